What follows belongs to an exercise in optimizing a design on an open flow for small area; a production flow would make more cautious choices.
Where RTL was checked, it was by simulation tests only, not by an equivalence proof against the original.
The runs stand in the order in which they began. Some may have run side by side, so a run need not build on the results above it, and the first need not be the original design.
Some runs may be left out. An edit can pass the tests and still lose a function that they never use.
The RTL of runs 3 and 4 was laid out without a check of its function.
The flow treats the clock pin as an ideal source, which a real chip does not have.
No activity file was given, so power comes from the tool's default toggle rates.

[design/flow/config.mk]
export PLATFORM = sky130hd
export DESIGN_NAME = servo_pwm_multi
export DESIGN_NICKNAME = servo_pwm_multi
export VERILOG_FILES = /design/flow/design.v
export SDC_FILE = /design/flow/constraint.sdc
export NUM_CORES = 4
export LEC_CHECK = 0
export CAP_MARGIN = 20
export CORE_MARGIN = 2
export CORE_UTILIZATION = 40
export SLEW_MARGIN = 20
[design/flow/constraint.sdc]
create_clock -name core_clock -period 20.0 [get_ports {clk}]
set_input_delay 4.0000 -clock core_clock [delete_from_list [all_inputs] [get_ports {clk}]]
set_output_delay 4.0000 -clock core_clock [all_outputs]
set_load 0.01 [all_outputs]
[design/flow/design.v]
package servo_pkg;
   localparam int DEF_MIN_PW    = 500;
   localparam int DEF_CENTER_PW = 1_500;
   localparam int DEF_MAX_PW    = 2_500;
   localparam logic [1:0] CMD_NONE   = 2'd0;
   localparam logic [1:0] CMD_INC    = 2'd1;
   localparam logic [1:0] CMD_DEC    = 2'd2;
   localparam logic [1:0] CMD_CENTER = 2'd3;
   function automatic int calcPeriod(input int clkFreq, input int pwmFreq);
      if (pwmFreq > 0) calcPeriod = clkFreq / pwmFreq;
      else calcPeriod = 0;
   endfunction
   function automatic int chWidth(input int numCh);
      if (numCh <= 1) chWidth = 1;
      else chWidth = $clog2(numCh);
   endfunction
   function automatic logic [63:0] satAdd(input logic [63:0] value,
                                          input logic [63:0] step,
                                          input logic [63:0] limit);
      logic [64:0] sum;
      sum = {1'b0, value} + {1'b0, step};
      if (sum > {1'b0, limit}) satAdd = limit;
      else satAdd = sum[63:0];
   endfunction
   function automatic logic [63:0] satSub(input logic [63:0] value,
                                          input logic [63:0] step,
                                          input logic [63:0] limit);
      logic [64:0] floorVal;
      floorVal = {1'b0, limit} + {1'b0, step};
      if ({1'b0, value} < floorVal) satSub = limit;
      else satSub = value - step;
   endfunction
endpackage
module servo_pwm_multi
#(
   parameter int CLK_FREQ  = 1_000_000,
   parameter int PWM_FREQ  = 50,
   parameter int NUM_CH    = 4,
   parameter int MIN_PW    = servo_pkg::DEF_MIN_PW,
   parameter int MAX_PW    = servo_pkg::DEF_MAX_PW,
   parameter int CENTER_PW = servo_pkg::DEF_CENTER_PW,
   parameter int STEP      = 200,
   parameter int SLEW      = 50,
   parameter int CNT_W     = 32
) (
   input  logic              clk,
   input  logic              rst,
   input  logic              inc_pulse,
   input  logic              dec_pulse,
   input  logic              center_pulse,
   input  logic              sel_pulse,
   output logic [NUM_CH-1:0] pwm_out,
   output logic [NUM_CH-1:0] sel_onehot,
   output logic              at_min,
   output logic              at_max,
   output logic              frame_start
);
   localparam int PERIOD = servo_pkg::calcPeriod(CLK_FREQ, PWM_FREQ);
   localparam int CH_W   = servo_pkg::chWidth(NUM_CH);
   if (!((MIN_PW <= CENTER_PW) && (CENTER_PW <= MAX_PW) && (MAX_PW < PERIOD))) begin : gen_errPw
      $error("servo_pwm_multi: need MIN_PW <= CENTER_PW <= MAX_PW < PERIOD");
   end
   if (STEP <= 0) begin : gen_errStep
      $error("servo_pwm_multi: STEP must be positive");
   end
   if ((NUM_CH < 1) || (NUM_CH > 16)) begin : gen_errCh
      $error("servo_pwm_multi: NUM_CH must be 1..16");
   end
   if ((CNT_W < 2) || (CNT_W > 64) || ((64'(PERIOD - 1) >> CNT_W) != 64'd0)) begin : gen_errW
      $error("servo_pwm_multi: CNT_W must be 2..64 and hold PERIOD-1");
   end
   logic [CNT_W-1:0] cnt_q, cnt_d;
   logic [CH_W-1:0]  sel_q, sel_d;
   logic             frameStart_q;
   logic             frameEnd;
   logic [1:0]       cmd;
   logic [CNT_W-1:0] targetArr [NUM_CH];
   assign frameEnd = (cnt_q == CNT_W'(PERIOD - 1));
   always_comb begin
      cnt_d = frameEnd ? '0 : cnt_q + CNT_W'(1);
      sel_d = sel_q;
      if (sel_pulse) begin
         sel_d = (sel_q == CH_W'(NUM_CH - 1)) ? '0 : sel_q + CH_W'(1);
      end
   end
   always_ff @(posedge clk or negedge rst) begin
      if (!rst) begin
         cnt_q        <= '0;
         sel_q        <= '0;
         frameStart_q <= 1'b0;
      end else begin
         cnt_q        <= cnt_d;
         sel_q        <= sel_d;
         frameStart_q <= frameEnd;
      end
   end
   always_comb begin
      cmd = servo_pkg::CMD_NONE;
      if (center_pulse) begin
         cmd = servo_pkg::CMD_CENTER;
      end else if (inc_pulse && !dec_pulse) begin
         cmd = servo_pkg::CMD_INC;
      end else if (dec_pulse && !inc_pulse) begin
         cmd = servo_pkg::CMD_DEC;
      end
   end
   for (genvar i = 0; i < NUM_CH; i++) begin : gen_ch
      logic [1:0] chCmd;
      assign chCmd = (sel_q == CH_W'(i)) ? cmd : servo_pkg::CMD_NONE;
      servo_channel #(
         .CNT_W     (CNT_W),
         .MIN_PW    (MIN_PW),
         .MAX_PW    (MAX_PW),
         .CENTER_PW (CENTER_PW),
         .STEP      (STEP),
         .SLEW      (SLEW)
      ) u_channel (
         .clk_i      (clk),
         .rst_ni     (rst),
         .cnt_i      (cnt_q),
         .frameEnd_i (frameEnd),
         .cmd_i      (chCmd),
         .pwm_o      (pwm_out[i]),
         .target_o   (targetArr[i])
      );
   end
   always_comb begin
      sel_onehot        = '0;
      sel_onehot[sel_q] = 1'b1;
      at_min            = (targetArr[sel_q] == CNT_W'(MIN_PW));
      at_max            = (targetArr[sel_q] == CNT_W'(MAX_PW));
   end
   assign frame_start = frameStart_q;
endmodule
module servo_channel
#(
   parameter int CNT_W     = 32,
   parameter int MIN_PW    = servo_pkg::DEF_MIN_PW,
   parameter int MAX_PW    = servo_pkg::DEF_MAX_PW,
   parameter int CENTER_PW = servo_pkg::DEF_CENTER_PW,
   parameter int STEP      = 10_000,
   parameter int SLEW      = 2_500
) (
   input  logic             clk_i,
   input  logic             rst_ni,
   input  logic [CNT_W-1:0] cnt_i,
   input  logic             frameEnd_i,
   input  logic [1:0]       cmd_i,
   output logic             pwm_o,
   output logic [CNT_W-1:0] target_o
);
   localparam logic [CNT_W-1:0] CENTER_C = CNT_W'(CENTER_PW);
   localparam logic [CNT_W-1:0] SLEW_C   = CNT_W'(SLEW);
   logic [CNT_W-1:0] target_q, target_d;
   logic [CNT_W-1:0] current_q, current_d;
   logic             pwm_q;
   always_comb begin
      target_d = target_q;
      case (cmd_i)
         servo_pkg::CMD_CENTER: target_d = CENTER_C;
         servo_pkg::CMD_INC:    target_d = CNT_W'(servo_pkg::satAdd(64'(target_q), 64'(STEP), 64'(MAX_PW)));
         servo_pkg::CMD_DEC:    target_d = CNT_W'(servo_pkg::satSub(64'(target_q), 64'(STEP), 64'(MIN_PW)));
         default:    target_d = target_q;
      endcase
   end
   always_comb begin
      current_d = current_q;
      if (frameEnd_i) begin
         if (target_q >= current_q) begin
            if ((SLEW == 0) || ((target_q - current_q) <= SLEW_C)) begin
               current_d = target_q;
            end else begin
               current_d = current_q + SLEW_C;
            end
         end else begin
            if ((SLEW == 0) || ((current_q - target_q) <= SLEW_C)) begin
               current_d = target_q;
            end else begin
               current_d = current_q - SLEW_C;
            end
         end
      end
   end
   always_ff @(posedge clk_i or negedge rst_ni) begin
      if (!rst_ni) begin
         target_q  <= CENTER_C;
         current_q <= CENTER_C;
         pwm_q     <= 1'b0;
      end else begin
         target_q  <= target_d;
         current_q <= current_d;
         pwm_q     <= (cnt_i < current_q);
      end
   end
   assign pwm_o    = pwm_q;
   assign target_o = target_q;
endmodule
[design/flow/run.sh]
#!/bin/bash
# synth_recipe.tcl (not shown) runs the flow's synth.tcl, then flattens the netlist and writes it again
# the make line also repeats each setting of config.mk as NAME=value (left out here)
make -C /OpenROAD-flow-scripts/flow DESIGN_CONFIG=/design/flow/config.mk WORK_HOME=/design/flow/orfs CLKGATE_MAP_FILE= SYNTH_SCRIPT=/design/flow/synth_recipe.tcl finish
==> notes.md, run 1 <==
setup bufs post-CTS 0; fmax 117 MHz; number of global-route vias before repair 39800; FILL cells 10300; Avg Synthesized Cell Area 7.24 um^2; P_leak 17.6 nW; Hold Path Sink gen_ch[2].u_channel.current_q[2]$_DFFE_PN1P_; Routability Congestion 0.965; startpoint class of the critical path register; worst slack, placed 12.13 ns; Worst path slowest cell a221oi_1; die area 103000 um^2; Reg-to-Reg End gen_ch[3].u_channel.current_q[24]$_DFFE_PN0P_; GRT Util Overall 29.3%; DRC errors left 0; Clock Path Buffers 3; Final Slew Violations 0; Clock Latency Late Sink 0.59 ns; setup_tns 0 ns; Post-Syn Instances 5555; Setup CP Type reg2out; Hold Violations, Final 0; most numerous cell on the critical path nand3_1; Root Driver clkbuf_16; Worst-path clk slew 0.06 ns; Final setup violation count 0; CP Capture Type output port; vias per inst 6.55; top-area cell type share of the netlist area 14.4%; Synth async-reset ratio 100%; critical path arrival 4.52 ns; gr ovfl total 0; CP cell instances inv_1 -> nand3_1 -> or4_1 -> nor3_1 -> nand3_1 -> a221oi_1 -> a21oi_1 -> or2_2 -> nor4_1 -> clkdlybuf4s50_1; DR pass1 iterations 6; crit-path max cell delay 0.58 ns; FF-to-FF Start gen_ch[3].u_channel.current_q[2]$_DFFE_PN1P_; placed cell count 6585; Syn Std Cell Area 40200 um^2; leading area contributor after synthesis dfrtp_1; hold path startpoint gen_ch[2].u_channel.current_q[2]$_DFFE_PN1P_; cts hold-fix bufs 0; Core Box Area 99900 um^2; P&R area growth vs syn 5.45%; register-to-register setup slack 13.35 ns; Iteration-0 DRC Markers 4930; input/output buffers 16; slack of the critical path 11.48 ns; Non-Filler Instances 6660; standard-cell rows 116; first-pass GRT wire length 241000 um; Peak VDD IR 0.0000651 V; largest net degree at the start of global routing 141; EDFF count, synth 0; most frequent cell after synthesis a21oi_1; largest cells by area after synthesis dfrtp_1, ha_1, a21oi_1; Relative slew margins 22.2%; Yosys warning count 3; die extent in x 321 um; FF+latch count, synth 287; Period Utilization, post-route 42.6%; Slew @ Worst Pin 1.17 ns; Fin Clk Skew 0.0271 ns; CTS Buf Count 40; initial antenna violation count 5; CP Data Required Time 16.00 ns; detailed placer's ending HPWL 119000 um; Routed WL per cell 23.7 um; drt total wl 158000 um; status finished clean; CTS tree built; Crit path max-delay family simple AND/OR/NAND/NOR gates; cell area power density 60.0 nW/um^2; Hold WC Path Type reg2reg; H-Tree Depth 2; IO Pins 17; maximum fanout along the worst path 13; Yosys cell types 104; final core occ 42.5%; RSZ-0062 raised after global routing false; leading register cell type out of synthesis dfrtp_1; R2R cell count 14; total of max-cap violations 0; fraction of layout cells with a size suffix above 1 5.13%; sequential area share after synthesis 18.0%; die height 321 um; CP bufs+invs 2; Starting Density 40.3%; CTS Sinks 287; crit path time final 8.52 ns; vias 43600; NumNets Final 5757; cts repair resizes 0; hold depth 2; Synth top cells by count a21oi_1, o21ai_0, nand2_1; ANT nets after route 0
stage by stage:
stage	area [um^2]	hold slack [ns]	total power, mW
after floorplan	40200	0.479	1.44
after global placement	41000	0.508	1.74
after detailed placement	41000	0.515	1.74
after CTS	42400	0.523	2.52
after global routing	42400	0.537	2.66
final	42400	0.525	2.54
area by class of cell:
cell class,instances,area (um^2),area share [%]
clock inverter,20,211,0.499
inverter,332,1250,2.94
timing repair buffer,65,553,1.30
antenna,1,2.50,0.00590
sequential,287,7250,17.1
multi-input combinational,4604,30400,71.7
tap,1298,1620,3.83
clock buffer,53,1130,2.67
report_power, final:
part	switching, mW	leakage [nW]	internal, mW
logic	0.685	13.5	0.359
clock network	0.318	0.676	0.450
registers	0.103	3.39	0.627
total	1.11	17.6	1.44
flip-flops by register name, indices dropped and copies added (netlist names):
register,flops
cnt_q,32
frameStart_q,1
gen_ch.u_channel.current_q,128
gen_ch.u_channel.pwm_q,4
gen_ch.u_channel.target_q,120
sel_q,2
per-layer routing:
metal / GRT usage, % / part of all wire (%) / routed length (um)
met1: 41.5 / 44 / 69400
met4: 8.98 / 3.3 / 5140
met2: 45.7 / 44 / 69300
met5: 0 / 0.0082 / 13
met3: 4.39 / 8.7 / 13700
worst max path at each step:
stage | end | slack, ns | startpoint | cells past startpoint
6_report | at_min | 11.48 | gen_ch[3].u_channel.target_q[24]$_DFFE_PN0P_ | 10
5_1_grt | at_min | 11.34 | gen_ch[3].u_channel.target_q[24]$_DFFE_PN0P_ | 10
2_1_floorplan | at_min | 13.41 | gen_ch[3].u_channel.target_q[25]$_DFFE_PN0P_ | 10
4_1_cts | at_min | 11.50 | gen_ch[3].u_channel.target_q[24]$_DFFE_PN0P_ | 10
3_5_place_dp | at_min | 12.13 | gen_ch[3].u_channel.target_q[24]$_DFFE_PN0P_ | 10
3_3_place_gp | gen_ch[1].u_channel.target_q[25]$_DFFE_PN0P_ | 12.02 | inc_pulse | 10
tightest hold or removal path: stages, from the launching register on:
cell	delay [ns]
dfstp_2	0.40
nand2_1	0.06
o31ai_1	0.06
cell families after synthesis:
kind of cell / Yosys count / synth area share [%]
adders and majority gates: 421 / 13.1
xor gates and xnor gates: 280 / 6.10
buffers and inverters: 670 / 6.65
AOI/OAI and AO/OA: 1930 / 30.8
other: 2 / 0.0187
muxes: 72 / 1.96
and+or+nand+nor: 1893 / 23.3
DFF: 287 / 18.0
cells in the final DEF (no fill, tap or decap), drive strengths merged, types with 50 or more instances in the layout:
| cell | instances |
|---|---|
| a211oi | 62 |
| a21o | 120 |
| a21oi | 532 |
| a31oi | 78 |
| buf | 50 |
| clkbuf | 53 |
| dfrtp | 231 |
| dfstp | 56 |
| ha | 421 |
| inv | 327 |
| nand2 | 471 |
| nand2b | 59 |
| nand3 | 203 |
| nand4 | 149 |
| nor2 | 424 |
| nor3 | 209 |
| nor4 | 90 |
| o211ai | 52 |
| o21a | 62 |
| o21ai | 485 |
| o22ai | 55 |
| o31ai | 53 |
| or3 | 54 |
| xnor2 | 205 |
| xor2 | 75 |
==> inputs of run 2 (changes only) <==
==> design/flow/design.v (replaced) <==
package servo_pkg;
   localparam int DEF_MIN_PW    = 500;
   localparam int DEF_CENTER_PW = 1_500;
   localparam int DEF_MAX_PW    = 2_500;
   localparam logic [3:0] TGT_CENTER = 4'd5;
   localparam logic [5:0] CUR_CENTER = 6'd20;
endpackage
module servo_pwm_multi (
   input  logic       clk,
   input  logic       rst,
   input  logic       inc_pulse,
   input  logic       dec_pulse,
   input  logic       center_pulse,
   input  logic       sel_pulse,
   output logic [3:0] pwm_out,
   output logic [3:0] sel_onehot,
   output logic       at_min,
   output logic       at_max,
   output logic       frame_start
);
   logic [5:0] lo_q;
   logic [8:0] g_q;
   logic [1:0] sel_q;
   logic       loWrap, gEnd, frameEnd;
   assign loWrap   = lo_q[5] & lo_q[4] & lo_q[0];               
   assign gEnd     = g_q[8] & g_q[7] & ~g_q[6] & g_q[2] & g_q[0];  
   assign frameEnd = gEnd & lo_q[5] & lo_q[4] & ~lo_q[0];        
   always_ff @(posedge clk or negedge rst) begin
      if (!rst) begin
         lo_q  <= 6'd63;
         g_q   <= 9'd389;
         sel_q <= 2'd0;
      end else begin
         lo_q  <= loWrap ? 6'd0 : lo_q + 6'd1;
         if (loWrap) g_q <= gEnd ? 9'd502 : g_q + 9'd1;
         if (sel_pulse) sel_q <= sel_q + 2'd1;
      end
   end
   assign frame_start = gEnd & lo_q[5] & lo_q[4] & lo_q[0] & ~lo_q[1];  
   logic       anyCmd;
   logic       gLow, gNeg;
   logic [3:0] tgt [4];
   assign anyCmd = center_pulse | (inc_pulse ^ dec_pulse);
   assign gLow   = (g_q[8:6] == 3'b000);
   assign gNeg   = (g_q[8:6] == 3'b111);
   for (genvar i = 0; i < 4; i++) begin : gen_ch
      servo_channel u_channel (
         .clk_i      (clk),
         .rst_ni     (rst),
         .frameEnd_i (frameEnd),
         .we_i       (anyCmd && (sel_q == 2'(i))),
         .center_i   (center_pulse),
         .inc_i      (inc_pulse),
         .dec_i      (dec_pulse),
         .g_i        (g_q[5:0]),
         .gLow_i     (gLow),
         .gNeg_i     (gNeg),
         .pwm_o      (pwm_out[i]),
         .target_o   (tgt[i])
      );
   end
   logic [3:0] tgtSel;
   assign tgtSel = tgt[sel_q];
   always_comb begin
      sel_onehot        = '0;
      sel_onehot[sel_q] = 1'b1;
   end
   assign at_min = (tgtSel == 4'd0);
   assign at_max = tgtSel[3] & tgtSel[1];
endmodule
module servo_channel (
   input  logic       clk_i,
   input  logic       rst_ni,
   input  logic       frameEnd_i,
   input  logic       we_i,        
   input  logic       center_i,
   input  logic       inc_i,
   input  logic       dec_i,
   input  logic [5:0] g_i,         
   input  logic       gLow_i,      
   input  logic       gNeg_i,      
   output logic       pwm_o,
   output logic [3:0] target_o
);
   logic [3:0] tgt_q, tgt_d;
   logic [5:0] cur_q, cur_d;
   logic       tgtMax, tgtMin;
   assign tgtMax = tgt_q[3] & tgt_q[1];
   assign tgtMin = (tgt_q == 4'd0);
   always_comb begin
      tgt_d = tgt_q;
      if (we_i) begin
         if (center_i)                tgt_d = servo_pkg::TGT_CENTER;
         else if (inc_i && !dec_i)    tgt_d = tgtMax ? tgt_q : tgt_q + 4'd1;
         else if (dec_i && !inc_i)    tgt_d = tgtMin ? tgt_q : tgt_q - 4'd1;
      end
   end
   logic up, down;
   assign up   = (cur_q[5:2] < tgt_q);
   assign down = (cur_q[5:2] > tgt_q) || ((cur_q[5:2] == tgt_q) && (cur_q[1:0] != 2'd0));
   always_comb begin
      cur_d = cur_q;
      if (frameEnd_i) begin
         if (up)        cur_d = cur_q + 6'd1;
         else if (down) cur_d = cur_q - 6'd1;
      end
   end
   always_ff @(posedge clk_i or negedge rst_ni) begin
      if (!rst_ni) begin
         tgt_q <= servo_pkg::TGT_CENTER;
         cur_q <= servo_pkg::CUR_CENTER;
      end else begin
         tgt_q <= tgt_d;
         cur_q <= cur_d;
      end
   end
   assign pwm_o    = gNeg_i | (gLow_i & (g_i < cur_q));
   assign target_o = tgt_q;
endmodule
==> run 2 against run 1 <==
Compared with the run above: total power down 82%; non-clock buffer count fell by 48; final cell count is 90% lower; first-iteration DRC count fell by 97%; maximum frequency increased by 28%; largest power group is now sequential cells; sequential power is 78% lower; sequential share of layout area up 12 points.
==> notes.md, run 2 <==
setup_tns 0 ns; R2R cell count 11; setup bufs post-CTS 0; EDFF count, synth 0; P_leak 2.20 nW; Clock Path Buffers 2; vias 3495; DRC errors left 0; status finished clean; cts hold-fix bufs 0; P&R area growth vs syn 11.5%; Yosys cell types 40; Iteration-0 DRC Markers 168; startpoint class of the critical path register; leading register cell type out of synthesis dfrtp_1; critical path startpoint g_q[1]$_DFFE_PN0P_; cell area power density 92.9 nW/um^2; Relative slew margins 50.6%; input/output buffers 16; Peak VDD IR 0.0000396 V; most frequent cell after synthesis ha_1; fraction of layout cells with a size suffix above 1 10.3%; CP Capture Type output port; first-pass GRT wire length 16000 um; number of global-route vias before repair 3431; FILL cells 1044; FF+latch count, synth 57; ANT nets after route 0; sequential area share after synthesis 32.8%; RSZ-0062 raised after global routing false; Fin Clk Skew 0.0109 ns; vias per inst 5.42; gr ovfl total 0; most frequent cells in the layout ha_1, inv_1, a21oi_1, xnor2_1, nand2_1; Slew @ Worst Pin 0.734 ns; Hold Worst Slack 0.503 ns; Starting Density 41.0%; Synth async-reset ratio 100%; leading area contributor after synthesis ha_1; Setup CP Type reg2out; Core Box Area 10800 um^2; Hold Violations, Final 0; CTS tree built; Largest Register gen_ch.u_channel.cur_q; Period Utilization, post-route 33.3%; IO Pins 17; largest cells by area after synthesis ha_1, dfrtp_1, dfstp_2; register-to-register setup slack 17.20 ns; commonest non-fill, non-tap cell in the layout ha_1; maximum fanout along the worst path 8; Routed WL per cell 14.4 um; critical path arrival 2.66 ns; Root Driver clkbuf_8; diode count 0; fmax 150 MHz; detailed placer's ending HPWL 6650 um; total of max-cap violations 0; standard-cell rows 38; H-Tree Depth 3; top-area cell type share of the netlist area 17.7%; CP Data Required Time 16.00 ns; die area 12000 um^2; largest net degree at the start of global routing 58; die extent in x 109 um; NumNets Final 573; Critical Path End pwm_out[0]; Yosys warning count 3; largest registers gen_ch.u_channel.cur_q (24), gen_ch.u_channel.tgt_q (16), g_q (9); cts repair resizes 0; DR pass1 iterations 4; drt total wl 9320 um; Syn Std Cell Area 4440 um^2; Clock Latency Late Sink 0.36 ns; FF-to-FF Start gen_ch[1].u_channel.tgt_q[2]$_DFFE_PN1P_; Hold WC Path Type reg2reg; GRT Util Overall 17.1%; crit path time final 6.66 ns; Avg Synthesized Cell Area 9.12 um^2; die height 109 um; Routability Congestion 0.789; Reg-to-Reg End gen_ch[1].u_channel.cur_q[4]$_DFFE_PN1P_; initial antenna violation count 0; Worst-path clk slew 0.06 ns; Post-Syn Instances 487; Final Slew Violations 0; CTS Buf Count 9; CTS Sinks 57; Synth top cells by count ha_1, inv_1, a21oi_1, xnor2_1, nand2_1; Final setup violation count 0; Largest register FFs 24
==> run 2: cell count changes after synthesis, moves of 140 or more <==
cell | previous run | this run
ha_1 | 421 | 63
a21oi_1 | 530 | 35
nor2_1 | 422 | 29
nand4_1 | 149 | 9
o21ai_0 | 473 | 31
inv_1 | 323 | 48
nand2_1 | 468 | 34
nand3_1 | 203 | 19
clkbuf_1 | 251 | 10
nor3_1 | 208 | 14
dfrtp_1 | 231 | 31
xnor2_1 | 205 | 35
==> run 2: cell families (layout without fill, tap and decap cells) <==
group                      count (synthesis)  count (layout)  share of synthesized area [%]
AOI/OAI and AO/OA                        115             115                           16.9
xor gates and xnor gates                  38              38                           7.49
adders and majority gates                 67              67                           19.5
buffers and inverters                     63              81                           5.69
DFF                                       57              57                           32.8
muxes                                     10              10                           2.37
and+or+nand+nor                          137             137                           15.2
==> run 2: power by group <==
part	internal, mW	switching [mW]	total [mW]	leakage [nW]
logic	0.0748	0.0876	0.162	1.39
clock network	0.0860	0.0501	0.136	0.120
registers	0.137	0.0246	0.162	0.689
total	0.298	0.162	0.460	2.20
==> run 2: metal layers <==
metal	wire length (um)	up-vias	track usage, %	share of wire (%)
li1	-	1750	-	-
met1	4320	1690	22.0	46
met2	4510	40	28.0	48
met3	293	15	2.79	3.1
met4	191	0	7.96	2.0
met5	0	-	0	0
==> run 2: worst min path at each step <==
stage                             startpoint            endpoint  slack (ns)  cells after the start
final                      lo_q[0]$_DFF_PN1_   lo_q[0]$_DFF_PN1_        0.50                      1
after floorplan            lo_q[0]$_DFF_PN1_   lo_q[0]$_DFF_PN1_        0.47                      1
after global routing      g_q[8]$_DFFE_PN1P_  g_q[8]$_DFFE_PN1P_        0.52                      1
after global placement     lo_q[0]$_DFF_PN1_   lo_q[0]$_DFF_PN1_        0.48                      1
after detailed placement   lo_q[0]$_DFF_PN1_   lo_q[0]$_DFF_PN1_        0.49                      1
after CTS                 g_q[8]$_DFFE_PN1P_  g_q[8]$_DFFE_PN1P_        0.51                      1
==> run 2: critical path, stage by stage (launching register included) <==
cell	delay, ns
dfrtp_1	0.61
ha_1	0.31
a21o_1	0.16
a21o_1	0.17
a21o_1	0.17
a21oi_1	0.18
o21a_1	0.17
clkdlybuf4s50_1	0.53
==> run 2: stage by stage <==
stage	setup slack, ns	utilization [%]	total power, mW	instance area (um^2)	instances
finish	13.34	45.7	0.460	4950	645
global route	13.23	45.7	0.498	4950	645
CTS	13.32	45.7	0.465	4950	645
detailed placement	13.34	43.4	0.327	4710	629
global placement	13.40	43.4	0.322	4710	629
floorplan	14.08	-	0.280	4440	487
==> run 2: final cells by class <==
class                   count  area [um^2]  share of cell area [%]
multi-input cells         367         2730                    55.2
flip-flops and latches     57         1460                    29.5
inverters                  48          180                    3.64
well taps                 140          175                    3.54
repair buffers             17          163                    3.28
clock buffers              11          141                    2.85
clock inverters             5          103                    2.07
==> inputs of run 3 (changes only) <==
==> design/flow/design.v (replaced) <==
package servo_pkg;
   localparam int DEF_MIN_PW    = 500;
   localparam int DEF_CENTER_PW = 1_500;
   localparam int DEF_MAX_PW    = 2_500;
   localparam logic [3:0] TGT_CENTER = 4'd5;
   localparam logic [5:0] CUR_CENTER = 6'd20;
endpackage
module servo_pwm_multi (
   input  logic       clk,
   input  logic       rst,
   input  logic       inc_pulse,
   input  logic       dec_pulse,
   input  logic       center_pulse,
   input  logic       sel_pulse,
   output logic [3:0] pwm_out,
   output logic [3:0] sel_onehot,
   output logic       at_min,
   output logic       at_max,
   output logic       frame_start
);
   logic [5:0] lo_q, lo_d;
   logic [8:0] g_q, g_d;
   logic [1:0] sel_q;
   logic       loWrap, gEnd, frameEnd;
   assign loWrap   = lo_q[5] & lo_q[4] & lo_q[0];                  
   assign gEnd     = g_q[8] & g_q[7] & ~g_q[6] & g_q[2] & g_q[0];   
   assign frameEnd = gEnd & lo_q[5] & lo_q[4] & ~lo_q[0];           
   always_comb begin
      lo_d = lo_q + 6'd1;
      if (loWrap) begin
         lo_d[5] = 1'b0;
         lo_d[4] = 1'b0;
         lo_d[1] = 1'b0;
      end
      g_d = g_q + 9'(loWrap);
      if (loWrap & gEnd) g_d[6:4] = 3'b111;
   end
   always_ff @(posedge clk or negedge rst) begin
      if (!rst) begin
         lo_q  <= 6'd63;
         g_q   <= 9'd389;
         sel_q <= 2'd0;
      end else begin
         lo_q  <= lo_d;
         g_q   <= g_d;
         sel_q <= sel_q + 2'(sel_pulse);
      end
   end
   assign frame_start = gEnd & lo_q[5] & lo_q[4] & lo_q[0] & ~lo_q[1];  
   logic       cmdInc, cmdDec;
   logic       gLow, gNeg;
   logic [3:0] selDec, atMinCh, atMaxCh;
   assign cmdInc = inc_pulse & ~dec_pulse & ~center_pulse;
   assign cmdDec = dec_pulse & ~inc_pulse & ~center_pulse;
   assign gLow   = (g_q[8:6] == 3'b000);
   assign gNeg   = (g_q[8:6] == 3'b111);
   always_comb begin
      selDec        = '0;
      selDec[sel_q] = 1'b1;
   end
   for (genvar i = 0; i < 4; i++) begin : gen_ch
      servo_channel u_channel (
         .clk_i      (clk),
         .rst_ni     (rst),
         .frameEnd_i (frameEnd),
         .sel_i      (selDec[i]),
         .center_i   (center_pulse),
         .inc_i      (cmdInc),
         .dec_i      (cmdDec),
         .g_i        (g_q[5:0]),
         .gLow_i     (gLow),
         .gNeg_i     (gNeg),
         .pwm_o      (pwm_out[i]),
         .atMin_o    (atMinCh[i]),
         .atMax_o    (atMaxCh[i])
      );
   end
   assign sel_onehot = selDec;
   assign at_min     = atMinCh[sel_q];
   assign at_max     = atMaxCh[sel_q];
endmodule
module servo_channel (
   input  logic       clk_i,
   input  logic       rst_ni,
   input  logic       frameEnd_i,
   input  logic       sel_i,       
   input  logic       center_i,    
   input  logic       inc_i,       
   input  logic       dec_i,       
   input  logic [5:0] g_i,         
   input  logic       gLow_i,      
   input  logic       gNeg_i,      
   output logic       pwm_o,
   output logic       atMin_o,
   output logic       atMax_o
);
   logic [3:0] tgt_q, tgt_d, tgtT;
   logic [5:0] cur_q, cur_d, curT;
   logic       tgtMax, tgtMin, doInc, doDec;
   assign tgtMax = tgt_q[3] & tgt_q[1];
   assign tgtMin = ~(tgt_q[3] | tgt_q[2] | tgt_q[1] | tgt_q[0]);
   assign doInc  = sel_i & inc_i & ~tgtMax;
   assign doDec  = sel_i & dec_i & ~tgtMin;
   always_comb begin
      for (int b = 0; b < 4; b++) begin
         tgtT[b] = (doInc & (&(tgt_q & 4'((1 << b) - 1)))) |
                   (doDec & ~(|(tgt_q & 4'((1 << b) - 1))));
      end
      tgt_d = (sel_i & center_i) ? servo_pkg::TGT_CENTER : (tgt_q ^ tgtT);
   end
   logic up, down;
   assign up   = (cur_q[5:2] < tgt_q);
   assign down = (cur_q > {tgt_q, 2'b00});
   always_comb begin
      for (int b = 0; b < 6; b++) begin
         curT[b] = frameEnd_i & ((up & (&(cur_q | ~6'((1 << b) - 1)))) |
                                 (down & ~(|(cur_q & 6'((1 << b) - 1)))));
      end
      cur_d = cur_q ^ curT;
   end
   always_ff @(posedge clk_i or negedge rst_ni) begin
      if (!rst_ni) begin
         tgt_q <= servo_pkg::TGT_CENTER;
         cur_q <= servo_pkg::CUR_CENTER;
      end else begin
         tgt_q <= tgt_d;
         cur_q <= cur_d;
      end
   end
   assign pwm_o   = gNeg_i | (gLow_i & (g_i < cur_q));
   assign atMin_o = tgtMin;
   assign atMax_o = tgtMax;
endmodule
==> design/flow/flow/run.sh (new file) <==
#!/bin/bash
# Own layout flow: the standard synthesis, then the combinational cells of
# that netlist re-mapped by ABC for area (registers untouched), then the standard flow's
# standard layout from floorplan on, with small port buffers and a small clock
# tree. Each tool's output goes to a log file in the work folder.
set -euo pipefail
W=$(pwd)
F=$W/flow
LIB=$FLOW_HOME/platforms/sky130hd/lib/sky130_fd_sc_hd__tt_025C_1v80.lib
R=$W/orfs/results/sky130hd/servo_pwm_multi/base

bash standard.sh synth > $W/log_synth.txt 2>&1

# re-map the combinational logic for area
cp $R/1_2_yosys.v $W/netlist_standard.v
python3 $F/gen_cellmap.py $LIB $W/cellmap.v > $W/log_cellmap.txt 2>&1
DU=$(sed -n '/DONT_USE_CELLS/,/^$/p' $FLOW_HOME/platforms/sky130hd/config.mk | grep -o 'sky130_fd_sc_hd__[A-Za-z0-9_]*' | sed 's/^/-dont_use /' | tr '\n' ' ')
sed -e "s#@LIB@#$LIB#g" -e "s#@IN@#$W/netlist_standard.v#" -e "s#@TOP@#$FLOW_TOP#" \
    -e "s#@MAP@#$W/cellmap.v#" -e "s#@SCRIPT@#$F/area.abc#" -e "s#@DONTUSE@#$DU#" \
    -e "s#@STAT@#$W/remap_stat.txt#" -e "s#@OUT@#$W/netlist_remap.v#" $F/remap.ys.in > $W/remap.ys
yosys -l $W/log_remap.txt -q -s $W/remap.ys > /dev/null 2>&1
cp $W/netlist_remap.v $R/1_2_yosys.v

bash standard.sh \
  "BUFFER_PORTS_ARGS=-buffer_cell sky130_fd_sc_hd__buf_1" \
  "CTS_ARGS=-sink_clustering_enable -repair_clock_nets -dont_use_dummy_load -buf_list sky130_fd_sc_hd__clkbuf_8 -sink_clustering_size 60 -sink_clustering_max_diameter 400" \
  finish > $W/log_layout.txt 2>&1
==> design/flow/flow/area.abc (new file) <==
strash
&get -n
&deepsyn -T 30
&put
dch -f
amap
==> design/flow/flow/gen_cellmap.py (new file) <==
#!/usr/bin/env python3
"""Write a Yosys techmap file that turns each combinational standard cell of a
liberty file into its logic function (flip-flops, latches and tie cells are left)."""
import re, sys
lib = open(sys.argv[1]).read()
out = open(sys.argv[2], 'w')
pos = 0
cells = []
for m in re.finditer(r'\n\s*cell\s*\(\s*"?([\w]+)"?\s*\)\s*\{', lib):
    cells.append((m.group(1), m.start()))
cells.append((None, len(lib)))
for (name, s), (_, e) in zip(cells, cells[1:]):
    body = lib[s:e]
    if re.search(r'\b(ff|latch|ff_bank|statetable)\s*\(', body):
        continue
    ins, outs = [], []
    # crude pin parse: split at 'pin (' occurrences
    parts = re.split(r'\n\s*pin\s*\(\s*"?(\w+)"?\s*\)\s*\{', body)
    for i in range(1, len(parts), 2):
        pn, pb = parts[i], parts[i + 1]
        d = re.search(r'direction\s*:\s*"?(\w+)"?', pb)
        if not d:
            continue
        f = re.search(r'\bfunction\s*:\s*"([^"]*)"', pb)
        if d.group(1) == 'input':
            ins.append(pn)
        elif d.group(1) == 'output':
            outs.append((pn, f.group(1) if f else None))
    if not outs or any(f is None for _, f in outs) or not ins:
        continue
    if any(re.search(r'VPWR|VGND|KAPWR', f) for _, f in outs):
        continue
    out.write(f"module {name} ({', '.join(ins + [o for o, _ in outs])});\n")
    for p in ins:
        out.write(f"  input {p};\n")
    for o, f in outs:
        expr = f.replace('!', '~')
        expr = re.sub(r'(\w)\s+(?=[\w(~])', r'\1 & ', expr)
        out.write(f"  output {o};\n  assign {o} = {expr};\n")
    out.write("endmodule\n\n")
==> design/flow/flow/remap.ys.in (new file) <==
read_liberty -lib @LIB@
read_verilog @IN@
hierarchy -top @TOP@
techmap -map @MAP@
simplemap
opt -purge
abc -script @SCRIPT@ -liberty @LIB@ @DONTUSE@
opt_clean -purge
hilomap -singleton -hicell sky130_fd_sc_hd__conb_1 HI -locell sky130_fd_sc_hd__conb_1 LO
tee -o @STAT@ stat -liberty @LIB@
write_verilog -noattr -noexpr -nohex -nodec @OUT@
==> design/flow/standard.sh (new file) <==
#!/bin/bash
# synth_recipe.tcl (not shown) runs the flow's synth.tcl, then flattens the netlist and writes it again
# the make line also repeats each setting of config.mk as NAME=value (left out here)
make -C /OpenROAD-flow-scripts/flow DESIGN_CONFIG=/design/flow/config.mk WORK_HOME=/design/flow/orfs CLKGATE_MAP_FILE= SYNTH_SCRIPT=/design/flow/synth_recipe.tcl "${@:-finish}"
--- a/design/flow/config.mk
+++ b/design/flow/config.mk
@@ -7,5 +7,5 @@
 export LEC_CHECK = 0
 export CAP_MARGIN = 20
 export CORE_MARGIN = 2
-export CORE_UTILIZATION = 40
+export CORE_UTILIZATION = 60
 export SLEW_MARGIN = 20
removed: design/flow/run.sh
==> run 3 against run 2 <==
Compared with the run above: first-iteration DRC count is 15% lower; utilization is 21 points higher; design area is 37% lower; clock skew is 0.0091 ns higher; die area is 55% lower; final cell count is 35% lower; hold slack worse by 0.037 ns; sequential cell count stayed put; non-clock buffer count stayed put; sequential power is 12% lower; critical path type unchanged; critical endpoint is now frame_start; largest cell class is now flip-flops and latches; highest routed layer unchanged.
==> notes.md, run 3 <==
status finished clean; Largest Register gen_ch.u_channel.cur_q; gr ovfl total 0; CTS tree built; CP Capture Type output port; cts hold-fix bufs 0; Switch Pwr 0.0765 mW; most frequent cells in the layout nor2_1, clkinv_1, o21ai_0, dfrtp_1, dfstp_2; standard-cell rows 25; Yosys warning count 2; initial antenna violation count 0; NumNets Final 375; Starting Density 61.4%; Largest register FFs 24; Post-Syn Instances 341; hold path startpoint lo_q[0]$_DFF_PN1_; FF-to-FF Start g_q[0]$_DFF_PN1_; diode count 0; Period Utilization, post-route 30.4%; vias per inst 5.82; Seq pwr share 54.5%; H-Tree Depth 3; fmax 164 MHz; Final setup violation count 0; hold depth 1; Setup CP Type reg2out; Slew @ Worst Pin 0.697 ns; Routed WL per cell 14.7 um; Worst-path clk slew 0.06 ns; total of max-cap violations 0; crit path time final 6.08 ns; cts repair resizes 0; first-pass GRT wire length 10200 um; drt total wl 6170 um; Final Slew Violations 0; Fin Clk Skew 0.0199 ns; Design Power 0.263 mW; CTS Sinks 57; Clock Latency Late Sink 0.33 ns; largest registers gen_ch.u_channel.cur_q (24), gen_ch.u_channel.tgt_q (16), g_q (9); detailed placer's ending HPWL 4560 um; CP Data Required Time 16.00 ns; Iteration-0 DRC Markers 143; largest net degree at the start of global routing 58; Int Pwr 0.186 mW; GRT Util Overall 25.4%; Core Box Area 4660 um^2; Hold Violations, Final 0; Area after DPL 3000 um^2; ANT nets after route 0; die height 73.0 um; Hold WC Path Type reg2reg; cell area power density 84.2 nW/um^2; final core occ 67.0%; R2R cell count 10; critical path arrival 2.08 ns; Peak VDD IR 0.0000502 V; Relative slew margins 53.5%; Avg Synthesized Cell Area 8.39 um^2; input/output buffers 16; die area 5340 um^2; vias 2452; number of global-route vias before repair 2174; setup_tns 0 ns; RSZ-0062 raised after global routing false; startpoint class of the critical path register; register-to-register setup slack 16.80 ns; Syn Std Cell Area 2860 um^2; clock power share 29.0%; Root Driver clkbuf_8; setup bufs post-CTS 0; Combinational Power Share 16.5%; die extent in x 73.0 um; DRC errors left 0; Design Area, Final 3120 um^2; Reg-to-Reg End gen_ch[2].u_channel.cur_q[5]$_DFF_PN0_; commonest non-fill, non-tap cell in the layout nor2_1; P_leak 1.31 nW; Sw Share 29.1%; CTS Buf Count 9; P&R area growth vs syn 9.10%; maximum fanout along the worst path 5; FILL cells 407; Hold Path Sink lo_q[0]$_DFF_PN1_; Clock Path Buffers 2; DR pass1 iterations 4; Routability Congestion 0.856; IO Pins 17; fraction of layout cells with a size suffix above 1 10.1%
-- run 3: area by class of cell --
class	instances	area [um^2]	share of cell area [%]
timing repair buffer	17	68.8	2.21
multi-input combinational	221	1160	37.3
tap	54	67.6	2.17
inverter	63	236	7.58
sequential	57	1460	46.8
clock buffer	9	124	3.97
-- run 3: per-stage QoR --
stage          worst slack, ns  std cells  hold WS [ns]
4_1_cts                  13.90        421         0.469
2_1_floorplan            14.47        341         0.439
5_1_grt                  13.70        421         0.483
3_5_place_dp             14.27        412         0.454
6_report                 13.92        421         0.467
3_3_place_gp             14.30        412         0.448
-- run 3: routing by layer --
| metal | part of all wire [%] | global-route usage (%) |
|---|---|---|
| met5 | 0 | 0 |
| met3 | 4.3 | 4.97 |
| met1 | 47 | 35.4 |
| met2 | 47 | 38.7 |
| met4 | 0.99 | 10.9 |
-- run 3: critical path, stage by stage, from the launching register on --
cell,delay [ns]
dfstp_2,0.54
clkinv_1,0.09
nor2_1,0.28
clkinv_1,0.17
or3_1,0.42
nor2_1,0.10
buf_1,0.15
-- run 3: power by group through the flow --
stage / logic (mW) / clock network, mW / registers, mW
3_3_place_gp: 0.0419 / 0 / 0.144
5_1_grt: 0.0489 / 0.0842 / 0.145
6_report: 0.0433 / 0.0763 / 0.143
4_1_cts: 0.0434 / 0.0788 / 0.143
2_1_floorplan: 0.0321 / 0 / 0.141
3_5_place_dp: 0.0432 / 0 / 0.145
-- run 3: worst max path at each step --
stage,start,to,slack [ns]
floorplan,lo_q[0]$_DFF_PN1_,frame_start,14.47
global placement,lo_q[0]$_DFF_PN1_,frame_start,14.30
detailed placement,lo_q[0]$_DFF_PN1_,frame_start,14.27
CTS,lo_q[0]$_DFF_PN1_,frame_start,13.90
global route,g_q[1]$_DFF_PN0_,pwm_out[0],13.70
finish,lo_q[0]$_DFF_PN1_,frame_start,13.92
==> inputs of run 4 (changes only) <==
--- a/design/flow/flow/run.sh
+++ b/design/flow/flow/run.sh
@@ -1,8 +1,8 @@
 #!/bin/bash
 # Own layout flow: the standard synthesis, then the combinational cells of
 # that netlist re-mapped by ABC for area (registers untouched), then the standard flow's
-# standard layout from floorplan on, with small port buffers and a small clock
-# tree. Each tool's output goes to a log file in the work folder.
+# standard layout from floorplan on, with small port buffers and its own small
+# clock tree. Each tool's output goes to a log file in the work folder.
 set -euo pipefail
 W=$(pwd)
 F=$W/flow
@@ -21,7 +21,13 @@
 yosys -l $W/log_remap.txt -q -s $W/remap.ys > /dev/null 2>&1
 cp $W/netlist_remap.v $R/1_2_yosys.v
 
-bash standard.sh \
-  "BUFFER_PORTS_ARGS=-buffer_cell sky130_fd_sc_hd__buf_1" \
-  "CTS_ARGS=-sink_clustering_enable -repair_clock_nets -dont_use_dummy_load -buf_list sky130_fd_sc_hd__clkbuf_8 -sink_clustering_size 60 -sink_clustering_max_diameter 400" \
-  finish > $W/log_layout.txt 2>&1
+PORTBUF="BUFFER_PORTS_ARGS=-buffer_cell sky130_fd_sc_hd__buf_1"
+bash standard.sh "$PORTBUF" place > $W/log_place.txt 2>&1
+
+# clock buffers: the clock port drives four clkbuf_8, one per quarter of the flip-flops
+RESULTS=$R LIBFILE=$LIB PLATFORM_DIR=$FLOW_HOME/platforms/sky130hd CLKPORT=clk \
+  CLKBUF=sky130_fd_sc_hd__clkbuf_8 openroad -no_init -exit $F/clock.tcl > $W/log_clock.txt 2>&1
+cp $R/4_1_cts.odb $R/4_cts.odb
+touch $R/4_cts.sdc
+
+bash standard.sh "$PORTBUF" finish > $W/log_route.txt 2>&1
==> design/flow/flow/clock.tcl (new file) <==
# Clock buffering for a small design: the clock port drives NGROUP clock
# buffers, each driving the flip-flops of one region (a balanced split by y,
# then by x). Reads 3_place.odb, writes 4_1_cts.odb and 4_cts.sdc.
set R $::env(RESULTS)
read_liberty $::env(LIBFILE)
read_db $R/3_place.odb
read_sdc $R/3_place.sdc
source $::env(PLATFORM_DIR)/setRC.tcl
set block [ord::get_db_block]
set clkport $::env(CLKPORT)
set buf $::env(CLKBUF)

set sinks {}
foreach it [[$block findNet $clkport] getITerms] {
  set bb [[$it getInst] getBBox]
  lappend sinks [list [expr {([$bb xMin]+[$bb xMax])/2}] [expr {([$bb yMin]+[$bb yMax])/2}] \
    "[[$it getInst] getName]/[[$it getMTerm] getName]"]
}
proc halve {lst idx} {
  set s [lsort -integer -index $idx $lst]
  set h [expr {[llength $s] / 2}]
  return [list [lrange $s 0 [expr {$h-1}]] [lrange $s $h end]]
}
set groups {}
foreach half [halve $sinks 1] {
  foreach q [halve $half 0] { lappend groups $q }
}
set i 0
foreach g $groups {
  set sx 0; set sy 0; set pins {}
  foreach s $g { set sx [expr {$sx + [lindex $s 0]}]; set sy [expr {$sy + [lindex $s 1]}]; lappend pins [get_pins [lindex $s 2]] }
  set n [llength $g]
  set loc [list [expr {$sx / $n / 1000.0}] [expr {$sy / $n / 1000.0}]]
  puts "clock group $i: $n sinks at $loc"
  insert_buffer -buffer_cell $buf -net $clkport -load_pins $pins -location $loc -buffer_name clkbuf_$i -net_name clknet_$i
  incr i
}
set_propagated_clock [all_clocks]
detailed_placement
check_placement -verbose
estimate_parasitics -placement
report_clock_skew
set worst 0
foreach pin [get_pins -hierarchical */CLK] {
  set s [get_property $pin slew_max]
  if {$s > $worst} {set worst $s}
}
puts "worst clock pin slew $worst"
report_check_types -max_slew -max_capacitance -violators
report_worst_slack -max
report_worst_slack -min
write_db $R/4_1_cts.odb
write_sdc -no_timestamp $R/4_cts.sdc
--- a/design/flow/config.mk
+++ b/design/flow/config.mk
@@ -7,5 +7,5 @@
 export LEC_CHECK = 0
 export CAP_MARGIN = 20
 export CORE_MARGIN = 2
-export CORE_UTILIZATION = 60
+export CORE_UTILIZATION = 70
 export SLEW_MARGIN = 20
==> run 4 against run 3 <==
Compared with the run above: die area shrank 14%; sequential share of layout area grew 1.1 points; critical path depth is the same; sequential cell count is the same; first-iteration DRC count grew 39%; largest cell class unchanged; count of clock-buffer cells in the layout shrank 5; synthesized cell count is the same; area after synthesis is the same; utilization grew 9.8 points; critical path type unchanged; non-clock buffer count is the same.
==> notes.md, run 4 <==
RSZ-0062 raised after global routing false; Clock Latency Late Sink 0.15 ns; setup_tns 0 ns; FILL cells 298; slack of the critical path 14.04 ns; Peak VDD IR 0.0000608 V; die extent in x 67.9 um; worst slack, placed 14.21 ns; GRT Util Overall 28.0%; Avg Synthesized Cell Area 8.39 um^2; Fin Clk Skew 0.0103 ns; largest net degree at the start of global routing 58; Design Area, Final 3050 um^2; cell area power density 76.4 nW/um^2; DRC errors left 0; Sw Share 29.3%; die area 4610 um^2; hold depth 1; Final setup violation count 0; P&R area growth vs syn 6.52%; crit path time final 5.96 ns; die height 67.9 um; initial antenna violation count 0; placed cell count 408; Slew @ Worst Pin 0.685 ns; met2 wire len 3050 um; startpoint class of the critical path register; CP Capture Type output port; NumNets Final 370; Int Pwr 0.165 mW; ANT nets after route 0; P_leak 1.28 nW; Starting Density 72.0%; Final Slew Violations 0; vias 2522; DR pass1 iterations 5; M1 WL 2720 um; Routed met3 length 312 um; Area after DPL 2990 um^2; IO Pins 17; standard-cell rows 23; hold path startpoint lo_q[0]$_DFF_PN1_; maximum fanout along the worst path 5; Reg-to-Reg End gen_ch[2].u_channel.cur_q[5]$_DFF_PN0_; Core Box Area 3970 um^2; Hold Path Sink lo_q[0]$_DFF_PN1_; commonest non-fill, non-tap cell in the layout nor2_1; FF-to-FF Start g_q[0]$_DFF_PN1_; final core occ 76.7%; Period Utilization, post-route 29.8%; clock power share 19.9%; total of max-cap violations 0; most frequent cells in the layout nor2_1, clkinv_1, o21ai_0, dfrtp_1, dfstp_2; Largest register FFs 24; vias per inst 6.12; Iteration-0 DRC Markers 199; Hold Worst Slack 0.481 ns; Post-Syn Instances 341; Seq pwr share 61.4%; diode count 0; input/output buffers 16; Switch Pwr 0.0682 mW; status finished clean; Syn Std Cell Area 2860 um^2; Non-Filler Instances 412; largest registers gen_ch.u_channel.cur_q (24), gen_ch.u_channel.tgt_q (16), g_q (9); Routability Congestion 0.804; number of global-route vias before repair 2243; top layer in use met4; Reg area 1460 um^2; Worst-path clk slew 0.08 ns; Largest Register gen_ch.u_channel.cur_q; critical path arrival 1.96 ns; gr ovfl total 0; Design Power 0.233 mW; area of the multi-input gates 1160 um^2; Hold Violations, Final 0; fmax 168 MHz; drt total wl 6140 um; Combinational Power Share 18.7%; Routed WL per cell 14.9 um; detailed placer's ending HPWL 4620 um; register-to-register setup slack 16.84 ns; Setup CP Type reg2out; CP Data Required Time 16.00 ns; Yosys warning count 2; fraction of layout cells with a size suffix above 1 8.84%; R2R cell count 10; Hold WC Path Type reg2reg; first-pass GRT wire length 10100 um; Relative slew margins 54.3%
## run 4: per-layer routing
layer	GRT usage (%)	vias up
li1	-	1231
met1	39.8	1194
met3	2.14	14
met2	48.7	83
met5	0	-
met4	3.50	0
## run 4: worst max-delay path by stage
stage,cells after the start,start,endpoint
2_1_floorplan,5,lo_q[0]$_DFF_PN1_,frame_start
3_3_place_gp,8,g_q[0]$_DFF_PN1_,pwm_out[3]
3_5_place_dp,6,lo_q[0]$_DFF_PN1_,frame_start
5_1_grt,6,lo_q[0]$_DFF_PN1_,frame_start
6_report,6,lo_q[0]$_DFF_PN1_,frame_start
## run 4: power groups by stage
stage          Sequential [mW]  Clock [mW]  Combinational, mW
5_1_grt                  0.144      0.0510             0.0500
2_1_floorplan            0.141           0             0.0321
3_3_place_gp             0.144           0             0.0416
6_report                 0.143      0.0463             0.0436
3_5_place_dp             0.145           0             0.0434
## run 4: area by class of cell
| type | count | share of cell area, % |
|---|---|---|
| multi-input combinational | 221 | 38.2 |
| sequential | 57 | 47.9 |
| timing repair buffer | 17 | 2.26 |
| inverter | 63 | 7.76 |
| tap | 50 | 2.05 |
| clock buffer | 4 | 1.81 |
## run 4: worst max-delay path, stage by stage, from the launching register on
cell      delay [ns]
dfstp_2         0.55
clkinv_1        0.10
nor2_1          0.31
clkinv_1        0.18
or3_1           0.43
nor2_1          0.10
buf_1           0.15
==> inputs of run 5 (changes only) <==
==> design/flow/design.v (replaced) <==
package servo_pkg;
   localparam int DEF_MIN_PW    = 500;
   localparam int DEF_CENTER_PW = 1_500;
   localparam int DEF_MAX_PW    = 2_500;
   localparam logic [3:0] TGT_CENTER = 4'd5;
   localparam logic [5:0] CUR_CENTER = 6'd20;
endpackage
module servo_pwm_multi (
   input  logic       clk,
   input  logic       rst,
   input  logic       inc_pulse,
   input  logic       dec_pulse,
   input  logic       center_pulse,
   input  logic       sel_pulse,
   output logic [3:0] pwm_out,
   output logic [3:0] sel_onehot,
   output logic       at_min,
   output logic       at_max,
   output logic       frame_start
);
   logic [5:0] lo_q;
   logic [8:0] g_q, g_d;
   logic [1:0] sel_q;
   logic       loLast, loWrap, gEnd, frameEnd;
   assign loLast   = (lo_q == 6'd46);                               
   assign loWrap   = (lo_q[4:0] == 5'b01110);                       
   assign gEnd     = g_q[8] & g_q[7] & ~g_q[6] & g_q[2] & g_q[0];   
   assign frameEnd = gEnd & (lo_q == 6'd55);                        
   always_comb begin
      g_d = g_q + 9'(loWrap);
      if (loWrap & gEnd) g_d[6:4] = 3'b111;
   end
   always_ff @(posedge clk or negedge rst) begin
      if (!rst) begin
         lo_q  <= 6'd14;
         g_q   <= 9'd389;
         sel_q <= 2'd0;
      end else begin
         lo_q  <= {lo_q[4:0], lo_q[5] ^ lo_q[0] ^ loLast};
         g_q   <= g_d;
         sel_q <= sel_q + 2'(sel_pulse);
      end
   end
   assign frame_start = gEnd & loLast;                              
   logic       gLow, gNeg, anyCmd;
   logic [3:0] selDec, tgt [4], tgtSel, tgtNew;
   logic       selMax, selMin;
   assign gLow   = (g_q[8:6] == 3'b000);
   assign gNeg   = (g_q[8:6] == 3'b111);
   assign tgtSel = tgt[sel_q];
   assign selMax = tgtSel[3] & tgtSel[1];         
   assign selMin = (tgtSel == 4'd0);
   assign anyCmd = center_pulse | (inc_pulse ^ dec_pulse);
   always_comb begin
      if (center_pulse)   tgtNew = servo_pkg::TGT_CENTER;
      else if (inc_pulse) tgtNew = selMax ? tgtSel : tgtSel + 4'd1;
      else                tgtNew = selMin ? tgtSel : tgtSel - 4'd1;
   end
   always_comb begin
      selDec        = '0;
      selDec[sel_q] = 1'b1;
   end
   for (genvar i = 0; i < 4; i++) begin : gen_ch
      servo_channel u_channel (
         .clk_i      (clk),
         .rst_ni     (rst),
         .frameEnd_i (frameEnd),
         .load_i     (anyCmd & selDec[i]),
         .tgtNew_i   (tgtNew),
         .g_i        (g_q[5:0]),
         .gLow_i     (gLow),
         .gNeg_i     (gNeg),
         .pwm_o      (pwm_out[i]),
         .target_o   (tgt[i])
      );
   end
   assign sel_onehot = selDec;
   assign at_min     = selMin;
   assign at_max     = selMax;
endmodule
module servo_channel (
   input  logic       clk_i,
   input  logic       rst_ni,
   input  logic       frameEnd_i,
   input  logic       load_i,      
   input  logic [3:0] tgtNew_i,
   input  logic [5:0] g_i,         
   input  logic       gLow_i,      
   input  logic       gNeg_i,      
   output logic       pwm_o,
   output logic [3:0] target_o
);
   logic [3:0] tgt_q;
   logic [5:0] cur_q, cur_d, curT;
   logic       cAll1, cAll0;
   logic up, down;
   assign up   = (cur_q[5:2] < tgt_q);
   assign down = ~up & ((cur_q[5:2] != tgt_q) | (cur_q[1:0] != 2'b00));
   always_comb begin
      cAll1 = 1'b1;
      cAll0 = 1'b1;
      for (int b = 0; b < 6; b++) begin
         curT[b] = frameEnd_i & ((up & cAll1) | (down & cAll0));
         cAll1   = cAll1 & cur_q[b];
         cAll0   = cAll0 & ~cur_q[b];
      end
      cur_d = cur_q ^ curT;
   end
   always_ff @(posedge clk_i or negedge rst_ni) begin
      if (!rst_ni) begin
         tgt_q <= servo_pkg::TGT_CENTER;
         cur_q <= servo_pkg::CUR_CENTER;
      end else begin
         if (load_i) tgt_q <= tgtNew_i;
         cur_q <= cur_d;
      end
   end
   assign pwm_o    = gNeg_i | (gLow_i & (g_i < cur_q));
   assign target_o = tgt_q;
endmodule
==> design/flow/flow/run.sh (replaced) <==
#!/bin/bash
# Own layout flow: the standard synthesis; then the combinational cells of
# that netlist re-mapped by ABC for area with a few scripts, keeping the
# smallest result (registers untouched); then the standard layout from
# floorplan on, with small port buffers and its own small clock tree.
# Each tool's output goes to a log file in the work folder.
set -euo pipefail
W=$(pwd)
F=$W/flow
LIB=$FLOW_HOME/platforms/sky130hd/lib/sky130_fd_sc_hd__tt_025C_1v80.lib
R=$W/orfs/results/sky130hd/servo_pwm_multi/base

bash standard.sh synth > $W/log_synth.txt 2>&1

# re-map the combinational logic for area
cp $R/1_2_yosys.v $W/netlist_standard.v
python3 $F/gen_cellmap.py $LIB $W/cellmap.v > $W/log_cellmap.txt 2>&1
DU=$(sed -n '/DONT_USE_CELLS/,/^$/p' $FLOW_HOME/platforms/sky130hd/config.mk | grep -o 'sky130_fd_sc_hd__[A-Za-z0-9_]*' | sed 's/^/-dont_use /' | tr '\n' ' ')
best=""; bestArea=""
for S in $F/abc*.script; do
  n=$(basename $S .script)
  sed -e "s#@LIB@#$LIB#g" -e "s#@IN@#$W/netlist_standard.v#" -e "s#@TOP@#$FLOW_TOP#" \
      -e "s#@MAP@#$W/cellmap.v#" -e "s#@SCRIPT@#$S#" -e "s#@DONTUSE@#$DU#" \
      -e "s#@STAT@#$W/remap_$n.stat#" -e "s#@OUT@#$W/remap_$n.v#" $F/remap.ys.in > $W/remap_$n.ys
  if yosys -l $W/log_remap_$n.txt -q -s $W/remap_$n.ys > /dev/null 2>&1; then
    a=$(grep "Chip area" $W/remap_$n.stat | awk '{print $NF}')
    echo "$n $a" >> $W/remap_areas.txt
    if [[ -n "$a" ]] && { [[ -z "$bestArea" ]] || awk "BEGIN{exit !($a < $bestArea)}"; }; then
      best=$n; bestArea=$a
    fi
  fi
done
echo "chosen $best $bestArea" >> $W/remap_areas.txt
cp $W/remap_$best.v $R/1_2_yosys.v

PORTBUF="BUFFER_PORTS_ARGS=-buffer_cell sky130_fd_sc_hd__buf_1"
bash standard.sh "$PORTBUF" place > $W/log_place.txt 2>&1

# clock buffers: the clock port drives four clkbuf_8, one per quarter of the flip-flops
RESULTS=$R LIBFILE=$LIB PLATFORM_DIR=$FLOW_HOME/platforms/sky130hd CLKPORT=clk \
  CLKBUF=sky130_fd_sc_hd__clkbuf_8 openroad -no_init -exit $F/clock.tcl > $W/log_clock.txt 2>&1
cp $R/4_1_cts.odb $R/4_cts.odb
touch $R/4_cts.sdc

bash standard.sh "$PORTBUF" finish > $W/log_route.txt 2>&1
==> design/flow/flow/abc1.script (new file) <==
strash
&get -n
&deepsyn -T 20
&put
dch -f
amap
==> design/flow/flow/abc2.script (new file) <==
strash
&get -n
&deepsyn -T 20 -S 2
&put
dch -f
amap
==> design/flow/flow/abc3.script (new file) <==
strash
dch -f
amap
==> design/flow/flow/abc4.script (new file) <==
&get -n
&st
&syn2
&dch -f
&nf -a -R 20
&st
&syn2
&dch -f
&nf -a -R 20
&put
==> design/flow/flow/abc5.script (new file) <==
strash
&get -n
&deepsyn -T 20
&put
dch -f
amap -F 5 -A 5
removed: design/flow/flow/area.abc
==> run 5 against run 4 <==
Compared with the run above: still clean; synthesized cell count is 7.3% higher; design area is 6.9% higher; count of clock-buffer cells in the layout unchanged; critical path depth up 1; register-to-register slack lost 0.25 ns; first-iteration DRC count rose by 75%; largest cell class unchanged.
==> notes.md, run 5 <==
status finished clean; Starting Density 71.3%; maximum fanout along the worst path 6; cell area power density 91.0 nW/um^2; startpoint class of the critical path register; Largest Register gen_ch.u_channel.cur_q; fmax 169 MHz; Syn Std Cell Area 3060 um^2; Period Utilization, post-route 29.6%; die height 70.1 um; GRT Util Overall 30.6%; standard-cell rows 24; P_leak 1.28 nW; input/output buffers 16; Clock Latency Late Sink 0.15 ns; clock power share 15.8%; CP Capture Type output port; initial antenna violation count 0; DR pass1 iterations 5; CP cell instances clkinv_1 -> nor2_1 -> a22o_1 -> a221oi_1 -> clkinv_1 -> nor3_1 -> buf_1; total of max-cap violations 0; RSZ-0062 raised after global routing false; P&R area growth vs syn 6.42%; IO Pins 17; largest registers gen_ch.u_channel.cur_q (24), gen_ch.u_channel.tgt_q (16), g_q (9); Largest register FFs 24; ANT nets after route 0; number of global-route vias before repair 2689; Setup CP Type reg2out; Combinational Power Share 31.8%; Peak VDD IR 0.0000719 V; gr ovfl total 0; Iteration-0 DRC Markers 348; Int Pwr 0.191 mW; NumNets Final 396; hold path startpoint lo_q[1]$_DFF_PN1_; Worst path slowest cell dfrtp_1; crit path time final 5.92 ns; largest net degree at the start of global routing 58; DRC errors left 0; Avg Synthesized Cell Area 8.37 um^2; Worst-path clk slew 0.09 ns; Slew @ Worst Pin 0.690 ns; final core occ 75.9%; Area after DPL 3200 um^2; Hold Worst Slack 0.368 ns; Hold Path Sink lo_q[2]$_DFF_PN1_; commonest non-fill, non-tap cell in the layout clkinv_1; first-pass GRT wire length 12400 um; Fin Clk Skew 0.00992 ns; FILL cells 322; vias per inst 6.57; worst slack, placed 14.26 ns; R2R cell count 12; Switch Pwr 0.105 mW; Final Slew Violations 0; Final setup violation count 0; slack of the critical path 14.08 ns; Relative slew margins 53.5%; die area 4920 um^2; CP Data Required Time 16.00 ns; FF-to-FF Start g_q[0]$_DFF_PN1_; hold depth 0; most numerous cell on the critical path clkinv_1; Core Box Area 4290 um^2; vias 2892; setup_tns 0 ns; Design Area, Final 3260 um^2; Yosys warning count 3; Reg-to-Reg End gen_ch[0].u_channel.cur_q[4]$_DFF_PN1_; most frequent cells in the layout clkinv_1, nor2_1, dfrtp_1, o21ai_0, o22ai_1; drt total wl 7270 um; Routability Congestion 0.886; detailed placer's ending HPWL 5520 um; die extent in x 70.1 um; Hold WC Path Type reg2reg; register-to-register setup slack 16.59 ns; Hold Violations, Final 0; Seq pwr share 52.4%; fraction of layout cells with a size suffix above 1 7.73%; Routed WL per cell 16.5 um; Post-Syn Instances 366; critical path arrival 1.92 ns; diode count 0; Sw Share 35.5%; crit-path max cell delay 0.43 ns
[run 5: metrics by stage]
step / cells / total power [mW]
after floorplan: 366 / 0.222
after global placement: 436 / 0.247
after detailed placement: 436 / 0.250
after global routing: 440 / 0.316
final: 440 / 0.296
[run 5: how the worst max path moves through the flow]
| stage | start | to | slack, ns | cells after the start |
|---|---|---|---|---|
| after floorplan | sel_q[0]$_DFF_PN0_ | at_min | 14.42 | 6 |
| after global placement | g_q[0]$_DFF_PN1_ | pwm_out[2] | 14.30 | 8 |
| after detailed placement | sel_q[0]$_DFF_PN0_ | at_min | 14.26 | 7 |
| after global routing | sel_q[0]$_DFF_PN0_ | at_min | 13.89 | 7 |
| final | sel_q[0]$_DFF_PN0_ | at_min | 14.08 | 7 |
[run 5: power groups by stage]
stage / Combinational, mW / Clock, mW / Sequential, mW
global placement: 0.0905 / 0 / 0.156
detailed placement: 0.0930 / 0 / 0.157
floorplan: 0.0713 / 0 / 0.150
global route: 0.106 / 0.0518 / 0.158
finish: 0.0941 / 0.0469 / 0.155
[run 5: final cells by class]
class	count	area [um^2]	area share [%]
Multi-Input combinational cell	242	1360	41.6
Timing Repair Buffer	18	76.3	2.34
Inverter	67	251	7.72
Clock buffer	4	55.1	1.69
Tap cell	52	65.1	2.00
Sequential cell	57	1460	44.7
[run 5: worst max-delay path, delay by kind of cell (launching register included)]
kind | cells | cell delay [ns]
DFF | 1 | 0.43
AOI/OAI and AO/OA | 2 | 0.58
and+or+nand+nor | 2 | 0.30
buffers and inverters | 3 | 0.47
[run 5: metal layers]
metal,up-vias,track usage (%),wire [um]
met5,-,0,0
met4,0,5.56,105
met3,14,1.30,478
met2,123,51.7,3520
met1,1379,44.9,3160
li1,1376,-,-
==> inputs of run 6 (changes only) <==
--- a/design/flow/config.mk
+++ b/design/flow/config.mk
@@ -7,5 +7,5 @@
 export LEC_CHECK = 0
 export CAP_MARGIN = 20
 export CORE_MARGIN = 2
-export CORE_UTILIZATION = 70
+export CORE_UTILIZATION = 85
 export SLEW_MARGIN = 20
==> run 6 against run 5 <==
Compared with the run above: the run now fails in 3_1_place_gp_skip_io; area after synthesis is 0.69% lower; synthesized cell count grew 2.2%.
==> notes.md, run 6 <==
Avg Synthesized Cell Area 8.13 um^2; Post-Syn Instances 374; Syn Std Cell Area 3040 um^2; die height 63.8 um; Run Error [ERROR GPL-0301] Utilization 103.950 % exceeds 100%.; halt point of the flow 3_1_place_gp_skip_io; status stopped before the end; Starting Density 89.7%; standard-cell rows 21; die extent in x 63.8 um; Yosys warning count 3
==> inputs of run 7 (changes only) <==
--- a/design/flow/design.v
+++ b/design/flow/design.v
@@ -92,17 +92,14 @@
 );
    logic [3:0] tgt_q;
    logic [5:0] cur_q, cur_d, curT;
-   logic       cAll1, cAll0;
-   logic up, down;
-   assign up   = (cur_q[5:2] < tgt_q);
-   assign down = ~up & ((cur_q[5:2] != tgt_q) | (cur_q[1:0] != 2'b00));
+   logic move, dn, run;
+   assign dn   = ~(cur_q[5:2] < tgt_q);
+   assign move = (cur_q != {tgt_q, 2'b00});
    always_comb begin
-      cAll1 = 1'b1;
-      cAll0 = 1'b1;
+      run = frameEnd_i & move;
       for (int b = 0; b < 6; b++) begin
-         curT[b] = frameEnd_i & ((up & cAll1) | (down & cAll0));
-         cAll1   = cAll1 & cur_q[b];
-         cAll0   = cAll0 & ~cur_q[b];
+         curT[b] = run;
+         run     = run & (cur_q[b] ^ dn);
       end
       cur_d = cur_q ^ curT;
    end
--- a/design/flow/flow/run.sh
+++ b/design/flow/flow/run.sh
@@ -36,9 +36,9 @@
 PORTBUF="BUFFER_PORTS_ARGS=-buffer_cell sky130_fd_sc_hd__buf_1"
 bash standard.sh "$PORTBUF" place > $W/log_place.txt 2>&1
 
-# clock buffers: the clock port drives four clkbuf_8, one per quarter of the flip-flops
-RESULTS=$R LIBFILE=$LIB PLATFORM_DIR=$FLOW_HOME/platforms/sky130hd CLKPORT=clk \
-  CLKBUF=sky130_fd_sc_hd__clkbuf_8 openroad -no_init -exit $F/clock.tcl > $W/log_clock.txt 2>&1
+# clock buffers: the clock port drives two buf_12, one per half of the flip-flops
+RESULTS=$R LIBFILE=$LIB PLATFORM_DIR=$FLOW_HOME/platforms/sky130hd CLKPORT=clk NGROUP=2 \
+  CLKBUF=sky130_fd_sc_hd__buf_12 openroad -no_init -exit $F/clock.tcl > $W/log_clock.txt 2>&1
 cp $R/4_1_cts.odb $R/4_cts.odb
 touch $R/4_cts.sdc
 
--- a/design/flow/flow/clock.tcl
+++ b/design/flow/flow/clock.tcl
@@ -1,6 +1,7 @@
 # Clock buffering for a small design: the clock port drives NGROUP clock
-# buffers, each driving the flip-flops of one region (a balanced split by y,
-# then by x). Reads 3_place.odb, writes 4_1_cts.odb and 4_cts.sdc.
+# buffers, each driving the flip-flops of one region (four: a balanced split
+# by y, then by x; otherwise equal slices by x). Reads 3_place.odb, writes
+# 4_1_cts.odb and 4_cts.sdc.
 set R $::env(RESULTS)
 read_liberty $::env(LIBFILE)
 read_db $R/3_place.odb
@@ -22,8 +23,17 @@
   return [list [lrange $s 0 [expr {$h-1}]] [lrange $s $h end]]
 }
 set groups {}
-foreach half [halve $sinks 1] {
-  foreach q [halve $half 0] { lappend groups $q }
+set NG $::env(NGROUP)
+if {$NG == 4} {
+  foreach half [halve $sinks 1] {
+    foreach q [halve $half 0] { lappend groups $q }
+  }
+} else {
+  set s [lsort -integer -index 0 $sinks]
+  set n [llength $s]
+  for {set k 0} {$k < $NG} {incr k} {
+    lappend groups [lrange $s [expr {$k*$n/$NG}] [expr {($k+1)*$n/$NG-1}]]
+  }
 }
 set i 0
 foreach g $groups {
--- a/design/flow/config.mk
+++ b/design/flow/config.mk
@@ -7,5 +7,5 @@
 export LEC_CHECK = 0
 export CAP_MARGIN = 20
 export CORE_MARGIN = 2
-export CORE_UTILIZATION = 85
+export CORE_UTILIZATION = 70
 export SLEW_MARGIN = 20
==> run 7 against run 6 <==
Compared with the run above: now clean on timing, DRC and antenna; synthesized cell count down 2.7%; area after synthesis shrank 0.82%.
==> notes.md, run 7 <==
largest registers gen_ch.u_channel.cur_q (24), gen_ch.u_channel.tgt_q (16), g_q (9); Area after DPL 3150 um^2; die height 69.6 um; first-pass GRT wire length 12600 um; Routed WL per cell 16.3 um; CP Data Required Time 16.00 ns; Hold Violations, Final 0; Core Box Area 4090 um^2; Worst-path clk slew 0.11 ns; ANT nets after route 0; Final Slew Violations 0; largest net degree at the start of global routing 58; Routed met3 length 467 um; FILL cells 305; commonest non-fill, non-tap cell in the layout nor2_1; Switch Pwr 0.0905 mW; Final setup violation count 0; area of the multi-input gates 1320 um^2; detailed placer's ending HPWL 5280 um; Yosys warning count 3; cell area power density 84.0 nW/um^2; DR pass1 iterations 5; P&R area growth vs syn 5.68%; placed cell count 431; critical path arrival 2.10 ns; initial antenna violation count 0; clock power share 16.6%; Clock Latency Late Sink 0.14 ns; P_leak 1.20 nW; Routability Congestion 1.03; IO Pins 17; crit path time final 6.10 ns; NumNets Final 391; diode count 0; most numerous cell on the critical path clkinv_1; Int Pwr 0.177 mW; Largest Register gen_ch.u_channel.cur_q; die area 4850 um^2; top layer in use met4; slack of the critical path 13.90 ns; R2R cell count 11; Hold WC Path Type reg2reg; fraction of layout cells with a size suffix above 1 7.05%; Seq pwr share 56.5%; CP cell instances clkinv_1 -> nor2_1 -> clkinv_1 -> o22ai_1 -> a221oi_1 -> nor3_1 -> clkinv_1 -> nor2_1 -> buf_1; fmax 164 MHz; Largest register FFs 24; Setup CP Type reg2out; total of max-cap violations 0; Design Power 0.268 mW; Design Area, Final 3190 um^2; number of global-route vias before repair 2693; Relative slew margins 54.5%; most frequent cells in the layout nor2_1, clkinv_1, dfrtp_1, o21ai_0, a21oi_1; Avg Synthesized Cell Area 8.28 um^2; Worst path slowest cell dfrtp_1; GRT Util Overall 31.1%; met2 wire len 3340 um; Combinational Power Share 26.9%; maximum fanout along the worst path 5; hold depth 0; DRC errors left 0; final core occ 78.0%; Peak VDD IR 0.0000828 V; die extent in x 69.6 um; Non-Filler Instances 433; M1 WL 3040 um; worst slack, placed 14.13 ns; Period Utilization, post-route 30.5%; Reg area 1460 um^2; input/output buffers 16; setup_tns 0 ns; Fin Clk Skew 0.00711 ns; Iteration-0 DRC Markers 422; status finished clean; standard-cell rows 23; CP Capture Type output port; gr ovfl total 0; RSZ-0062 raised after global routing false; Hold Worst Slack 0.380 ns; startpoint class of the critical path register; drt total wl 7070 um; vias 2843; Starting Density 73.8%; vias per inst 6.57; crit-path max cell delay 0.38 ns; Sw Share 33.8%; Slew @ Worst Pin 0.680 ns; Post-Syn Instances 364; Syn Std Cell Area 3020 um^2
## run 7: layout make-up
| type | instances | area share (%) |
|---|---|---|
| Sequential cell | 57 | 45.7 |
| Multi-Input combinational cell | 244 | 41.5 |
| Inverter | 63 | 7.42 |
| Timing Repair Buffer | 17 | 2.16 |
| Tap cell | 50 | 1.96 |
| Clock buffer | 2 | 1.26 |
## run 7: worst paths after layout
kind	to	startpoint	slack (ns)
max	at_min	sel_q[0]$_DFF_PN0_	13.90
min	lo_q[2]$_DFF_PN1_	lo_q[1]$_DFF_PN1_	0.38
max reg2reg	gen_ch[2].u_channel.cur_q[5]$_DFF_PN0_	g_q[0]$_DFF_PN1_	16.87
min reg2reg	lo_q[2]$_DFF_PN1_	lo_q[1]$_DFF_PN1_	0.38
max in group asynchronous	gen_ch[0].u_channel.cur_q[0]$_DFF_PN0_	rst	15.58
min in group asynchronous	g_q[5]$_DFF_PN0_	rst	3.97
## run 7: routing by layer
metal	vias to the layer above	GRT usage [%]
met5	-	0
met4	0	8.12
met3	26	1.89
met2	136	51.8
met1	1315	44.9
li1	1366	-
## run 7: power groups by stage
stage	Sequential (mW)	Combinational [mW]	Clock [mW]
2_1_floorplan	0.147	0.0529	0
3_5_place_dp	0.152	0.0705	0
5_1_grt	0.153	0.0805	0.0499
3_3_place_gp	0.152	0.0684	0
6_report	0.151	0.0721	0.0445
## run 7: critical path: cells and delay by family (launching register included)
| family | cells | cell delay [ns] |
|---|---|---|
| buf+inv | 4 | 0.65 |
| compound gates | 2 | 0.30 |
| simple gates | 3 | 0.64 |
| flops | 1 | 0.38 |
==> inputs of run 8 (changes only) <==
--- a/design/flow/design.v
+++ b/design/flow/design.v
@@ -30,19 +30,23 @@
       g_d = g_q + 9'(loWrap);
       if (loWrap & gEnd) g_d[6:4] = 3'b111;
    end
+   logic [8:0] gN_q;
+   assign g_q = ~gN_q;
+   logic [5:0] loN_q;
+   assign lo_q = ~loN_q;
    always_ff @(posedge clk or negedge rst) begin
       if (!rst) begin
-         lo_q  <= 6'd14;
-         g_q   <= 9'd389;
+         loN_q <= ~6'd14;
+         gN_q  <= ~9'd389;
          sel_q <= 2'd0;
       end else begin
-         lo_q  <= {lo_q[4:0], lo_q[5] ^ lo_q[0] ^ loLast};
-         g_q   <= g_d;
+         loN_q <= ~{lo_q[4:0], lo_q[5] ^ lo_q[0] ^ loLast};
+         gN_q  <= ~g_d;
          sel_q <= sel_q + 2'(sel_pulse);
       end
    end
    assign frame_start = gEnd & loLast;                              
-   logic       gLow, gNeg, anyCmd;
+   logic       gLow, gNeg;
    logic [3:0] selDec, tgt [4], tgtSel, tgtNew;
    logic       selMax, selMin;
    assign gLow   = (g_q[8:6] == 3'b000);
@@ -50,11 +54,11 @@
    assign tgtSel = tgt[sel_q];
    assign selMax = tgtSel[3] & tgtSel[1];         
    assign selMin = (tgtSel == 4'd0);
-   assign anyCmd = center_pulse | (inc_pulse ^ dec_pulse);
    always_comb begin
-      if (center_pulse)   tgtNew = servo_pkg::TGT_CENTER;
-      else if (inc_pulse) tgtNew = selMax ? tgtSel : tgtSel + 4'd1;
-      else                tgtNew = selMin ? tgtSel : tgtSel - 4'd1;
+      if (center_pulse)                          tgtNew = servo_pkg::TGT_CENTER;
+      else if (inc_pulse & ~dec_pulse & ~selMax) tgtNew = tgtSel + 4'd1;
+      else if (dec_pulse & ~inc_pulse & ~selMin) tgtNew = tgtSel - 4'd1;
+      else                                       tgtNew = tgtSel;
    end
    always_comb begin
       selDec        = '0;
@@ -65,7 +69,7 @@
          .clk_i      (clk),
          .rst_ni     (rst),
          .frameEnd_i (frameEnd),
-         .load_i     (anyCmd & selDec[i]),
+         .load_i     (selDec[i]),
          .tgtNew_i   (tgtNew),
          .g_i        (g_q[5:0]),
          .gLow_i     (gLow),
--- a/design/flow/flow/run.sh
+++ b/design/flow/flow/run.sh
@@ -36,9 +36,9 @@
 PORTBUF="BUFFER_PORTS_ARGS=-buffer_cell sky130_fd_sc_hd__buf_1"
 bash standard.sh "$PORTBUF" place > $W/log_place.txt 2>&1
 
-# clock buffers: the clock port drives two buf_12, one per half of the flip-flops
-RESULTS=$R LIBFILE=$LIB PLATFORM_DIR=$FLOW_HOME/platforms/sky130hd CLKPORT=clk NGROUP=2 \
-  CLKBUF=sky130_fd_sc_hd__buf_12 openroad -no_init -exit $F/clock.tcl > $W/log_clock.txt 2>&1
+# clock buffers: the clock port drives four buf_6, one per quarter of the flip-flops
+RESULTS=$R LIBFILE=$LIB PLATFORM_DIR=$FLOW_HOME/platforms/sky130hd CLKPORT=clk NGROUP=4 \
+  CLKBUF=sky130_fd_sc_hd__buf_6 openroad -no_init -exit $F/clock.tcl > $W/log_clock.txt 2>&1
 cp $R/4_1_cts.odb $R/4_cts.odb
 touch $R/4_cts.sdc
 
==> run 8 against run 7 <==
Compared with the run above: final cell count fell by 2.8%; register-to-register slack got worse by 0.04 ns; critical path depth fell by 1; clock power fell by 4%; routed wire length fell by 1.3%; maximum frequency fell by 1.3%; worst setup slack got worse by 0.078 ns; utilization rose by 0.31 points; clock skew rose by 0.0065 ns; via count fell by 4.4%; largest power group unchanged.
==> notes.md, run 8 <==
status finished clean; Final Slew Violations 0; Slew @ Worst Pin 0.706 ns; Combinational Power Share 30.1%; Peak VDD IR 0.0000811 V; vias 2719; die height 69.7 um; Clock Latency Late Sink 0.13 ns; GRT Util Overall 29.6%; slack of the critical path 13.82 ns; Iteration-0 DRC Markers 266; fraction of layout cells with a size suffix above 1 8.09%; Switch Pwr 0.101 mW; final core occ 78.3%; DR pass1 iterations 5; fmax 162 MHz; P&R area growth vs syn 5.84%; Yosys warning count 3; diode count 0; input/output buffers 16; CP cell instances clkinv_1 -> nor2_1 -> clkinv_1 -> o22ai_1 -> a221o_1 -> nand2_1 -> nor3_1 -> buf_1; gr ovfl total 0; Syn Std Cell Area 3020 um^2; crit-path max cell delay 0.38 ns; ANT nets after route 0; startpoint class of the critical path register; FILL cells 287; detailed placer's ending HPWL 5350 um; standard-cell rows 23; largest registers gen_ch.u_channel.cur_q (24), gen_ch.u_channel.tgt_q (16), gN_q (9); Seq pwr share 54.9%; CP Capture Type output port; Post-Syn Instances 350; RSZ-0062 raised after global routing false; vias per inst 6.46; Int Pwr 0.187 mW; CP bufs+invs 3; Avg Synthesized Cell Area 8.64 um^2; worst slack, placed 14.02 ns; largest net degree at the start of global routing 58; drt total wl 6980 um; clock power share 14.9%; most numerous cell on the critical path clkinv_1; Largest register FFs 24; number of global-route vias before repair 2441; P_leak 1.20 nW; Setup CP Type reg2out; Core Box Area 4090 um^2; Relative slew margins 52.8%; Hold Violations, Final 0; Period Utilization, post-route 30.9%; commonest non-fill, non-tap cell in the layout clkinv_1; CP Data Required Time 16.00 ns; die extent in x 69.7 um; maximum fanout along the worst path 7; NumNets Final 379; Area after DPL 3150 um^2; Routability Congestion 0.918; first-pass GRT wire length 12100 um; crit path time final 6.18 ns; cell area power density 89.8 nW/um^2; IO Pins 17; Sw Share 35.1%; Final setup violation count 0; critical path arrival 2.18 ns; Crit path max-delay family simple AND/OR/NAND/NOR gates; setup_tns 0 ns; initial antenna violation count 0; Worst path slowest cell dfrtp_1; DRC errors left 0; die area 4860 um^2; Hold WC Path Type reg2reg; Largest Register gen_ch.u_channel.cur_q; Design Area, Final 3200 um^2; most frequent cells in the layout clkinv_1, nor2_1, dfrtp_1, nand2_1, o21ai_0; Fin Clk Skew 0.0136 ns; Routed WL per cell 16.6 um; Worst-path clk slew 0.08 ns; total of max-cap violations 0; Starting Density 74.0%
## run 8: cell type report
type	instances	area, um^2	area share (%)
repair buffers	17	68.8	2.15
well taps	50	62.6	1.96
inverters	60	225	7.04
flip-flops and latches	57	1460	45.5
multi-input cells	233	1340	41.9
clock buffers	4	45.0	1.41
## run 8: final timing paths
check	startpoint	cells past startpoint	endpoint	slack, ns
max	sel_q[1]$_DFF_PN0_	8	at_min	13.82
min	loN_q[4]$_DFF_PN1_	0	loN_q[5]$_DFF_PN1_	0.38
max reg2reg	sel_q[1]$_DFF_PN0_	11	gen_ch[1].u_channel.tgt_q[2]$_DFFE_PN1P_	16.83
min reg2reg	loN_q[4]$_DFF_PN1_	0	loN_q[5]$_DFF_PN1_	0.38
max in group asynchronous	rst	2	gen_ch[1].u_channel.tgt_q[3]$_DFFE_PN0P_	15.54
min in group asynchronous	rst	2	gen_ch[0].u_channel.cur_q[3]$_DFF_PN0_	4.00
## run 8: metal layers
metal	GRT usage, %	routed length (um)	share of wire [%]	vias to the layer above
li1	-	-	-	1331
met1	46.6	3150	45	1251
met2	46.6	3190	46	133
met3	3.20	607	8.7	4
met4	2.99	25	0.36	0
met5	0	0	0	-
## run 8: stage by stage
step           hold slack (ns)  power [mW]  cells
6_report                 0.380       0.287    421
5_1_grt                  0.389       0.305    421
3_5_place_dp             0.366       0.244    417
3_3_place_gp             0.359       0.241    417
2_1_floorplan            0.347       0.216    350
## run 8: power by group through the flow
| stage | combinational (mW) | sequential [mW] | clock (mW) |
|---|---|---|---|
| after floorplan | 0.0639 | 0.152 | 0 |
| after global placement | 0.0829 | 0.158 | 0 |
| after detailed placement | 0.0850 | 0.159 | 0 |
| after global routing | 0.0978 | 0.160 | 0.0476 |
| final | 0.0866 | 0.158 | 0.0429 |
==> inputs of run 9 (changes only) <==
==> design/flow/flow/run.sh (replaced) <==
#!/bin/bash
# Own layout flow:
#  1. the standard synthesis (standard.sh synth), unchanged;
#  2. the same synthesis script rerun in side folders with ORFS's adder
#     mapping off and/or ABC's area script, giving the same registers
#     (checked by name and cell type) with differently mapped logic;
#  3. the combinational cells of each of these netlists re-mapped by ABC for
#     area with a few scripts (registers untouched); the smallest netlist is
#     laid out;
#  4. the standard layout from floorplan on, with small port buffers and
#     its own small clock tree (clock.tcl).
# Each tool's output goes to a log file in the work folder.
set -euo pipefail
W=$(pwd)
F=$W/flow
LIB=$FLOW_HOME/platforms/sky130hd/lib/sky130_fd_sc_hd__tt_025C_1v80.lib
R=$W/orfs/results/sky130hd/servo_pwm_multi/base

bash standard.sh synth > $W/log_synth.txt 2>&1
cp $R/1_2_yosys.v $W/netlist_s1.v
regs() { grep -oE 'sky130_fd_sc_hd__(df|sdf|dl|edf)[A-Za-z0-9_]* +[^ ]+' "$1" | sort; }
regs $W/netlist_s1.v > $W/regs_s1.txt

# side syntheses: same script and registers, other logic mapping
variants=("ADDER_MAP_FILE=" "ABC_AREA=1" "ADDER_MAP_FILE= ABC_AREA=1")
for i in 0 1 2; do
  n=s$((i+2))
  sed "s#WORK_HOME=[^ ]*#WORK_HOME=$W/side_$n#" standard.sh > $W/side_$n.sh
  ( bash $W/side_$n.sh ${variants[$i]} synth > $W/log_synth_$n.txt 2>&1 || true ) &
done
wait
for n in s2 s3 s4; do
  nl=$W/side_$n/results/sky130hd/servo_pwm_multi/base/1_2_yosys.v
  if [[ -f $nl ]]; then
    regs $nl > $W/regs_$n.txt
    if cmp -s $W/regs_s1.txt $W/regs_$n.txt; then cp $nl $W/netlist_$n.v; fi
  fi
done

# re-map the combinational logic for area
python3 $F/gen_cellmap.py $LIB $W/cellmap.v > $W/log_cellmap.txt 2>&1
DU=$(sed -n '/DONT_USE_CELLS/,/^$/p' $FLOW_HOME/platforms/sky130hd/config.mk | grep -o 'sky130_fd_sc_hd__[A-Za-z0-9_]*' | sed 's/^/-dont_use /' | tr '\n' ' ')
jobs=0
for NL in $W/netlist_s*.v; do
  s=$(basename $NL .v); s=${s#netlist_}
  for S in $F/abc*.script; do
    n=${s}_$(basename $S .script)
    sed -e "s#@LIB@#$LIB#g" -e "s#@IN@#$NL#" -e "s#@TOP@#$FLOW_TOP#" \
        -e "s#@MAP@#$W/cellmap.v#" -e "s#@SCRIPT@#$S#" -e "s#@DONTUSE@#$DU#" \
        -e "s#@STAT@#$W/remap_$n.stat#" -e "s#@OUT@#$W/remap_$n.v#" $F/remap.ys.in > $W/remap_$n.ys
    ( yosys -l $W/log_remap_$n.txt -q -s $W/remap_$n.ys > /dev/null 2>&1 || true ) &
    jobs=$((jobs+1))
    if (( jobs % ${NUM_CORES:-4} == 0 )); then wait; fi
  done
done
wait
best=""; bestArea=""
for st in $W/remap_*.stat; do
  n=$(basename $st .stat); n=${n#remap_}
  a=$(grep "Chip area" $st | awk '{print $NF}')
  [[ -n "$a" && -f $W/remap_$n.v ]] || continue
  regs $W/remap_$n.v > $W/regs_remap_$n.txt
  cmp -s $W/regs_s1.txt $W/regs_remap_$n.txt || continue
  echo "$n $a" >> $W/remap_areas.txt
  if [[ -z "$bestArea" ]] || awk "BEGIN{exit !($a < $bestArea)}"; then best=$n; bestArea=$a; fi
done
echo "chosen $best $bestArea" >> $W/remap_areas.txt
cp $W/remap_$best.v $R/1_2_yosys.v

PORTBUF="BUFFER_PORTS_ARGS=-buffer_cell sky130_fd_sc_hd__buf_1"
bash standard.sh "$PORTBUF" place > $W/log_place.txt 2>&1

# clock buffers: the clock port drives four buf_6, one per quarter of the flip-flops
RESULTS=$R LIBFILE=$LIB PLATFORM_DIR=$FLOW_HOME/platforms/sky130hd CLKPORT=clk NGROUP=4 \
  CLKBUF=sky130_fd_sc_hd__buf_6 openroad -no_init -exit $F/clock.tcl > $W/log_clock.txt 2>&1
cp $R/4_1_cts.odb $R/4_cts.odb
touch $R/4_cts.sdc

bash standard.sh "$PORTBUF" finish > $W/log_route.txt 2>&1
==> design/flow/flow/abc1.script (replaced) <==
strash
&get -n
&deepsyn -J 100 -T 120
&put
dch -f
amap
==> design/flow/flow/abc2.script (replaced) <==
strash
&get -n
&deepsyn -J 100 -T 120 -S 2
&put
dch -f
amap
==> design/flow/flow/abc3.script (replaced) <==
strash
&get -n
&deepsyn -J 100 -T 120 -S 3
&put
dch -f
amap
==> design/flow/flow/abc4.script (replaced) <==
strash
&get -n
&deepsyn -J 100 -T 120
&put
dch -f
amap -F 5 -A 5
removed: design/flow/flow/abc5.script
==> run 9 against run 8 <==
Compared with the run above: still clean on timing, DRC and antenna; clock skew up 0.0013 ns; combinational power up 6.1%; clock power up 2%; maximum frequency up 0.13%; design area down 1.2%; sequential cell count unchanged; first-iteration DRC count down 7.5%; critical endpoint unchanged.
==> notes.md, run 9 <==
most numerous cell on the critical path clkinv_1; Routability Congestion 0.910; Clock Latency Late Sink 0.13 ns; fraction of layout cells with a size suffix above 1 8.20%; Core Box Area 4060 um^2; largest registers gen_ch.u_channel.cur_q (24), gen_ch.u_channel.tgt_q (16), gN_q (9); Design Power 0.288 mW; IO Pins 17; fmax 162 MHz; Period Utilization, post-route 30.9%; FILL cells 289; commonest non-fill, non-tap cell in the layout clkinv_1; gr ovfl total 0; largest net degree at the start of global routing 58; Final setup violation count 0; Int Pwr 0.186 mW; Fin Clk Skew 0.0149 ns; Slew @ Worst Pin 0.684 ns; Yosys warning count 3; cell area power density 91.0 nW/um^2; Avg Synthesized Cell Area 8.36 um^2; CP Capture Type output port; Worst path slowest cell dfrtp_1; Switch Pwr 0.102 mW; drt total wl 6470 um; Syn Std Cell Area 2980 um^2; Largest Register gen_ch.u_channel.cur_q; Hold Violations, Final 0; final core occ 77.9%; vias per inst 6.29; Starting Density 73.4%; input/output buffers 16; P_leak 1.19 nW; ANT nets after route 0; total of max-cap violations 0; Sw Share 35.5%; CP cell instances clkinv_1 -> nor2_1 -> clkinv_1 -> o22ai_1 -> a221o_1 -> nand2_1 -> nor3_1 -> buf_1; critical path arrival 2.17 ns; die area 4790 um^2; placed cell count 424; startpoint class of the critical path register; Setup CP Type reg2out; Non-Filler Instances 428; vias 2690; Largest register FFs 24; slack of the critical path 13.83 ns; most frequent cells in the layout clkinv_1, nor2_1, o21ai_0, nand2_1, dfrtp_1; DR pass1 iterations 5; CP bufs+invs 3; Final Slew Violations 0; maximum fanout along the worst path 9; CP Data Required Time 16.00 ns; Peak VDD IR 0.0000756 V; Crit path max-delay family simple AND/OR/NAND/NOR gates; detailed placer's ending HPWL 4940 um; clock power share 15.2%; number of global-route vias before repair 2573; setup_tns 0 ns; standard-cell rows 23; NumNets Final 386; Hold WC Path Type reg2reg; RSZ-0062 raised after global routing false; crit-path max cell delay 0.38 ns; worst slack, placed 14.01 ns; Post-Syn Instances 356; P&R area growth vs syn 6.18%; GRT Util Overall 27.7%; Routed WL per cell 15.1 um; Combinational Power Share 31.9%; Worst-path clk slew 0.09 ns; crit path time final 6.17 ns; Relative slew margins 54.4%; status finished clean; register-to-register setup slack 16.89 ns; initial antenna violation count 0; first-pass GRT wire length 11200 um; die extent in x 69.2 um; Seq pwr share 52.9%; DRC errors left 0; diode count 0; die height 69.2 um; Iteration-0 DRC Markers 246
## run 9: cell type report
cell class	instances	area, um^2	area share, %
Sequential cell	57	1460	46.1
Multi-Input combinational cell	239	1290	41.0
Inverter	60	225	7.13
Timing Repair Buffer	18	76.3	2.41
Clock buffer	4	45.0	1.43
Tap cell	50	62.6	1.98
## run 9: final timing paths
kind,cells after the start,startpoint,to
max in group asynchronous,2,rst,gen_ch[0].u_channel.cur_q[0]$_DFF_PN0_
min in group asynchronous,2,rst,gN_q[2]$_DFF_PN0_
worst min-delay path,0,loN_q[1]$_DFF_PN0_,loN_q[2]$_DFF_PN0_
worst min register to register,0,loN_q[1]$_DFF_PN0_,loN_q[2]$_DFF_PN0_
worst max register to register,13,sel_q[0]$_DFF_PN0_,gen_ch[1].u_channel.tgt_q[3]$_DFFE_PN0P_
worst max-delay path,8,sel_q[0]$_DFF_PN0_,at_min
## run 9: through the flow
step / instance area, um^2 / hold slack (ns)
6_report: 3160 / 0.375
2_1_floorplan: 2980 / 0.347
3_3_place_gp: 3120 / 0.349
3_5_place_dp: 3120 / 0.355
5_1_grt: 3160 / 0.381
## run 9: layer usage
metal	GRT usage (%)	wire length [um]	up-vias
li1	-	-	1348
met1	37.9	2870	1227
met2	45.2	2980	101
met3	5.96	498	14
met4	7.41	114	0
met5	0	0	-
## run 9: power by group through the flow
stage / logic (mW) / registers (mW) / clock network, mW
6_report: 0.0919 / 0.152 / 0.0438
5_1_grt: 0.104 / 0.154 / 0.0488
3_5_place_dp: 0.0904 / 0.154 / 0
3_3_place_gp: 0.0876 / 0.153 / 0
2_1_floorplan: 0.0701 / 0.149 / 0
## run 9: worst register-to-register path: stages, from the launching register on
cell,delay (ns)
dfrtp_1,0.38
clkinv_1,0.12
nor2_1,0.33
clkinv_1,0.31
o22ai_1,0.23
a221o_1,0.22
nand2_1,0.09
nor3_1,0.20
nand3b_1,0.16
nor2_1,0.06
or2_0,0.22
a21oi_1,0.18
o21ai_0,0.24
o22ai_1,0.28
==> inputs of run 10 (changes only) <==
--- a/design/flow/config.mk
+++ b/design/flow/config.mk
@@ -7,5 +7,5 @@
 export LEC_CHECK = 0
 export CAP_MARGIN = 20
 export CORE_MARGIN = 2
-export CORE_UTILIZATION = 70
+export CORE_UTILIZATION = 80
 export SLEW_MARGIN = 20
==> run 10 against run 9 <==
Compared with the run above: maximum frequency increased by 0.34%; hold slack improved by 0.00052 ns; design area about the same; via count increased by 8.7%; area after synthesis unchanged; sequential cell count unchanged; largest power group unchanged.
==> notes.md, run 10 <==
Largest Register gen_ch.u_channel.cur_q; Avg Synthesized Cell Area 8.36 um^2; ANT nets after route 0; crit-path max cell delay 0.38 ns; Slew @ Worst Pin 0.689 ns; Final Slew Violations 0; Seq pwr share 52.6%; Largest register FFs 24; Worst path slowest cell dfrtp_1; crit path time final 6.15 ns; Fin Clk Skew 0.00907 ns; CP bufs+invs 3; Crit path max-delay family simple AND/OR/NAND/NOR gates; IO Pins 17; critical path startpoint sel_q[0]$_DFF_PN0_; setup_tns 0 ns; die height 65.0 um; vias 2923; standard-cell rows 22; Routed WL per cell 17.2 um; Hold WC Path Type reg2reg; Clock Latency Late Sink 0.13 ns; NumNets Final 386; Worst-path clk slew 0.09 ns; FF-to-FF Start sel_q[0]$_DFF_PN0_; critical path arrival 2.15 ns; FILL cells 203; Relative slew margins 54.1%; GRT Util Overall 37.1%; Sw Share 36.4%; initial antenna violation count 0; vias per inst 6.86; most frequent cells in the layout clkinv_1, nor2_1, o21ai_0, nand2_1, dfrtp_1; CP cell instances clkinv_1 -> nor2_1 -> clkinv_1 -> o22ai_1 -> a221o_1 -> nand2_1 -> nor3_1 -> buf_1; drt total wl 7340 um; Period Utilization, post-route 30.8%; maximum fanout along the worst path 9; Final setup violation count 0; Yosys warning count 3; die area 4220 um^2; hold path startpoint loN_q[1]$_DFF_PN0_; largest registers gen_ch.u_channel.cur_q (24), gen_ch.u_channel.tgt_q (16), gN_q (9); Design Power 0.292 mW; clock power share 15.2%; number of global-route vias before repair 2648; largest net degree at the start of global routing 58; fraction of layout cells with a size suffix above 1 8.20%; Routability Congestion 0.935; Hold Violations, Final 0; commonest non-fill, non-tap cell in the layout clkinv_1; first-pass GRT wire length 12300 um; status finished clean; Iteration-0 DRC Markers 276; Post-Syn Instances 356; CP Capture Type output port; Peak VDD IR 0.0000688 V; input/output buffers 16; Syn Std Cell Area 2980 um^2; DRC errors left 0; CP Data Required Time 16.00 ns; total of max-cap violations 0; Combinational Power Share 32.3%; fmax 163 MHz; gr ovfl total 0; P&R area growth vs syn 6.10%; most numerous cell on the critical path clkinv_1; Starting Density 82.5%; die extent in x 65.0 um; startpoint class of the critical path register; DR pass1 iterations 8; Setup CP Type reg2out; RSZ-0062 raised after global routing false; P_leak 1.19 nW; Switch Pwr 0.106 mW; cell area power density 92.5 nW/um^2; Int Pwr 0.186 mW; Core Box Area 3610 um^2; detailed placer's ending HPWL 5340 um; diode count 0
-- run 10: path summary, 6_finish.rpt --
check	endpoint	slack, ns	depth (start not counted)
min	loN_q[2]$_DFF_PN0_	0.38	0
min reg2reg	loN_q[2]$_DFF_PN0_	0.38	0
max reg2reg	gen_ch[2].u_channel.tgt_q[3]$_DFFE_PN0P_	16.89	13
max in group asynchronous	loN_q[3]$_DFF_PN0_	15.55	2
min in group asynchronous	gen_ch[0].u_channel.cur_q[1]$_DFF_PN0_	4.00	2
max	at_min	13.85	8
-- run 10: cell type report --
class / count / area [um^2] / share of cell area [%]
clock buffers: 4 / 45.0 / 1.43
multi-input cells: 239 / 1290 / 41.0
inverters: 60 / 225 / 7.13
flip-flops and latches: 57 / 1460 / 46.1
repair buffers: 18 / 76.3 / 2.42
well taps: 48 / 60.1 / 1.90
-- run 10: metrics by stage --
step                      instances  hold slack (ns)  util (%)  area (um^2)  setup WS [ns]
after floorplan                 356            0.347         -         2980          14.19
after global placement          422            0.351      86.3         3110          14.18
after detailed placement        422            0.357      86.3         3110          14.03
after global routing            426            0.393      87.6         3160          13.61
final                           426            0.375      87.6         3160          13.85
-- run 10: power by group through the flow --
stage | Clock, mW | Sequential [mW] | Combinational, mW
after detailed placement | 0 | 0.154 | 0.0912
final | 0.0443 | 0.154 | 0.0943
after global routing | 0.0469 | 0.155 | 0.107
after global placement | 0 | 0.153 | 0.0871
after floorplan | 0 | 0.149 | 0.0701
-- run 10: routing by layer --
metal,track usage [%],share of wire [%],up-vias
met4,10.9,2.2,0
li1,-,-,1351
met1,50.1,39,1349
met2,64.3,49,198
met5,0,0,-
met3,2.95,9.2,25
==> inputs of run 11 (changes only) <==
--- a/design/flow/design.v
+++ b/design/flow/design.v
@@ -32,15 +32,13 @@
    end
    logic [8:0] gN_q;
    assign g_q = ~gN_q;
-   logic [5:0] loN_q;
-   assign lo_q = ~loN_q;
    always_ff @(posedge clk or negedge rst) begin
       if (!rst) begin
-         loN_q <= ~6'd14;
+         lo_q  <= 6'd14;
          gN_q  <= ~9'd389;
          sel_q <= 2'd0;
       end else begin
-         loN_q <= ~{lo_q[4:0], lo_q[5] ^ lo_q[0] ^ loLast};
+         lo_q  <= {lo_q[4:0], lo_q[5] ^ lo_q[0] ^ loLast};
          gN_q  <= ~g_d;
          sel_q <= sel_q + 2'(sel_pulse);
       end
==> design/flow/flow/abc5.script (new file) <==
strash
&get -n
&deepsyn -J 100 -T 120 -S 4
&put
dch -f
amap
==> design/flow/flow/abc6.script (new file) <==
strash
&get -n
&deepsyn -J 100 -T 120 -S 5
&put
dch -f
amap
==> design/flow/flow/abc7.script (new file) <==
strash
&get -n
&deepsyn -J 100 -T 120 -S 6
&put
dch -f
amap
==> design/flow/flow/abc8.script (new file) <==
strash
&get -n
&deepsyn -J 100 -T 120 -S 7
&put
dch -f
amap
==> design/flow/flow/abc9.script (new file) <==
strash
&get -n
&deepsyn -J 100 -T 120 -S 8
&put
dch -f
amap
--- a/design/flow/config.mk
+++ b/design/flow/config.mk
@@ -7,5 +7,5 @@
 export LEC_CHECK = 0
 export CAP_MARGIN = 20
 export CORE_MARGIN = 2
-export CORE_UTILIZATION = 80
+export CORE_UTILIZATION = 70
 export SLEW_MARGIN = 20
==> run 11 against run 10 <==
Compared with the run above: design area is 0.55% lower; sequential power about the same; total power fell by 2.5%.
==> notes.md, run 11 <==
clock power share 15.5%; largest registers gen_ch.u_channel.cur_q (24), gen_ch.u_channel.tgt_q (16), gN_q (9); gr ovfl total 0; die extent in x 69.0 um; most numerous cell on the critical path nor2_1; GRT Util Overall 32.0%; number of global-route vias before repair 2503; CP bufs+invs 2; CP Capture Type output port; cell area power density 90.7 nW/um^2; die area 4760 um^2; FILL cells 302; Routed WL per cell 16.9 um; Reg area 1460 um^2; area of the multi-input gates 1290 um^2; detailed placer's ending HPWL 5280 um; P&R area growth vs syn 6.22%; Setup CP Type reg2out; DR pass1 iterations 5; first-pass GRT wire length 11600 um; instance count on the critical path 8; Switch Pwr 0.102 mW; Slew @ Worst Pin 0.705 ns; layer with the highest usage met2; vias 2770; Period Utilization, post-route 30.6%; met3 usage 3.25%; Largest register FFs 24; Sw Share 35.9%; slack of the critical path 13.89 ns; crit path time final 6.11 ns; met2 GRT Util 54.9%; Crit path max-delay family simple AND/OR/NAND/NOR gates; setup_tns 0 ns; total of max-cap violations 0; input/output buffers 16; R2R cell count 12; die height 69.0 um; maximum fanout along the worst path 7; Yosys warning count 3; Clock Latency Late Sink 0.14 ns; status finished clean; Worst-path clk slew 0.09 ns; Post-Syn Instances 349; critical path arrival 2.11 ns; ANT nets after route 0; diode count 0; initial antenna violation count 0; drt total wl 7110 um; fraction of layout cells with a size suffix above 1 8.36%; met1 track demand over resource 43.0%; startpoint class of the critical path register; P_leak 1.17 nW; Avg Synthesized Cell Area 8.47 um^2; standard-cell rows 23; register-to-register setup slack 16.99 ns; most frequent cells in the layout clkinv_1, nor2_1, o21ai_0, nand2_1, dfrtp_1; Fin Clk Skew 0.0170 ns; Relative slew margins 53.0%; largest net degree at the start of global routing 58; fmax 164 MHz; IO Pins 17; Hold Violations, Final 0; RSZ-0062 raised after global routing false; Final Slew Violations 0; vias per inst 6.58; Worst path slowest cell dfrtp_1; worst slack, placed 14.10 ns; Final setup violation count 0; placed cell count 417; Combinational Power Share 31.5%; Hold WC Path Type reg2reg; Non-Filler Instances 421; hold depth 0; CP cell instances nor2_1 -> clkinv_1 -> o22ai_1 -> a221oi_1 -> nor2_1 -> nand2_1 -> nor2_1 -> buf_1; commonest non-fill, non-tap cell in the layout clkinv_1; CP Data Required Time 16.00 ns; final core occ 78.0%; Core Box Area 4030 um^2; Routability Congestion 0.943; DRC errors left 0; Peak VDD IR 0.0000660 V; Starting Density 73.4%; Largest Register gen_ch.u_channel.cur_q; crit-path max cell delay 0.40 ns; NumNets Final 379; Syn Std Cell Area 2960 um^2; Iteration-0 DRC Markers 281; Seq pwr share 53.0%; Int Pwr 0.183 mW
## run 11: power groups by stage
stage          Sequential (mW)  Combinational [mW]  Clock, mW
2_1_floorplan            0.147              0.0658          0
6_report                 0.151              0.0897     0.0441
3_3_place_gp             0.151              0.0847          0
5_1_grt                  0.153               0.101     0.0485
3_5_place_dp             0.152              0.0869          0
## run 11: worst reg2reg max path, delay by kind of cell (launching register included)
kind                   cells  cell delay (ns)
flip-flops                 1             0.55
AO/OA/AOI/OAI              3             0.55
AND/OR/NAND/NOR            6             1.44
buffers and inverters      3             0.41
## run 11: layout make-up
| type | instances | share of cell area, % |
|---|---|---|
| clock buffers | 4 | 1.43 |
| inverters | 57 | 6.81 |
| multi-input cells | 235 | 41.0 |
| flip-flops and latches | 57 | 46.4 |
| well taps | 50 | 1.99 |
| repair buffers | 18 | 2.43 |
## run 11: metal layers
layer  routed length (um)  share of wire [%]
met2                 3360                 47
met3                  523                7.4
met4                  199                2.8
met5                    0                  0
met1                 3020                 43
## run 11: final timing paths
kind / startpoint / end
hold reg to reg: lo_q[2]$_DFF_PN1_ / lo_q[3]$_DFF_PN1_
max in group asynchronous: rst / gen_ch[3].u_channel.cur_q[0]$_DFF_PN0_
min in group asynchronous: rst / gen_ch[1].u_channel.cur_q[1]$_DFF_PN0_
setup reg to reg: gN_q[6]$_DFF_PN1_ / gen_ch[2].u_channel.cur_q[4]$_DFF_PN1_
hold / removal: lo_q[2]$_DFF_PN1_ / lo_q[3]$_DFF_PN1_
setup / recovery: sel_q[0]$_DFF_PN0_ / at_min
## run 11: per-stage QoR
stage / area, um^2 / hold slack [ns] / power [mW]
global placement: 3100 / 0.363 / 0.236
global route: 3140 / 0.390 / 0.302
floorplan: 2960 / 0.361 / 0.213
detailed placement: 3100 / 0.366 / 0.239
finish: 3140 / 0.379 / 0.285
==> inputs of run 12 (changes only) <==
--- a/design/flow/design.v
+++ b/design/flow/design.v
@@ -105,13 +105,17 @@
       end
       cur_d = cur_q ^ curT;
    end
+   logic [3:0] tgtX_q;
+   logic [5:0] curX_q;
+   assign tgt_q = tgtX_q ^ servo_pkg::TGT_CENTER;
+   assign cur_q = curX_q ^ servo_pkg::CUR_CENTER;
    always_ff @(posedge clk_i or negedge rst_ni) begin
       if (!rst_ni) begin
-         tgt_q <= servo_pkg::TGT_CENTER;
-         cur_q <= servo_pkg::CUR_CENTER;
+         tgtX_q <= '0;
+         curX_q <= '0;
       end else begin
-         if (load_i) tgt_q <= tgtNew_i;
-         cur_q <= cur_d;
+         if (load_i) tgtX_q <= tgtNew_i ^ servo_pkg::TGT_CENTER;
+         curX_q <= cur_d ^ servo_pkg::CUR_CENTER;
       end
    end
    assign pwm_o    = gNeg_i | (gLow_i & (g_i < cur_q));
==> run 12 against run 11 <==
Compared with the run above: still clean; die area decreased by 1.2%; global-route usage grew 0.56 points; register-to-register slack worse by 0.22 ns; final cell count down 0.95%; sequential cell count unchanged; largest cell class unchanged.
==> notes.md, run 12 <==
Routability Congestion 0.971; slack of the critical path 13.73 ns; Core Box Area 4000 um^2; largest registers gen_ch.u_channel.curX_q (24), gen_ch.u_channel.tgtX_q (16), gN_q (9); die extent in x 68.6 um; Avg Synthesized Cell Area 8.46 um^2; Peak VDD IR 0.0000677 V; detailed placer's ending HPWL 5370 um; Hold Violations, Final 0; Starting Density 73.0%; Largest Register gen_ch.u_channel.curX_q; FILL cells 297; largest net degree at the start of global routing 58; DR pass1 iterations 5; commonest non-fill, non-tap cell in the layout clkinv_1; vias per inst 6.60; fmax 160 MHz; drt total wl 7220 um; Yosys warning count 3; cell area power density 91.2 nW/um^2; fraction of layout cells with a size suffix above 1 4.09%; number of global-route vias before repair 2474; most frequent cells in the layout clkinv_1, dfrtp_1, nor2_1, o21ai_0; Relative slew margins 50.4%; Final Slew Violations 0; standard-cell rows 23; area of the multi-input gates 1250 um^2; Crit path max-delay family simple AND/OR/NAND/NOR gates; DRC errors left 0; setup_tns 0 ns; Clock Latency Late Sink 0.13 ns; Slew @ Worst Pin 0.742 ns; diode count 0; Period Utilization, post-route 31.3%; Routed WL per cell 17.3 um; Hold WC Path Type reg2reg; Fin Clk Skew 0.00921 ns; initial antenna violation count 0; instance count on the critical path 7; crit-path max cell delay 0.40 ns; die height 68.6 um; final core occ 77.6%; critical path arrival 2.27 ns; Largest register FFs 24; total of max-cap violations 0; die area 4700 um^2; worst slack, placed 13.96 ns; startpoint class of the critical path register; CP Capture Type output port; placed cell count 413; input/output buffers 16; first-pass GRT wire length 11600 um; Reg area 1440 um^2; ANT nets after route 0; Non-Filler Instances 417; R2R cell count 10; Setup CP Type reg2out; crit path time final 6.27 ns; Iteration-0 DRC Markers 264; GRT Util Overall 32.5%; CP cell instances clkinv_1 -> nor2_1 -> clkinv_1 -> o22ai_1 -> a221oi_1 -> nor4bb_1 -> buf_1; P_leak 1.17 nW; IO Pins 17; NumNets Final 375; Worst-path clk slew 0.09 ns; CP Data Required Time 16.00 ns; Final setup violation count 0; RSZ-0062 raised after global routing false; most numerous cell on the critical path clkinv_1; Post-Syn Instances 345; Syn Std Cell Area 2920 um^2; P&R area growth vs syn 6.30%; vias 2754; gr ovfl total 0; status finished clean; hold depth 0; Worst path slowest cell nor4bb_1; maximum fanout along the worst path 7; CP bufs+invs 3
[run 12: layout make-up]
| cell class | instances | area share [%] |
|---|---|---|
| inverters | 62 | 7.50 |
| flip-flops and latches | 57 | 46.3 |
| repair buffers | 18 | 2.46 |
| multi-input cells | 226 | 40.3 |
| well taps | 50 | 2.02 |
| clock buffers | 4 | 1.45 |
[run 12: per-stage QoR]
stage	area, um^2	power (mW)	hold slack [ns]
6_report	3100	0.283	0.374
5_1_grt	3100	0.300	0.382
3_5_place_dp	3060	0.237	0.361
3_3_place_gp	3060	0.233	0.355
2_1_floorplan	2920	0.210	0.354
[run 12: per-layer routing]
metal  GRT usage [%]  up-vias  wire length [um]
li1                -     1314                 -
met1            45.6     1323              3170
met2            56.0      106              3550
met3            2.92       11               417
met4            5.50        0                89
met5               0        -                 0
[run 12: path summary, 6_finish.rpt]
| kind | endpoint | slack [ns] | from |
|---|---|---|---|
| setup / recovery | at_min | 13.73 | sel_q[0]$_DFF_PN0_ |
| hold / removal | lo_q[3]$_DFF_PN1_ | 0.37 | lo_q[2]$_DFF_PN1_ |
| setup reg to reg | gen_ch[0].u_channel.tgtX_q[1]$_DFFE_PN0P_ | 16.77 | sel_q[1]$_DFF_PN0_ |
| hold reg to reg | lo_q[3]$_DFF_PN1_ | 0.37 | lo_q[2]$_DFF_PN1_ |
| max in group asynchronous | gen_ch[3].u_channel.tgtX_q[2]$_DFFE_PN0P_ | 15.54 | rst |
| min in group asynchronous | gN_q[8]$_DFF_PN0_ | 4.00 | rst |
[run 12: report_power, final]
part / internal, mW / leakage (nW) / total, mW / switching (mW)
combinational: 0.0316 / 0.394 / 0.0932 / 0.0616
clock: 0.0161 / 0.0242 / 0.0446 / 0.0285
sequential: 0.131 / 0.753 / 0.145 / 0.0143

==> port drivers added, routing unchanged <==
The flow's constraints put no driver on any port. The routed layouts listed below were extracted and timed again, unchanged, in two steps.
Step 1, drivers: a clkbuf_16 drives clk and a buf_2 each remaining input, both assumed.
Step 2 moves the port delays by t, midway between the first and last clock arrival at a register: inputs arrive t later, outputs are due t later. That takes back most of the time a late clock gives input paths.
Three values: no drivers, after step 1, after step 2; two values: the first two.
| run | t (ns) | setup slack, ns | hold WS [ns] | worst setup path after step 2 | worst register clock-pin slew, ns |
|---|---|---|---|---|---|
| run 1 | 0.651 | 11.482 / 11.410 / 12.062 | 0.525 / 0.525 / 0.525 | register to output | 0.06 / 0.06 |
| run 2 | 0.383 | 13.336 / 13.304 / 13.347 | 0.503 / 0.503 / 0.503 | input to register | 0.07 / 0.07 |
| run 3 | 0.345 | 13.920 / 13.891 / 14.236 | 0.467 / 0.467 / 0.467 | register to output | 0.06 / 0.06 |
| run 4 | 0.205 | 14.039 / 13.981 / 14.186 | 0.481 / 0.481 / 0.481 | register to output | 0.09 / 0.09 |
| run 5 | 0.206 | 14.076 / 14.016 / 14.222 | 0.368 / 0.368 / 0.368 | register to output | 0.09 / 0.09 |
| run 7 | 0.189 | 13.897 / 13.847 / 14.035 | 0.380 / 0.380 / 0.380 | register to output | 0.11 / 0.11 |
| run 8 | 0.183 | 13.819 / 13.757 / 13.940 | 0.380 / 0.380 / 0.380 | register to output | 0.10 / 0.10 |
| run 9 | 0.185 | 13.827 / 13.766 / 13.952 | 0.375 / 0.375 / 0.375 | register to output | 0.10 / 0.10 |
| run 10 | 0.188 | 13.848 / 13.786 / 13.973 | 0.375 / 0.375 / 0.375 | register to output | 0.10 / 0.10 |
| run 11 | 0.189 | 13.887 / 13.825 / 14.013 | 0.379 / 0.379 / 0.379 | register to output | 0.11 / 0.11 |
| run 12 | 0.185 | 13.734 / 13.673 / 13.858 | 0.374 / 0.374 / 0.374 | register to output | 0.10 / 0.10 |
After both steps setup and hold are still met in every run listed.
